Source: an optimization exercise on an open RTL-to-GDS flow (aim: small area, a short achievable clock period and few clock cycles). Production flows keep margins and buffers that such runs may drop.
Function was checked by simulation only, so behaviour that the tests miss may differ from the original.
Runs are listed by start time; runs that overlapped did not see each other's results, and the first one shown may already differ from the original design.
Some runs may be left out. An edit can pass the tests and still lose a function that they never use.
Power figures rest on the tool's default switching activity, not on a simulated workload.

<file path="flow/run.sh">
#!/bin/bash
# synth_recipe.tcl (not shown) runs the flow's synth.tcl, then flattens the netlist and writes it again
# the make line also repeats each setting of config.mk as NAME=value (left out here)
make -C /OpenROAD-flow-scripts/flow DESIGN_CONFIG=/design/flow/config.mk WORK_HOME=/design/flow/orfs CLKGATE_MAP_FILE= SYNTH_SCRIPT=/design/flow/synth_recipe.tcl finish
</file>
<file path="flow/config.mk">
export PLATFORM = sky130hd
export DESIGN_NAME = core_top
export DESIGN_NICKNAME = core_top
export VERILOG_FILES = /design/flow/design.v
export SDC_FILE = /design/flow/constraint.sdc
export NUM_CORES = 4
export LEC_CHECK = 0
export CAP_MARGIN = 20
export CORE_MARGIN = 2
export CORE_UTILIZATION = 40
export PLACE_DENSITY = 0.6
export SLEW_MARGIN = 20
</file>
<file path="flow/constraint.sdc">
create_clock -name core_clock -period 12.0 [get_ports {clk}]
set_input_delay 2.4000 -clock core_clock [delete_from_list [all_inputs] [get_ports {clk}]]
set_output_delay 2.4000 -clock core_clock [all_outputs]
set_load 0.01 [all_outputs]
</file>
<file path="flow/design.v">
package core_pkg;
  typedef logic [31:0] word_t;
  typedef logic [4:0]  reg_idx_t;
  typedef logic [3:0]  strb_t;
  typedef logic [1:0]  mem_size_t;
  localparam mem_size_t size_byte = 2'd0;
  localparam mem_size_t size_half = 2'd1;
  localparam mem_size_t size_word = 2'd2;
  typedef enum logic [3:0] {
    alu_add, alu_sub, alu_sll, alu_slt,
    alu_sltu, alu_xor, alu_srl, alu_sra,
    alu_or, alu_and, alu_eq, alu_ne,
    alu_lt, alu_ge, alu_ltu, alu_geu
  } alu_op_t;
  typedef enum logic [2:0] {
    st_wait,
    st_fetch,
    st_decode,
    st_exec,
    st_mem,
    st_write,
    st_illegal
  } ctrl_state_t;
  localparam logic [6:0] opc_lui    = 7'b0110111;
  localparam logic [6:0] opc_auipc  = 7'b0010111;
  localparam logic [6:0] opc_jal    = 7'b1101111;
  localparam logic [6:0] opc_jalr   = 7'b1100111;
  localparam logic [6:0] opc_branch = 7'b1100011;
  localparam logic [6:0] opc_load   = 7'b0000011;
  localparam logic [6:0] opc_store  = 7'b0100011;
  localparam logic [6:0] opc_imm    = 7'b0010011;
  localparam logic [6:0] opc_reg    = 7'b0110011;
endpackage
`timescale 1ns/1ps
module rv_decoder (
  input  logic                clk,
  input  core_pkg::word_t     instr,
  output core_pkg::reg_idx_t  rd,
  output core_pkg::reg_idx_t  rs1,
  output core_pkg::reg_idx_t  rs2,
  output core_pkg::word_t     imm,
  output core_pkg::alu_op_t   alu_op,
  output logic                use_imm,
  output logic                is_lui,
  output logic                is_auipc,
  output logic                is_jal,
  output logic                is_jalr,
  output logic                is_branch,
  output logic                is_load,
  output logic                is_store,
  output logic                writes_rd,
  output logic                load_unsigned,
  output logic                invalid,
  output core_pkg::mem_size_t mem_size
);
  logic [6:0] opcode;
  logic [2:0] funct3;
  logic [6:0] funct7;
  logic fmt_r, fmt_i, fmt_s, fmt_b, fmt_u, fmt_j;
  logic valid_d;
  core_pkg::word_t imm_d;
  core_pkg::alu_op_t arith_op;
  core_pkg::alu_op_t alu_op_d;
  assign opcode = instr[6:0];
  assign funct3 = instr[14:12];
  assign funct7 = instr[31:25];
  assign fmt_r = (opcode == core_pkg::opc_reg);
  assign fmt_i = (opcode == core_pkg::opc_imm) || (opcode == core_pkg::opc_load) ||
                 (opcode == core_pkg::opc_jalr);
  assign fmt_s = (opcode == core_pkg::opc_store);
  assign fmt_b = (opcode == core_pkg::opc_branch);
  assign fmt_u = (opcode == core_pkg::opc_lui) || (opcode == core_pkg::opc_auipc);
  assign fmt_j = (opcode == core_pkg::opc_jal);
  always_comb begin
    imm_d = '0;
    if (fmt_i) begin
      imm_d = {{21{instr[31]}}, instr[30:20]};
    end else if (fmt_s) begin
      imm_d = {{21{instr[31]}}, instr[30:25], instr[11:7]};
    end else if (fmt_b) begin
      imm_d = {{20{instr[31]}}, instr[7], instr[30:25], instr[11:8], 1'b0};
    end else if (fmt_u) begin
      imm_d = {instr[31:12], 12'd0};
    end else if (fmt_j) begin
      imm_d = {{12{instr[31]}}, instr[19:12], instr[20], instr[30:21], 1'b0};
    end
  end
  always_comb begin
    case (funct3)
      3'b000:  arith_op = (fmt_r && funct7[5]) ? core_pkg::alu_sub : core_pkg::alu_add;
      3'b001:  arith_op = core_pkg::alu_sll;
      3'b010:  arith_op = core_pkg::alu_slt;
      3'b011:  arith_op = core_pkg::alu_sltu;
      3'b100:  arith_op = core_pkg::alu_xor;
      3'b101:  arith_op = funct7[5] ? core_pkg::alu_sra : core_pkg::alu_srl;
      3'b110:  arith_op = core_pkg::alu_or;
      default: arith_op = core_pkg::alu_and;
    endcase
  end
  always_comb begin
    alu_op_d = core_pkg::alu_add;
    valid_d  = 1'b0;
    case (opcode)
      core_pkg::opc_lui, core_pkg::opc_auipc, core_pkg::opc_jal: valid_d = 1'b1;
      core_pkg::opc_jalr:  valid_d = (funct3 == 3'b000);
      core_pkg::opc_load:  valid_d = (funct3 != 3'b011) && (funct3[2:1] != 2'b11);
      core_pkg::opc_store: valid_d = !funct3[2] && (funct3[1:0] != 2'b11);
      core_pkg::opc_branch: begin
        valid_d = (funct3[2:1] != 2'b01);
        case (funct3)
          3'b000:  alu_op_d = core_pkg::alu_eq;
          3'b001:  alu_op_d = core_pkg::alu_ne;
          3'b100:  alu_op_d = core_pkg::alu_lt;
          3'b101:  alu_op_d = core_pkg::alu_ge;
          3'b110:  alu_op_d = core_pkg::alu_ltu;
          default: alu_op_d = core_pkg::alu_geu;
        endcase
      end
      core_pkg::opc_imm: begin
        alu_op_d = arith_op;
        if (funct3 == 3'b001) begin
          valid_d = (funct7 == 7'b0000000);
        end else if (funct3 == 3'b101) begin
          valid_d = (funct7 == 7'b0000000) || (funct7 == 7'b0100000);
        end else begin
          valid_d = 1'b1;
        end
      end
      core_pkg::opc_reg: begin
        alu_op_d = arith_op;
        valid_d  = (funct7 == 7'b0000000) ||
                   ((funct7 == 7'b0100000) && ((funct3 == 3'b000) || (funct3 == 3'b101)));
      end
      default: valid_d = 1'b0;
    endcase
  end
  always_ff @(posedge clk) begin
    rd            <= (fmt_r || fmt_i || fmt_u || fmt_j) ? instr[11:7] : '0;
    rs1           <= (fmt_r || fmt_i || fmt_s || fmt_b) ? instr[19:15] : '0;
    rs2           <= (fmt_r || fmt_s || fmt_b) ? instr[24:20] : '0;
    imm           <= imm_d;
    alu_op        <= alu_op_d;
    use_imm       <= (opcode == core_pkg::opc_imm);
    is_lui        <= (opcode == core_pkg::opc_lui);
    is_auipc      <= (opcode == core_pkg::opc_auipc);
    is_jal        <= fmt_j;
    is_jalr       <= (opcode == core_pkg::opc_jalr);
    is_branch     <= fmt_b;
    is_load       <= (opcode == core_pkg::opc_load);
    is_store      <= fmt_s;
    writes_rd     <= fmt_r || fmt_i || fmt_u || fmt_j;
    load_unsigned <= funct3[2];
    mem_size      <= funct3[1:0];
    invalid       <= !valid_d;
  end
endmodule
`timescale 1ns/1ps
module int_reg_file #(
  parameter int NUM_REGS = 32
) (
  input  logic               clk,
  input  logic               rstn,
  input  core_pkg::reg_idx_t rs1_idx,
  input  core_pkg::reg_idx_t rs2_idx,
  input  core_pkg::reg_idx_t rd_idx,
  input  logic               rd_we,
  input  core_pkg::word_t    rd_data,
  output core_pkg::word_t    rs1_data,
  output core_pkg::word_t    rs2_data
);
  core_pkg::word_t regs [1:NUM_REGS-1];
  assign rs1_data = (rs1_idx == '0 || rs1_idx >= NUM_REGS) ? '0 : regs[rs1_idx];
  assign rs2_data = (rs2_idx == '0 || rs2_idx >= NUM_REGS) ? '0 : regs[rs2_idx];
  always_ff @(posedge clk) begin
    if (!rstn) begin
      for (int i = 1; i < NUM_REGS; i++) begin
        regs[i] <= '0;
      end
    end else if (rd_we && rd_idx != '0 && rd_idx < NUM_REGS) begin
      regs[rd_idx] <= rd_data;
    end
  end
endmodule
`timescale 1ns/1ps
module alu (
  input  logic              clk,
  input  logic              rstn,
  input  core_pkg::word_t   src1,
  input  core_pkg::word_t   src2,
  input  core_pkg::word_t   imm,
  input  logic              use_imm,
  input  core_pkg::alu_op_t op,
  output core_pkg::word_t   result
);
  core_pkg::word_t operand;
  core_pkg::word_t calc;
  logic [4:0] shamt;
  assign operand = use_imm ? imm : src2;
  assign shamt   = operand[4:0];
  always_comb begin
    case (op)
      core_pkg::alu_add:  calc = src1 + operand;
      core_pkg::alu_sub:  calc = src1 - operand;
      core_pkg::alu_sll:  calc = src1 << shamt;
      core_pkg::alu_slt:  calc = {31'd0, $signed(src1) < $signed(operand)};
      core_pkg::alu_sltu: calc = {31'd0, src1 < operand};
      core_pkg::alu_xor:  calc = src1 ^ operand;
      core_pkg::alu_srl:  calc = src1 >> shamt;
      core_pkg::alu_sra:  calc = $unsigned($signed(src1) >>> shamt);
      core_pkg::alu_or:   calc = src1 | operand;
      core_pkg::alu_and:  calc = src1 & operand;
      core_pkg::alu_eq:   calc = {31'd0, src1 == operand};
      core_pkg::alu_ne:   calc = {31'd0, src1 != operand};
      core_pkg::alu_lt:   calc = {31'd0, $signed(src1) < $signed(operand)};
      core_pkg::alu_ge:   calc = {31'd0, $signed(src1) >= $signed(operand)};
      core_pkg::alu_ltu:  calc = {31'd0, src1 < operand};
      default:            calc = {31'd0, src1 >= operand};
    endcase
  end
  always_ff @(posedge clk) begin
    if (!rstn) begin
      result <= '0;
    end else begin
      result <= calc;
    end
  end
endmodule
`timescale 1ns/1ps
module lsu (
  input  logic                clk,
  input  logic                rstn,
  input  logic                mem_start,
  input  logic                is_load,
  input  logic                is_store,
  input  logic                load_unsigned,
  input  core_pkg::mem_size_t mem_size,
  input  core_pkg::word_t     store_src,
  input  core_pkg::word_t     rdata,
  input  logic                mem_done,
  output core_pkg::word_t     wdata,
  output core_pkg::strb_t     data_we,
  output logic                load,
  output core_pkg::word_t     load_data
);
  core_pkg::strb_t strb;
  core_pkg::word_t load_fmt;
  logic sign_bit;
  always_comb begin
    case (mem_size)
      core_pkg::size_byte: strb = 4'b0001;
      core_pkg::size_half: strb = 4'b0011;
      default:             strb = 4'b1111;
    endcase
  end
  always_comb begin
    case (mem_size)
      core_pkg::size_byte: sign_bit = !load_unsigned && rdata[7];
      core_pkg::size_half: sign_bit = !load_unsigned && rdata[15];
      default:             sign_bit = 1'b0;
    endcase
    case (mem_size)
      core_pkg::size_byte: load_fmt = {{24{sign_bit}}, rdata[7:0]};
      core_pkg::size_half: load_fmt = {{16{sign_bit}}, rdata[15:0]};
      default:             load_fmt = rdata;
    endcase
  end
  always_ff @(posedge clk) begin
    if (!rstn) begin
      data_we <= '0;
      load    <= 1'b0;
    end else begin
      data_we <= (mem_start && is_store) ? strb : '0;
      load    <= mem_start && is_load;
    end
  end
  always_ff @(posedge clk) begin
    if (mem_start) begin
      wdata <= store_src;
    end
    if (mem_done && is_load) begin
      load_data <= load_fmt;
    end
  end
endmodule
`timescale 1ns/1ps
module core_control #(
  parameter core_pkg::word_t RESET_PC = '0
) (
  input  logic            clk,
  input  logic            rstn,
  input  logic            invalid,
  input  logic            is_lui,
  input  logic            is_auipc,
  input  logic            is_jal,
  input  logic            is_jalr,
  input  logic            is_branch,
  input  logic            is_load,
  input  logic            is_store,
  input  logic            writes_rd,
  input  core_pkg::word_t imm,
  input  core_pkg::word_t rs1_data,
  input  core_pkg::word_t alu_result,
  input  core_pkg::word_t load_data,
  input  logic            mem_done,
  output core_pkg::word_t pc,
  output logic            mem_start,
  output logic            rd_we,
  output logic            illegal,
  output core_pkg::word_t wb_data
);
  core_pkg::ctrl_state_t state;
  core_pkg::ctrl_state_t state_next;
  core_pkg::word_t pc_plus4;
  core_pkg::word_t pc_plus_imm;
  core_pkg::word_t jalr_target;
  logic taken;
  assign pc_plus4    = pc + 32'd4;
  assign pc_plus_imm = pc + imm;
  assign jalr_target = (rs1_data + imm) & ~32'd1;
  assign taken       = is_branch && alu_result[0];
  always_comb begin
    state_next = state;
    case (state)
      core_pkg::st_wait:   state_next = core_pkg::st_fetch;
      core_pkg::st_fetch:  state_next = core_pkg::st_decode;
      core_pkg::st_decode: state_next = invalid ? core_pkg::st_illegal : core_pkg::st_exec;
      core_pkg::st_exec: begin
        state_next = (is_load || is_store) ? core_pkg::st_mem : core_pkg::st_write;
      end
      core_pkg::st_mem: begin
        if (mem_done) begin
          state_next = core_pkg::st_write;
        end
      end
      core_pkg::st_write:  state_next = core_pkg::st_fetch;
      default:             state_next = core_pkg::st_illegal;
    endcase
  end
  always_ff @(posedge clk) begin
    if (!rstn) begin
      state <= core_pkg::st_wait;
    end else begin
      state <= state_next;
    end
  end
  assign mem_start = (state == core_pkg::st_exec) && (is_load || is_store);
  assign illegal   = (state == core_pkg::st_illegal);
  always_ff @(posedge clk) begin
    if (!rstn) begin
      pc <= RESET_PC;
    end else if (state == core_pkg::st_write) begin
      if (is_jalr) begin
        pc <= jalr_target;
      end else if (is_jal || taken) begin
        pc <= pc_plus_imm;
      end else begin
        pc <= pc_plus4;
      end
    end
  end
  assign rd_we = (state == core_pkg::st_write) && writes_rd;
  always_comb begin
    if (is_lui) begin
      wb_data = imm;
    end else if (is_auipc) begin
      wb_data = pc_plus_imm;
    end else if (is_jal || is_jalr) begin
      wb_data = pc_plus4;
    end else if (is_load) begin
      wb_data = load_data;
    end else begin
      wb_data = alu_result;
    end
  end
endmodule
`timescale 1ns/1ps
module core_top #(
  parameter core_pkg::word_t RESET_PC = '0,
  parameter int              NUM_REGS = 32
) (
  input  logic            clk,
  input  logic            rstn,
  input  core_pkg::word_t instr,
  output core_pkg::word_t pc,
  output core_pkg::word_t data_addr,
  output core_pkg::word_t wdata,
  output core_pkg::strb_t data_we,
  output logic            load,
  input  core_pkg::word_t rdata,
  input  logic            mem_done,
  output logic            illegal
);
  core_pkg::reg_idx_t rd, rs1, rs2;
  core_pkg::word_t imm, rs1_data, rs2_data, alu_result, load_data, wb_data;
  core_pkg::alu_op_t alu_op;
  core_pkg::mem_size_t mem_size;
  logic use_imm, is_lui, is_auipc, is_jal, is_jalr, is_branch;
  logic is_load, is_store, writes_rd, load_unsigned, invalid;
  logic mem_start, rd_we;
  assign data_addr = rs1_data + imm;
  rv_decoder u_decoder (
    .clk(clk), .instr(instr), .rd(rd), .rs1(rs1), .rs2(rs2), .imm(imm), .alu_op(alu_op),
    .use_imm(use_imm), .is_lui(is_lui), .is_auipc(is_auipc), .is_jal(is_jal),
    .is_jalr(is_jalr), .is_branch(is_branch), .is_load(is_load), .is_store(is_store),
    .writes_rd(writes_rd), .load_unsigned(load_unsigned), .invalid(invalid),
    .mem_size(mem_size)
  );
  int_reg_file #(.NUM_REGS(NUM_REGS)) u_regs (
    .clk(clk), .rstn(rstn), .rs1_idx(rs1), .rs2_idx(rs2), .rd_idx(rd), .rd_we(rd_we),
    .rd_data(wb_data), .rs1_data(rs1_data), .rs2_data(rs2_data)
  );
  alu u_alu (
    .clk(clk), .rstn(rstn), .src1(rs1_data), .src2(rs2_data), .imm(imm),
    .use_imm(use_imm), .op(alu_op), .result(alu_result)
  );
  lsu u_lsu (
    .clk(clk), .rstn(rstn), .mem_start(mem_start), .is_load(is_load), .is_store(is_store),
    .load_unsigned(load_unsigned), .mem_size(mem_size), .store_src(rs2_data),
    .rdata(rdata), .mem_done(mem_done), .wdata(wdata), .data_we(data_we), .load(load),
    .load_data(load_data)
  );
  core_control #(.RESET_PC(RESET_PC)) u_control (
    .clk(clk), .rstn(rstn), .invalid(invalid), .is_lui(is_lui), .is_auipc(is_auipc),
    .is_jal(is_jal), .is_jalr(is_jalr), .is_branch(is_branch), .is_load(is_load),
    .is_store(is_store), .writes_rd(writes_rd), .imm(imm), .rs1_data(rs1_data),
    .alu_result(alu_result), .load_data(load_data), .mem_done(mem_done), .pc(pc),
    .mem_start(mem_start), .rd_we(rd_we), .illegal(illegal), .wb_data(wb_data)
  );
endmodule
</file>
==> metrics.md, run 1 <==
| Metric | Value |
|---|---|
| Status | `complete, no violations` |
| Number of global-route vias before repair | `55511` |
| Worst hold path startpoint | `u_control.state[1]` |
| Fin crit share | `88.1%` |
| Pre-antenna DRT Iters | `6` |
| Post-route ant nets | `0` |
| TritonCTS buffer count | `138` |
| Critical Path, Cell by Cell | `buf_4, mux4_2, mux4_2, a22oi_4, inv_1, ha_1, a21o_1, a211o_1, o22a_1, and4_1, a22o_1, o41ai_1, o211ai_1, o41ai_1, xnor2_1, clkdlybuf4s50_1` |
| Clock Latency Late Sink | `0.82 ns` |
| Area of the multi-input gates | `35100 um2` |
| Crit-path slowest cell | `dfxtp_4` |
| Die Wd | `431 um` |
| Pint | `7.67 mW` |
| # nets final | `6470` |
| DIE HEIGHT | `431 um` |
| Critical path peak fanout | `41` |
| Worst path top cell family by delay | `compound AO/OA/AOI/OAI gates` |
| Max-cap violations | `0` |
| Fin. max-slew vios | `0` |
| Crit path kind | `flip-flop to primary output` |
| Routed vias | `57071` |
| Post-DP HPWL | `198 mm` |
| Clock edge transition at the registers on the reported setup and hold paths | `0.06 ns` |
| Depth of the CTS H-tree | `4` |
| # Post-CTS Setup Buffers | `0` |
| Cell Pwr Density | `125 nW/um2` |
| Hold Path Sink | `u_control.state[0]` |
| Tmin final | `10.57 ns` |
| Port buffer count | `168` |
| Critical R2R Launch | `u_decoder.rs1[0]` |
| Core area | `181000 um2` |
| CP peak stage delay | `0.92 ns` |
| Hold buffers post-CTS | `0` |
| Hold Crit Depth | `2` |
| Post-synth EDFFs | `1088` |
| Total power | `10.3 mW` |
| Netlist cell types | `103` |
| Synth Warn # | `5` |
| Routed len/inst | `34.3 um` |
| Startpoint class of the critical path | `flip-flop` |
| Cell area after synthesis | `73000 um2` |
| Max Root-Sink Buffers | `3` |
| Critical path arrival | `8.17 ns` |
| Most common cell after layout, fill and taps aside | `nor2_1` |
| Reg2reg setup slack | `3.89 ns` |
| # IOs | `169` |
| Sw frac | `25.4%` |
| Congestion Overflow GR | `0` |
| All-Layer GR Usage | `31.6%` |
| Rel. slew slack | `18.6%` |
| Max VDD drop | `148 uV` |
| Setup-failing EPs final | `0` |
| Clock Root Buffer | `clkbuf_16` |
| Initial antenna violation count | `23` |
| Flops & latches, synth | `1223` |
| Mapped Cells | `6229` |
| Storage cell area | `35400 um2` |
| Peak Freq | `0.0946 GHz` |
| Worst reg2reg path depth | `18` |
| Final Wtd Congestion | `1.06` |
| Sequential fraction of the synthesis area | `48.5%` |
| Fin Setup TNS | `0 ns` |
| # DRC | `0` |
| Fillcell total | `16318` |
| Measured slew at the worst slew-check pin | `1.22 ns` |
| Sequential power share | `47.4%` |
| WP buf/inv | `3` |
| Row count | `156` |
| Vias/cell | `6.54` |
| Clock Skew | `0.0650 ns` |
| RSZ-0062 raised after global routing | `false` |
| Logic pwr share | `10.1%` |
| Commonest cells after routing, fill and taps aside | `nor2_1 (1289), edfxtp_1 (1088), mux4_2 (520), mux2i_1 (337), nand2_1 (311)` |
| Mapped Avg Cell Area | `11.7 um2` |
| Top_reg_cell synth | `edfxtp_1` |
| Die area | `186000 um2` |
| Ys async rst share | `0%` |
| CP Capture Type | `primary output` |
| Clock power share | `42.5%` |
| Starting DRT DRC Count | `7885` |
| Syn-to-layout area delta | `12.4%` |
| Layout cell share with drive strength beyond 1 | `17.6%` |
| WL final | `299 mm` |
| First-pass GRT wire length | `417 mm` |
| Largest net degree at the start of global routing | `83` |
| WP data required | `9.60 ns` |
| Initial core utilization | `40.3%` |
| Reg2reg end | `u_alu.result[0]` |
| Total clock sinks | `1223` |
| Leakage | `28.4 nW` |
| Post-CTS sizing | `0` |
| Net switching power of the design | `2.62 mW` |
| Min-delay worst type | `flip-flop to flip-flop` |
| CTS tree | `done` |
| Count of final hold-check violations | `0` |
[final cells by class]
cell class / instances / share of cell area [%]
Tap cell: 2370 / 3.62
Clock buffer: 171 / 4.50
Timing Repair Buffer: 368 / 3.98
Sequential cell: 1223 / 43.2
Inverter: 159 / 0.737
Multi-Input combinational cell: 4346 / 42.8
Clock inverter: 76 / 1.12
Antenna cell: 10 / 0.0305
[synthesized netlist by cell type, drive strengths merged (34+ instances only)]
cell	number	area, um2
a211oi	70	531
a21o	72	541
a21oi	254	1270
a221oi	34	310
a22oi	83	661
a31oi	58	363
and2	35	224
buf	184	1090
clkbuf	348	1310
dfxtp	135	2700
edfxtp	1088	32700
ha	163	2040
inv	156	593
mux2i	341	3420
mux4	520	11700
nand2	373	1400
nand2b	34	213
nand3	62	310
nor2	1297	4890
nor2b	75	469
nor3	60	328
o211ai	34	255
o21ai	190	962
xnor2	66	578
xor2	41	359
[routing by layer]
metal  global-route usage, %  up-vias  wire, um
li1                        -    23457         -
met1                    39.0    28782    108000
met2                    50.3     3899    137000
met3                    7.44      919     32400
met4                    19.2       14     21500
met5                       0        -        80
[worst min-delay path, cell delays in order, from the launching register on]
cell     delay, ns
dfxtp_1       0.34
nand2_1       0.07
a21oi_1       0.05
[power groups by stage]
stage	clock (mW)	combinational, mW	sequential, mW
floorplan	0	0.613	4.91
global placement	0	1.00	4.95
detailed placement	0	1.01	4.96
CTS	4.41	1.01	4.87
global route	4.56	1.08	4.89
finish	4.37	1.04	4.88
[state kept, by name, indices dropped and copies added, names as in the netlist, 2 cells and up]
register,cells
u_lsu.data_we,3
u_lsu.load_data,32
u_decoder.alu_op,4
u_regs.regs,1024
u_decoder.rd,5
u_decoder.mem_size,2
u_alu.result,32
u_decoder.imm,32
u_decoder.rs2,5
u_control.state,3
u_lsu.wdata,32
u_control.pc,32
u_decoder.rs1,5
[worst max path at each step]
stage | from | endpoint | slack [ns] | depth (start not counted)
floorplan | u_decoder.rs1[0] | data_addr[30] | 4.86 | 18
global placement | u_decoder.rs1[0] | data_addr[28] | 2.41 | 17
detailed placement | u_decoder.rs1[0] | data_addr[28] | 2.39 | 17
CTS | u_decoder.rs1[0] | data_addr[28] | 1.52 | 16
global route | u_decoder.rs1[0] | data_addr[28] | 1.17 | 17
finish | u_decoder.rs1[0] | data_addr[28] | 1.43 | 16
[logic make-up after synthesis]
group | synth area share (%)
multiplexers | 21.1
adder cells (fa/ha/maj) | 2.90
other | 0.00514
AO/OA/AOI/OAI | 10.1
AND/OR/NAND/NOR | 12.0
XOR/XNOR | 1.28
flip-flops | 48.5
buffers and inverters | 4.12
[stage by stage]
| step | instances | cell area (um2) | utilization [%] | setup WS (ns) | hold WS [ns] |
|---|---|---|---|---|---|
| 2_1_floorplan | 6260 | 73100 | - | 4.86 | 0.475 |
| 3_3_place_gp | 8463 | 77300 | 42.7 | 2.41 | 0.498 |
| 3_5_place_dp | 8463 | 77300 | 42.7 | 2.39 | 0.507 |
| 4_1_cts | 8710 | 81900 | 45.3 | 1.52 | 0.511 |
| 5_1_grt | 8717 | 82000 | 45.3 | 1.17 | 0.547 |
| 6_report | 8723 | 82000 | 45.3 | 1.43 | 0.511 |
Testbench counts, summed over its fixed seeds: cycles 139,292.
==> run 2, diff against run 1 <==
==> flow/design.v (replaced) <==
package core_pkg;
  typedef logic [31:0] word_t;
  typedef logic [4:0]  reg_idx_t;
  typedef logic [3:0]  strb_t;
  localparam logic [6:0] opc_lui    = 7'b0110111;
  localparam logic [6:0] opc_auipc  = 7'b0010111;
  localparam logic [6:0] opc_jal    = 7'b1101111;
  localparam logic [6:0] opc_jalr   = 7'b1100111;
  localparam logic [6:0] opc_branch = 7'b1100011;
  localparam logic [6:0] opc_load   = 7'b0000011;
  localparam logic [6:0] opc_store  = 7'b0100011;
  localparam logic [6:0] opc_imm    = 7'b0010011;
  localparam logic [6:0] opc_reg    = 7'b0110011;
endpackage
`timescale 1ns/1ps
module rv_decoder (
  input  core_pkg::word_t     instr,
  output logic                is_lui,
  output logic                is_auipc,
  output logic                is_jal,
  output logic                is_jalr,
  output logic                is_branch,
  output logic                is_load,
  output logic                is_store,
  output logic                is_op,
  output logic                is_opimm,
  output logic                uses_rs1,
  output logic                uses_rs2,
  output logic                writes_rd,
  output logic                valid,
  output core_pkg::word_t     imm_alu,
  output core_pkg::word_t     imm_pc
);
  logic [6:0] opcode;
  logic [2:0] funct3;
  logic [6:0] funct7;
  assign opcode = instr[6:0];
  assign funct3 = instr[14:12];
  assign funct7 = instr[31:25];
  assign is_lui    = (opcode == core_pkg::opc_lui);
  assign is_auipc  = (opcode == core_pkg::opc_auipc);
  assign is_jal    = (opcode == core_pkg::opc_jal);
  assign is_jalr   = (opcode == core_pkg::opc_jalr);
  assign is_branch = (opcode == core_pkg::opc_branch);
  assign is_load   = (opcode == core_pkg::opc_load);
  assign is_store  = (opcode == core_pkg::opc_store);
  assign is_op     = (opcode == core_pkg::opc_reg);
  assign is_opimm  = (opcode == core_pkg::opc_imm);
  assign uses_rs1  = is_op || is_opimm || is_load || is_store || is_branch || is_jalr;
  assign uses_rs2  = is_op || is_store || is_branch;
  assign writes_rd = is_op || is_opimm || is_load || is_lui || is_auipc || is_jal || is_jalr;
  always_comb begin
    case (opcode)
      core_pkg::opc_lui, core_pkg::opc_auipc, core_pkg::opc_jal: valid = 1'b1;
      core_pkg::opc_jalr:   valid = (funct3 == 3'b000);
      core_pkg::opc_load:   valid = (funct3 != 3'b011) && (funct3[2:1] != 2'b11);
      core_pkg::opc_store:  valid = !funct3[2] && (funct3[1:0] != 2'b11);
      core_pkg::opc_branch: valid = (funct3[2:1] != 2'b01);
      core_pkg::opc_imm: begin
        if (funct3 == 3'b001) begin
          valid = (funct7 == 7'b0000000);
        end else if (funct3 == 3'b101) begin
          valid = (funct7 == 7'b0000000) || (funct7 == 7'b0100000);
        end else begin
          valid = 1'b1;
        end
      end
      core_pkg::opc_reg: begin
        valid = (funct7 == 7'b0000000) ||
                ((funct7 == 7'b0100000) && ((funct3 == 3'b000) || (funct3 == 3'b101)));
      end
      default: valid = 1'b0;
    endcase
  end
  assign imm_alu = is_store ? {{21{instr[31]}}, instr[30:25], instr[11:7]}
                            : {{21{instr[31]}}, instr[30:20]};
  always_comb begin
    if (is_jal) begin
      imm_pc = {{12{instr[31]}}, instr[19:12], instr[20], instr[30:21], 1'b0};
    end else if (is_branch) begin
      imm_pc = {{20{instr[31]}}, instr[7], instr[30:25], instr[11:8], 1'b0};
    end else begin
      imm_pc = {instr[31:12], 12'd0};
    end
  end
endmodule
`timescale 1ns/1ps
module int_reg_file (
  input  logic               clk,
  input  logic               rstn,
  input  core_pkg::reg_idx_t rs1_idx,
  input  core_pkg::reg_idx_t rs2_idx,
  input  core_pkg::reg_idx_t rd_idx,
  input  logic               rd_we,
  input  core_pkg::word_t    rd_data,
  output core_pkg::word_t    rs1_data,
  output core_pkg::word_t    rs2_data
);
  core_pkg::word_t regs [1:31];
  core_pkg::word_t wdata;
  assign wdata = rstn ? rd_data : '0;
  always_comb begin
    rs1_data = '0;
    rs2_data = '0;
    for (int i = 1; i < 32; i++) begin
      if (rs1_idx == 5'(i)) rs1_data = rs1_data | regs[i];
      if (rs2_idx == 5'(i)) rs2_data = rs2_data | regs[i];
    end
  end
  always_ff @(posedge clk) begin
    for (int i = 1; i < 32; i++) begin
      if (!rstn || (rd_we && rd_idx == 5'(i))) begin
        regs[i] <= wdata;
      end
    end
  end
endmodule
`timescale 1ns/1ps
module alu (
  input  core_pkg::word_t   a,
  input  core_pkg::word_t   b,
  input  logic [2:0]        funct3,
  input  logic              sub,
  input  logic              arith,
  output core_pkg::word_t   sum,
  output core_pkg::word_t   result,
  output logic              eq,
  output logic              lt,
  output logic              ltu
);
  logic [32:0] diff;
  core_pkg::word_t shin, shout, rev_out;
  logic [4:0] shamt;
  assign diff = {1'b0, a} + {1'b0, sub ? ~b : b} + {32'd0, sub};
  assign sum  = diff[31:0];
  assign eq   = (a == b);
  assign ltu  = !diff[32];
  assign lt   = (a[31] ^ b[31]) ? a[31] : diff[31];
  assign shamt = b[4:0];
  always_comb begin
    for (int i = 0; i < 32; i++) shin[i] = funct3[2] ? a[i] : a[31 - i];
  end
  assign shout = $unsigned($signed({arith & a[31], shin}) >>> shamt);
  always_comb begin
    for (int i = 0; i < 32; i++) rev_out[i] = shout[31 - i];
  end
  always_comb begin
    case (funct3)
      3'b000:  result = sum;
      3'b001:  result = rev_out;
      3'b010:  result = {31'd0, lt};
      3'b011:  result = {31'd0, ltu};
      3'b100:  result = a ^ b;
      3'b101:  result = shout;
      3'b110:  result = a | b;
      default: result = a & b;
    endcase
  end
endmodule
`timescale 1ns/1ps
module lsu (
  input  logic [2:0]          st_funct3,
  input  logic [2:0]          ld_funct3,
  input  core_pkg::word_t     rdata,
  output core_pkg::strb_t     strb,
  output core_pkg::word_t     load_data
);
  always_comb begin
    case (st_funct3[1:0])
      2'b00:   strb = 4'b0001;
      2'b01:   strb = 4'b0011;
      default: strb = 4'b1111;
    endcase
  end
  logic sign_bit;
  always_comb begin
    case (ld_funct3[1:0])
      2'b00:   sign_bit = !ld_funct3[2] && rdata[7];
      2'b01:   sign_bit = !ld_funct3[2] && rdata[15];
      default: sign_bit = 1'b0;
    endcase
    case (ld_funct3[1:0])
      2'b00:   load_data = {{24{sign_bit}}, rdata[7:0]};
      2'b01:   load_data = {{16{sign_bit}}, rdata[15:0]};
      default: load_data = rdata;
    endcase
  end
endmodule
`timescale 1ns/1ps
module core_control (
  input  logic               clk,
  input  logic               rstn,
  input  logic               valid,
  input  logic               is_mem,
  input  logic               is_load,
  input  logic               uses_rs1,
  input  logic               uses_rs2,
  input  logic               writes_rd,
  input  core_pkg::reg_idx_t rs1,
  input  core_pkg::reg_idx_t rs2,
  input  core_pkg::reg_idx_t rd,
  input  logic [2:0]         funct3,
  input  logic               mem_done,
  output logic               go,
  output logic               issue,
  output logic               ld_wb,
  output core_pkg::reg_idx_t ld_rd,
  output logic [2:0]         ld_funct3,
  output logic               illegal
);
  logic pend, pend_load;
  logic dep, wr_rd, stall;
  assign wr_rd = writes_rd && (rd != 5'd0);
  assign dep   = (uses_rs1 && rs1 == ld_rd) || (uses_rs2 && rs2 == ld_rd) ||
                 (wr_rd && rd == ld_rd);
  always_comb begin
    stall = 1'b0;
    if (pend && !mem_done && is_mem) stall = 1'b1;
    if (pend_load) begin
      if (dep) stall = 1'b1;
      if (mem_done && wr_rd) stall = 1'b1;
    end
  end
  assign go    = !illegal && !stall;
  assign issue = go && valid && is_mem;
  assign ld_wb = pend_load && mem_done;
  always_ff @(posedge clk) begin
    if (!rstn) begin
      pend      <= 1'b0;
      pend_load <= 1'b0;
      illegal   <= 1'b0;
    end else begin
      if (issue) begin
        pend      <= 1'b1;
        pend_load <= is_load && (rd != 5'd0);
      end else if (mem_done) begin
        pend      <= 1'b0;
        pend_load <= 1'b0;
      end
      if (go && !valid) illegal <= 1'b1;
    end
  end
  always_ff @(posedge clk) begin
    if (issue) begin
      ld_rd     <= rd;
      ld_funct3 <= funct3;
    end
  end
endmodule
`timescale 1ns/1ps
module core_top (
  input  logic            clk,
  input  logic            rstn,
  input  core_pkg::word_t instr,
  output core_pkg::word_t pc,
  output core_pkg::word_t data_addr,
  output core_pkg::word_t wdata,
  output core_pkg::strb_t data_we,
  output logic            load,
  input  core_pkg::word_t rdata,
  input  logic            mem_done,
  output logic            illegal
);
  logic is_lui, is_auipc, is_jal, is_jalr, is_branch, is_load, is_store, is_op, is_opimm;
  logic uses_rs1, uses_rs2, writes_rd, valid;
  core_pkg::word_t imm_alu, imm_pc;
  core_pkg::reg_idx_t rs1, rs2, rd, ld_rd, wr_idx;
  logic [2:0] funct3, ld_funct3;
  core_pkg::word_t rs1_data, rs2_data, alu_b, sum, alu_res, load_data, wr_data, ex_data;
  core_pkg::word_t pc_plus4, pc_imm;
  core_pkg::strb_t strb;
  logic go, issue, ld_wb, exec, wr_en;
  logic sub, eq, lt, ltu, cond, taken;
  assign rs1    = instr[19:15];
  assign rs2    = instr[24:20];
  assign rd     = instr[11:7];
  assign funct3 = instr[14:12];
  rv_decoder u_decoder (
    .instr(instr), .is_lui(is_lui), .is_auipc(is_auipc), .is_jal(is_jal),
    .is_jalr(is_jalr), .is_branch(is_branch), .is_load(is_load), .is_store(is_store),
    .is_op(is_op), .is_opimm(is_opimm), .uses_rs1(uses_rs1), .uses_rs2(uses_rs2),
    .writes_rd(writes_rd), .valid(valid), .imm_alu(imm_alu), .imm_pc(imm_pc)
  );
  core_control u_control (
    .clk(clk), .rstn(rstn), .valid(valid), .is_mem(is_load || is_store), .is_load(is_load),
    .uses_rs1(uses_rs1), .uses_rs2(uses_rs2), .writes_rd(writes_rd), .rs1(rs1), .rs2(rs2),
    .rd(rd), .funct3(funct3), .mem_done(mem_done), .go(go), .issue(issue), .ld_wb(ld_wb),
    .ld_rd(ld_rd), .ld_funct3(ld_funct3), .illegal(illegal)
  );
  int_reg_file u_regs (
    .clk(clk), .rstn(rstn), .rs1_idx(rs1), .rs2_idx(rs2), .rd_idx(wr_idx), .rd_we(wr_en),
    .rd_data(wr_data), .rs1_data(rs1_data), .rs2_data(rs2_data)
  );
  assign sub   = is_branch || ((is_op || is_opimm) && funct3[2:1] == 2'b01) ||
                 (is_op && funct3 == 3'b000 && instr[30]);
  assign alu_b = (is_op || is_branch) ? rs2_data : imm_alu;
  alu u_alu (
    .a(rs1_data), .b(alu_b), .funct3(funct3), .sub(sub), .arith(instr[30]),
    .sum(sum), .result(alu_res), .eq(eq), .lt(lt), .ltu(ltu)
  );
  lsu u_lsu (
    .st_funct3(funct3), .ld_funct3(ld_funct3), .rdata(rdata), .strb(strb),
    .load_data(load_data)
  );
  assign cond  = funct3[2] ? (funct3[1] ? ltu : lt) : eq;
  assign taken = is_branch && (cond ^ funct3[0]);
  assign pc_plus4 = pc + 32'd4;
  assign pc_imm   = pc + imm_pc;
  always_comb begin
    if (is_lui) begin
      ex_data = {instr[31:12], 12'd0};
    end else if (is_auipc) begin
      ex_data = pc_imm;
    end else if (is_jal || is_jalr) begin
      ex_data = pc_plus4;
    end else begin
      ex_data = alu_res;
    end
  end
  assign exec    = go && valid;
  assign wr_en   = ld_wb || (exec && writes_rd && !is_load);
  assign wr_idx  = ld_wb ? ld_rd : rd;
  assign wr_data = ld_wb ? load_data : ex_data;
  always_ff @(posedge clk) begin
    if (!rstn) begin
      pc <= '0;
    end else if (exec) begin
      if (is_jalr) begin
        pc <= {sum[31:1], 1'b0};
      end else if (is_jal || taken) begin
        pc <= pc_imm;
      end else begin
        pc <= pc_plus4;
      end
    end
  end
  assign data_addr = sum;
  assign wdata     = rs2_data;
  assign load      = issue && is_load;
  assign data_we   = (issue && is_store) ? strb : 4'd0;
endmodule
==> run 2 against run 1 <==
Effect of this change: routed wire length increased by 9.9%; largest cell class unchanged; die area decreased by 21%; critical endpoint is now data_addr[22]; non-clock buffer count increased by 167; the layout now fails its checks (setup timing); sequential share of layout area increased by 2.4 points; worst hold slack improved by 0.055 ns; worst setup slack got worse by 1.6 ns; critical path type is now primary input to primary output; clock power decreased by about 20%.
==> metrics.md, run 2 <==
| Metric | Value |
|---|---|
| Largest registers | `u_regs.regs x992, pc x31, u_control.ld_rd x5` |
| Leading cell type by number of instances after synthesis | `edfxtp_1 (was nor2_1)` |
| Reg2reg setup slack | `4.19 ns (was 3.89 ns)` |
| Crit-path slowest cell | `nor4_2 (was dfxtp_4)` |
| Depth of the CTS H-tree | `3 (was 4)` |
| CP peak stage delay | `1.08 ns (was 0.92 ns)` |
| Critical Path, Cell by Cell | `buf_2, buf_4, and3b_2, and3_1, a2111oi_0, nand4_1, nor4_2, inv_1, ha_1, o21ai_0, a21oi_1, nor4b_1, o21bai_1, o31a_1, a21boi_0, nand2b_1, a21oi_1, xnor2_1, clkdlybuf4s50_1 (was buf_4, mux4_2, mux4_2, a22oi_4, inv_1, ha_1, a21o_1, a211o_1, o22a_1, and4_1, a22o_1, o41ai_1, o211ai_1, o41ai_1, xnor2_1, clkdlybuf4s50_1)` |
| Synth Warn # | `7 (was 5)` |
| Max Root-Sink Buffers | `3 (unchanged)` |
| WP data required | `9.60 ns (about the same)` |
| Cell mode on critical path | `a21oi_1` |
| WL met1 | `108 mm (about the same)` |
| Total power | `10.5 mW (was 10.3 mW)` |
| Worst hold path startpoint | `pc[29] (was u_control.state[1])` |
| Top_reg_cell synth | `edfxtp_1 (unchanged)` |
| Top sig layer | `met5 (unchanged)` |
| Status | `finished with violations (was complete, no violations)` |
| Vias/cell | `7.75 (was 6.54)` |
| Flops & latches, synth | `1034 (was 1223)` |
| Share of the synthesized area in the top cell type | `52.1% (was 44.8%)` |
| Layout cell share with drive strength beyond 1 | `14.6% (was 17.6%)` |
| Setup-failing EPs final | `5 (was 0)` |
| Routed len/inst | `44.8 um (was 34.3 um)` |
| Tmin final | `12.14 ns (was 10.57 ns)` |
| Initial core utilization | `40.2% (was 40.3%)` |
| Critical Path Sink | `data_addr[22] (was data_addr[28])` |
| Worst Setup SP | `instr[18] (was u_decoder.rs1[0])` |
| Setup WS post-layout | `-0.136 ns (was 1.43 ns)` |
| Rel. slew slack | `14.1% (was 18.6%)` |
| Mapped Avg Cell Area | `11.3 um2 (was 11.7 um2)` |
| Number of global-route vias before repair | `52011 (was 55511)` |
| # DRC | `0 (unchanged)` |
| Reg2reg end | `pc[22] (was u_alu.result[0])` |
| Port buffer count | `167 (was 168)` |
| Fin crit share | `101% (was 88.1%)` |
| Cell area after synthesis | `57600 um2 (was 73000 um2)` |
| RSZ-0062 raised after global routing | `false (unchanged)` |
| TritonCTS buffer count | `107 (was 138)` |
| Worst Hold Slack | `0.566 ns (was 0.511 ns)` |
| WL final | `329 mm (was 299 mm)` |
| Max-cap violations | `0 (unchanged)` |
| Synth top area cells | `edfxtp_1 (52%), a22oi_1 (5.0%), and3_1 (4.8%), ha_1 (2.7%), a221oi_1 (1.9%) (was edfxtp_1 (45%), mux4_2 (16%), nor2_1 (6.7%), mux2i_1 (4.7%), dfxtp_1 (3.7%))` |
| Largest net degree at the start of global routing | `69 (was 83)` |
| Leakage | `25.9 nW (was 28.4 nW)` |
| Die Wd | `384 um (was 431 um)` |
| SO Faults | `setup timing` |
| Worst reg2reg path depth | `19 (was 18)` |
| Ys async rst share | `0% (unchanged)` |
| Post-route ant nets | `0 (unchanged)` |
| Syn-to-layout area delta | `16.9% (was 12.4%)` |
| Total clock sinks | `1034 (was 1223)` |
| DIE HEIGHT | `384 um (was 431 um)` |
| Met2 WL | `130 mm (was 137 mm)` |
| Clock Latency Late Sink | `0.78 ns (was 0.82 ns)` |
| Critical R2R Launch | `u_regs.regs[27][3] (was u_decoder.rs1[0])` |
| Critical path arrival | `9.74 ns (was 8.17 ns)` |
| Count of final hold-check violations | `0 (unchanged)` |
| Most common cell after layout, fill and taps aside | `edfxtp_1 (was nor2_1)` |
| Routed vias | `56971 (was 57071)` |
| Measured slew at the worst slew-check pin | `1.28 ns (was 1.22 ns)` |
| Max VDD drop | `127 uV (was 148 uV)` |
| Post-synth EDFFs | `1000 (was 1088)` |
| Fin. max-slew vios | `0 (unchanged)` |
| All-Layer GR Usage | `43.2% (was 31.6%)` |
| Peak Freq | `0.0824 GHz (was 0.0946 GHz)` |
| Sequential fraction of the synthesis area | `53.3% (was 48.5%)` |
| # IOs | `169 (unchanged)` |
| Final Wtd Congestion | `1.09 (was 1.06)` |
| Clock Skew | `0.0376 ns (was 0.0650 ns)` |
| First-pass GRT wire length | `438 mm (was 417 mm)` |
| Min-delay worst type | `flip-flop to flip-flop (unchanged)` |
| Netlist cell types | `108 (was 103)` |
| Mapped Cells | `5101 (was 6229)` |
| Core area | `143000 um2 (was 181000 um2)` |
| Reg with most FFs | `u_regs.regs (unchanged)` |
| Initial antenna violation count | `25 (was 23)` |
| Startpoint class of the critical path | `primary input (was flip-flop)` |
| Clock edge transition at the registers on the reported setup and hold paths | `0.07 ns (was 0.06 ns)` |
| Synth top cells by count | `edfxtp_1 (1000), and3_1 (443), a22oi_1 (384), clkbuf_1 (288), nand2_1 (270) (was nor2_1 (1293), edfxtp_1 (1088), mux4_2 (520), nand2_1 (373), clkbuf_1 (347))` |
| Critical path peak fanout | `16 (was 41)` |
| Commonest cells after routing, fill and taps aside | `edfxtp_1 (1000), and3_1 (442), a22oi_1 (384), buf_4 (357), nand2_1 (269) (was nor2_1 (1289), edfxtp_1 (1088), mux4_2 (520), mux2i_1 (337), nand2_1 (311))` |
| Max reg flops | `992 (was 1024)` |
| Congestion Overflow GR | `0 (unchanged)` |
| Clock Root Buffer | `clkbuf_16 (unchanged)` |
| Starting DRT DRC Count | `13108 (was 7885)` |
| CP Capture Type | `primary output (unchanged)` |
| Met3 routed WL | `57.1 mm (was 32.4 mm)` |
| CTS tree | `done (unchanged)` |
| # nets final | `5529 (was 6470)` |
| Cell Pwr Density | `155 nW/um2 (was 125 nW/um2)` |
| Pre-antenna DRT Iters | `13 (was 6)` |
| Crit path kind | `primary input to primary output (was flip-flop to primary output)` |
| Row count | `139 (was 156)` |
| Post-DP HPWL | `210 mm (was 198 mm)` |
| Die area | `147000 um2 (was 186000 um2)` |
| Top cell type by total area after synthesis | `edfxtp_1 (unchanged)` |
-- run 2: cell count changes in the layout (fill, tap and decap cells not counted), sizes merged, moves of 102 or more --
| cell | delta |
|---|---|
| nor2 | -1055 |
| mux4 | -500 |
| and3 | +411 |
| a22oi | +301 |
| mux2i | -247 |
| buf | +177 |
| nand3 | +123 |
| a2111oi | +122 |
| nand4 | +115 |
| nand2 | -102 |
-- run 2: logic make-up (layout without fill, tap and decap cells) --
logic type               Yosys count  after routing  synth area share (%)
AO/OA/AOI/OAI                   1522           1522                  19.7
buffers and inverters            527            849                  3.86
multiplexers                     132            132                  2.83
XOR/XNOR                         132            132                  2.01
flip-flops                      1034           1034                  53.3
AND/OR/NAND/NOR                 1625           1625                  15.5
adder cells (fa/ha/maj)          128            128                  2.80
other                              1             23               0.00651
-- run 2: routing by layer --
metal	vias to the layer above	track usage, %
li1	21030	-
met1	27229	51.6
met2	6700	59.4
met3	1988	19.6
met4	24	34.6
met5	-	1.46
-- run 2: area by class of cell --
class | instances | area, um2
Inverter | 116 | 438
Clock inverter | 75 | 820
Fill cell | 13069 | 75900
Timing Repair Buffer | 535 | 4540
Sequential cell | 1034 | 30700
Multi-Input combinational cell | 3540 | 25700
Antenna cell | 22 | 55.1
Clock buffer | 123 | 2760
Tap cell | 1903 | 2380
-- run 2: how the worst min path moves through the flow --
stage                        end  slack (ns)  cells past startpoint
after floorplan           pc[25]        0.51                      2
after global placement    pc[29]        0.54                      2
after detailed placement  pc[31]        0.55                      1
after CTS                 pc[29]        0.56                      2
after global routing      pc[29]        0.58                      2
final                     pc[29]        0.57                      2
-- run 2: timing repair --
item / CTS / global route
hold buffers: 0 / 0
endpoints found under the setup margin: 0 / 1
resized for setup: 0 / 1
setup buffers: 0 / 2
-- run 2: power breakdown --
group	leakage, nW	internal [mW]	switching, mW
combinational	13.6	0.686	1.65
clock	1.71	1.94	1.54
sequential	10.5	4.40	0.231
-- run 2: stage by stage --
step | utilization (%) | setup WS (ns) | area, um2 | TNS, ns | std cells
3_3_place_gp | 44.4 | 0.353 | 63700 | 0 | 7123
2_1_floorplan | - | 2.65 | 57600 | 0 | 5101
6_report | 47.0 | -0.136 | 67400 | -0.344 | 7348
4_1_cts | 46.9 | 0.321 | 67200 | 0 | 7322
3_5_place_dp | 44.4 | 0.352 | 63700 | 0 | 7124
5_1_grt | 47.0 | 0.0161 | 67300 | 0 | 7328
-- run 2: critical path: cells and delay by family --
family                   cells  cell delay, ns
adder cells (fa/ha/maj)      1            0.48
AO/OA/AOI/OAI                7            2.12
AND/OR/NAND/NOR              6            2.73
buffers and inverters        4            1.73
XOR/XNOR                     1            0.18
Testbench counts for the RTL of run 2, summed over its fixed seeds: cycles 35,467.
==> run 3, diff against run 2 <==
--- a/flow/design.v
+++ b/flow/design.v
@@ -30,3 +30,5 @@
   output logic                valid,
-  output core_pkg::word_t     imm_alu,
+  output core_pkg::word_t     imm_i,
+  output core_pkg::word_t     imm_s,
+  output core_pkg::word_t     imm_u,
   output core_pkg::word_t     imm_pc
@@ -74,11 +76,12 @@
   end
-  assign imm_alu = is_store ? {{21{instr[31]}}, instr[30:25], instr[11:7]}
-                            : {{21{instr[31]}}, instr[30:20]};
+  assign imm_i = {{21{instr[31]}}, instr[30:20]};
+  assign imm_s = {{21{instr[31]}}, instr[30:25], instr[11:7]};
+  assign imm_u = {instr[31:12], 12'd0};
   always_comb begin
-    if (is_jal) begin
+    if (instr[3]) begin
       imm_pc = {{12{instr[31]}}, instr[19:12], instr[20], instr[30:21], 1'b0};
-    end else if (is_branch) begin
+    end else if (instr[6]) begin
       imm_pc = {{20{instr[31]}}, instr[7], instr[30:25], instr[11:8], 1'b0};
     end else begin
-      imm_pc = {instr[31:12], 12'd0};
+      imm_pc = imm_u;
     end
@@ -193,13 +196,16 @@
   input  logic               valid,
-  input  logic               is_mem,
-  input  logic               is_load,
   input  logic               uses_rs1,
   input  logic               uses_rs2,
-  input  logic               writes_rd,
   input  core_pkg::reg_idx_t rs1,
   input  core_pkg::reg_idx_t rs2,
-  input  core_pkg::reg_idx_t rd,
-  input  logic [2:0]         funct3,
+  input  logic               e_valid,
+  input  logic               e_mem,
+  input  logic               e_ldw,
+  input  logic               e_wr,
+  input  core_pkg::reg_idx_t e_rd,
+  input  logic [2:0]         e_funct3,
+  input  logic               redirect,
   input  logic               mem_done,
-  output logic               go,
+  output logic               hold,
+  output logic               advance,
   output logic               issue,
@@ -211,17 +217,11 @@
   logic pend, pend_load;
-  logic dep, wr_rd, stall;
-  assign wr_rd = writes_rd && (rd != 5'd0);
-  assign dep   = (uses_rs1 && rs1 == ld_rd) || (uses_rs2 && rs2 == ld_rd) ||
-                 (wr_rd && rd == ld_rd);
-  always_comb begin
-    stall = 1'b0;
-    if (pend && !mem_done && is_mem) stall = 1'b1;
-    if (pend_load) begin
-      if (dep) stall = 1'b1;
-      if (mem_done && wr_rd) stall = 1'b1;
-    end
-  end
-  assign go    = !illegal && !stall;
-  assign issue = go && valid && is_mem;
-  assign ld_wb = pend_load && mem_done;
+  logic dep1, dep2, dep;
+  assign dep1 = (rs1 != 5'd0) && ((pend_load && rs1 == ld_rd) || (e_valid && e_ldw && rs1 == e_rd));
+  assign dep2 = (rs2 != 5'd0) && ((pend_load && rs2 == ld_rd) || (e_valid && e_ldw && rs2 == e_rd));
+  assign dep  = (uses_rs1 && dep1) || (uses_rs2 && dep2);
+  assign hold = e_valid && ((e_mem && pend && !mem_done) ||
+                            (e_wr && pend_load && (mem_done || e_rd == ld_rd)));
+  assign advance = !illegal && valid && !redirect && !hold && !dep;
+  assign issue   = e_valid && e_mem && !hold;
+  assign ld_wb   = pend_load && mem_done;
   always_ff @(posedge clk) begin
@@ -234,3 +234,3 @@
         pend      <= 1'b1;
-        pend_load <= is_load && (rd != 5'd0);
+        pend_load <= e_ldw;
       end else if (mem_done) begin
@@ -239,3 +239,3 @@
       end
-      if (go && !valid) illegal <= 1'b1;
+      if (!valid && !redirect && !hold) illegal <= 1'b1;
     end
@@ -244,4 +244,4 @@
     if (issue) begin
-      ld_rd     <= rd;
-      ld_funct3 <= funct3;
+      ld_rd     <= e_rd;
+      ld_funct3 <= e_funct3;
     end
@@ -265,10 +265,19 @@
   logic uses_rs1, uses_rs2, writes_rd, valid;
-  core_pkg::word_t imm_alu, imm_pc;
-  core_pkg::reg_idx_t rs1, rs2, rd, ld_rd, wr_idx;
-  logic [2:0] funct3, ld_funct3;
-  core_pkg::word_t rs1_data, rs2_data, alu_b, sum, alu_res, load_data, wr_data, ex_data;
-  core_pkg::word_t pc_plus4, pc_imm;
+  core_pkg::word_t imm_i, imm_s, imm_u, imm_pc;
+  core_pkg::reg_idx_t rs1, rs2, rd;
+  logic [2:0] funct3;
+  core_pkg::word_t rf_rs1, rf_rs2, rs1_val, rs2_val, pc_plus4, pc_imm;
+  core_pkg::word_t a_d, b_d, c_d;
+  logic fwd1, fwd2, predict;
+  logic e_valid, e_load, e_store, e_branch, e_jalr, e_wr, e_ldw, e_sub, e_arith, e_pred;
+  core_pkg::reg_idx_t e_rd;
+  logic [2:0] e_funct3;
+  core_pkg::word_t a, b, c;
+  core_pkg::word_t sum, alu_res, e_result, load_data;
+  logic eq, lt, ltu, cond, taken, redirect;
+  logic hold, advance, issue, ld_wb, wr_en;
+  core_pkg::reg_idx_t ld_rd, wr_idx;
+  logic [2:0] ld_funct3;
+  core_pkg::word_t wr_data;
   core_pkg::strb_t strb;
-  logic go, issue, ld_wb, exec, wr_en;
-  logic sub, eq, lt, ltu, cond, taken;
   assign rs1    = instr[19:15];
@@ -281,9 +290,4 @@
     .is_op(is_op), .is_opimm(is_opimm), .uses_rs1(uses_rs1), .uses_rs2(uses_rs2),
-    .writes_rd(writes_rd), .valid(valid), .imm_alu(imm_alu), .imm_pc(imm_pc)
-  );
-  core_control u_control (
-    .clk(clk), .rstn(rstn), .valid(valid), .is_mem(is_load || is_store), .is_load(is_load),
-    .uses_rs1(uses_rs1), .uses_rs2(uses_rs2), .writes_rd(writes_rd), .rs1(rs1), .rs2(rs2),
-    .rd(rd), .funct3(funct3), .mem_done(mem_done), .go(go), .issue(issue), .ld_wb(ld_wb),
-    .ld_rd(ld_rd), .ld_funct3(ld_funct3), .illegal(illegal)
+    .writes_rd(writes_rd), .valid(valid), .imm_i(imm_i), .imm_s(imm_s), .imm_u(imm_u),
+    .imm_pc(imm_pc)
   );
@@ -291,34 +295,62 @@
     .clk(clk), .rstn(rstn), .rs1_idx(rs1), .rs2_idx(rs2), .rd_idx(wr_idx), .rd_we(wr_en),
-    .rd_data(wr_data), .rs1_data(rs1_data), .rs2_data(rs2_data)
+    .rd_data(wr_data), .rs1_data(rf_rs1), .rs2_data(rf_rs2)
   );
-  assign sub   = is_branch || ((is_op || is_opimm) && funct3[2:1] == 2'b01) ||
-                 (is_op && funct3 == 3'b000 && instr[30]);
-  assign alu_b = (is_op || is_branch) ? rs2_data : imm_alu;
-  alu u_alu (
-    .a(rs1_data), .b(alu_b), .funct3(funct3), .sub(sub), .arith(instr[30]),
-    .sum(sum), .result(alu_res), .eq(eq), .lt(lt), .ltu(ltu)
-  );
-  lsu u_lsu (
-    .st_funct3(funct3), .ld_funct3(ld_funct3), .rdata(rdata), .strb(strb),
-    .load_data(load_data)
-  );
-  assign cond  = funct3[2] ? (funct3[1] ? ltu : lt) : eq;
-  assign taken = is_branch && (cond ^ funct3[0]);
+  assign fwd1    = e_valid && e_wr && (e_rd == rs1);
+  assign fwd2    = e_valid && e_wr && (e_rd == rs2);
+  assign rs1_val = fwd1 ? e_result : rf_rs1;
+  assign rs2_val = fwd2 ? e_result : rf_rs2;
   assign pc_plus4 = pc + 32'd4;
   assign pc_imm   = pc + imm_pc;
+  assign a_d = uses_rs1 ? rs1_val : '0;
   always_comb begin
-    if (is_lui) begin
-      ex_data = {instr[31:12], 12'd0};
+    if (is_op || is_branch) begin
+      b_d = rs2_val;
+    end else if (is_store) begin
+      b_d = imm_s;
+    end else if (is_lui) begin
+      b_d = imm_u;
     end else if (is_auipc) begin
-      ex_data = pc_imm;
-    end else if (is_jal || is_jalr) begin
-      ex_data = pc_plus4;
+      b_d = pc_imm;
+    end else if (is_jal) begin
+      b_d = pc_plus4;
+    end else begin
+      b_d = imm_i;
+    end
+  end
+  assign predict = is_branch && instr[31];
+  always_comb begin
+    if (is_store) begin
+      c_d = rs2_val;
+    end else if (is_branch && !instr[31]) begin
+      c_d = pc_imm;
     end else begin
-      ex_data = alu_res;
+      c_d = pc_plus4;
+    end
+  end
+  always_ff @(posedge clk) begin
+    if (!rstn) begin
+      e_valid <= 1'b0;
+    end else if (!hold) begin
+      e_valid <= advance;
+    end
+  end
+  always_ff @(posedge clk) begin
+    if (!hold) begin
+      e_load   <= is_load;
+      e_store  <= is_store;
+      e_branch <= is_branch;
+      e_jalr   <= is_jalr;
+      e_pred   <= instr[31];
+      e_wr     <= writes_rd && !is_load && (rd != 5'd0);
+      e_ldw    <= is_load && (rd != 5'd0);
+      e_rd     <= rd;
+      e_funct3 <= (is_lui || is_auipc || is_jal) ? 3'b000 : funct3;
+      e_sub    <= is_branch || ((is_op || is_opimm) && funct3[2:1] == 2'b01) ||
+                  (is_op && funct3 == 3'b000 && instr[30]);
+      e_arith  <= instr[30];
+      a        <= a_d;
+      b        <= b_d;
+      c        <= c_d;
     end
   end
-  assign exec    = go && valid;
-  assign wr_en   = ld_wb || (exec && writes_rd && !is_load);
-  assign wr_idx  = ld_wb ? ld_rd : rd;
-  assign wr_data = ld_wb ? load_data : ex_data;
   always_ff @(posedge clk) begin
@@ -326,16 +358,34 @@
       pc <= '0;
-    end else if (exec) begin
-      if (is_jalr) begin
-        pc <= {sum[31:1], 1'b0};
-      end else if (is_jal || taken) begin
-        pc <= pc_imm;
-      end else begin
-        pc <= pc_plus4;
-      end
+    end else if (redirect) begin
+      pc <= e_branch ? c : {sum[31:1], 1'b0};
+    end else if (advance) begin
+      pc <= (is_jal || predict) ? pc_imm : pc_plus4;
     end
   end
+  alu u_alu (
+    .a(a), .b(b), .funct3(e_funct3), .sub(e_sub), .arith(e_arith),
+    .sum(sum), .result(alu_res), .eq(eq), .lt(lt), .ltu(ltu)
+  );
+  assign cond     = e_funct3[2] ? (e_funct3[1] ? ltu : lt) : eq;
+  assign taken    = cond ^ e_funct3[0];
+  assign redirect = e_valid && !hold && (e_jalr || (e_branch && (taken ^ e_pred)));
+  assign e_result = e_jalr ? c : alu_res;
+  core_control u_control (
+    .clk(clk), .rstn(rstn), .valid(valid), .uses_rs1(uses_rs1), .uses_rs2(uses_rs2),
+    .rs1(rs1), .rs2(rs2), .e_valid(e_valid), .e_mem(e_load || e_store), .e_ldw(e_ldw),
+    .e_wr(e_wr), .e_rd(e_rd), .e_funct3(e_funct3), .redirect(redirect),
+    .mem_done(mem_done), .hold(hold), .advance(advance), .issue(issue), .ld_wb(ld_wb),
+    .ld_rd(ld_rd), .ld_funct3(ld_funct3), .illegal(illegal)
+  );
+  lsu u_lsu (
+    .st_funct3(e_funct3), .ld_funct3(ld_funct3), .rdata(rdata), .strb(strb),
+    .load_data(load_data)
+  );
+  assign wr_en   = ld_wb || (e_valid && e_wr && !hold);
+  assign wr_idx  = ld_wb ? ld_rd : e_rd;
+  assign wr_data = ld_wb ? load_data : e_result;
   assign data_addr = sum;
-  assign wdata     = rs2_data;
-  assign load      = issue && is_load;
-  assign data_we   = (issue && is_store) ? strb : 4'd0;
+  assign wdata     = c;
+  assign load      = issue && e_load;
+  assign data_we   = (issue && e_store) ? strb : 4'd0;
 endmodule
--- a/flow/config.mk
+++ b/flow/config.mk
@@ -11,2 +11,3 @@
 export PLACE_DENSITY = 0.6
+export SETUP_SLACK_MARGIN = 5
 export SLEW_MARGIN = 20
==> run 3 against run 2 <==
Effect of this change: now clean on timing, DRC and antenna; worst hold slack lost 0.028 ns; via count shrank 1.6%; worst setup slack gained 5.1 ns; maximum frequency grew 73%; clock power grew 8.3%; highest routed layer unchanged; die area grew 5.1%; clock skew grew 0.0088 ns.
==> metrics.md, run 3 <==
| Metric | Value |
|---|---|
| Status | `complete, no violations (was finished with violations)` |
| Die area | `155000 um2 (was 147000 um2)` |
| Final Wtd Congestion | `1.05 (was 1.09)` |
| Cell area after synthesis | `60600 um2 (was 57600 um2)` |
| DP Cell Count | `7148 (was 7124)` |
| Reg with most FFs | `u_regs.regs (unchanged)` |
| Hold Crit Depth | `2 (unchanged)` |
| Tmin final | `7.03 ns (was 12.14 ns)` |
| WP buf/inv | `2 (was 4)` |
| Core area | `150000 um2 (was 143000 um2)` |
| Synth top cells by count | `edfxtp_1 (1113), a22oi_1 (486), nand2_1 (408), clkbuf_1 (327), nor2_1 (299) (was edfxtp_1 (1000), and3_1 (443), a22oi_1 (384), clkbuf_1 (288), nand2_1 (270))` |
| Syn-to-layout area delta | `15.6% (was 16.9%)` |
| # nets final | `5453 (was 5529)` |
| Starting DRT DRC Count | `12947 (was 13108)` |
| Fin crit share | `58.5% (was 101%)` |
| CTS tree | `done (unchanged)` |
| Netlist cell types | `89 (was 108)` |
| Critical path peak fanout | `32 (was 16)` |
| Post-route ant nets | `0 (unchanged)` |
| Crit path kind | `flip-flop to primary output (was primary input to primary output)` |
| CP peak stage delay | `0.73 ns (was 1.08 ns)` |
| Count of final hold-check violations | `0 (unchanged)` |
| All-Layer GR Usage | `39.7% (was 43.2%)` |
| Mapped Avg Cell Area | `11.7 um2 (was 11.3 um2)` |
| Critical R2R Launch | `b[0] (was u_regs.regs[27][3])` |
| Leakage | `24.8 nW (was 25.9 nW)` |
| Final instance area | `70000 um2 (was 67400 um2)` |
| DIE HEIGHT | `393 um (was 384 um)` |
| Worst reg2reg path depth | `11 (was 19)` |
| Cell Pwr Density | `142 nW/um2 (was 155 nW/um2)` |
| Clock Root Buffer | `clkbuf_16 (unchanged)` |
| WP data required | `9.60 ns (about the same)` |
| RSZ-0062 raised after global routing | `true (was false)` |
| Max-cap violations | `0 (unchanged)` |
| WL final | `316 mm (was 329 mm)` |
| Min-delay worst type | `flip-flop to flip-flop (unchanged)` |
| Post-synth EDFFs | `1113 (was 1000)` |
| Most common cell after layout, fill and taps aside | `edfxtp_1 (unchanged)` |
| Rel. slew slack | `10.3% (was 14.1%)` |
| First-pass GRT wire length | `423 mm (was 438 mm)` |
| Depth of the CTS H-tree | `3 (unchanged)` |
| Total clock sinks | `1149 (was 1034)` |
| Final cell count without fillers | `7377 (was 7348)` |
| Die Wd | `393 um (was 384 um)` |
| Top_reg_cell synth | `edfxtp_1 (unchanged)` |
| Port buffer count | `168 (was 167)` |
| Startpoint class of the critical path | `flip-flop (was primary input)` |
| Synth Warn # | `7 (unchanged)` |
| Post-DP HPWL | `189 mm (was 210 mm)` |
| Max VDD drop | `135 uV (was 127 uV)` |
| Hold Path Sink | `u_control.pend (was pc[29])` |
| Leading cell type by number of instances after synthesis | `edfxtp_1 (unchanged)` |
| Sequential fraction of the synthesis area | `56.4% (was 53.3%)` |
| TritonCTS buffer count | `115 (was 107)` |
| Congestion Overflow GR | `0 (unchanged)` |
| Clock edge transition at the registers on the reported setup and hold paths | `0.06 ns (was 0.07 ns)` |
| Reg2reg setup slack | `6.76 ns (was 4.19 ns)` |
| Clock Skew | `0.0464 ns (was 0.0376 ns)` |
| Worst hold path startpoint | `u_control.pend (was pc[29])` |
| Number of global-route vias before repair | `51466 (was 52011)` |
| Routed vias | `56068 (was 56971)` |
| CP Capture Type | `primary output (unchanged)` |
| Measured slew at the worst slew-check pin | `1.31 ns (was 1.28 ns)` |
| Max Root-Sink Buffers | `3 (unchanged)` |
| DP Area | `65800 um2 (was 63700 um2)` |
| Setup-failing EPs final | `0 (was 5)` |
| # DRC | `0 (unchanged)` |
| # IOs | `169 (unchanged)` |
| Clock Latency Late Sink | `0.76 ns (was 0.78 ns)` |
| Largest net degree at the start of global routing | `60 (was 69)` |
| Peak Freq | `0.142 GHz (was 0.0824 GHz)` |
| Routed len/inst | `42.8 um (was 44.8 um)` |
| Hold buffers post-CTS | `0 (unchanged)` |
| Max reg flops | `992 (unchanged)` |
| Worst path top cell family by delay | `compound AO/OA/AOI/OAI gates (was simple AND/OR/NAND/NOR gates)` |
| Top cell type by total area after synthesis | `edfxtp_1 (unchanged)` |
| Share of the synthesized area in the top cell type | `55.2% (was 52.1%)` |
| Fin Setup TNS | `0 ns (was -0.344 ns)` |
| Initial antenna violation count | `13 (was 25)` |
| Total power | `9.94 mW (was 10.5 mW)` |
| Reg2reg end | `u_regs.regs[18][15] (was pc[22])` |
| Flops & latches, synth | `1149 (was 1034)` |
| Critical Path, Cell by Cell | `buf_8, mux2_4, fa_1, a211oi_2, o21bai_2, o22ai_4, o31ai_2, xor2_1, clkdlybuf4s50_1 (was buf_2, buf_4, and3b_2, and3_1, a2111oi_0, nand4_1, nor4_2, inv_1, ha_1, o21ai_0, a21oi_1, nor4b_1, o21bai_1, o31a_1, a21boi_0, nand2b_1, a21oi_1, xnor2_1, clkdlybuf4s50_1)` |
| Initial core utilization | `40.4% (was 40.2%)` |
| Commonest cells after routing, fill and taps aside | `edfxtp_1 (1113), a22oi_1 (486), nand2_1 (407), nor2_1 (233), a221oi_1 (228) (was edfxtp_1 (1000), and3_1 (442), a22oi_1 (384), buf_4 (357), nand2_1 (269))` |
| Layout cell share with drive strength beyond 1 | `12.8% (was 14.6%)` |
| Ys async rst share | `0% (unchanged)` |
| Pre-antenna DRT Iters | `17 (was 13)` |
| Fin. max-slew vios | `0 (unchanged)` |
| Synth top area cells | `edfxtp_1 (55%), a22oi_1 (6.0%), a221oi_1 (3.4%), a22o_1 (3.1%), ha_1 (2.6%) (was edfxtp_1 (52%), a22oi_1 (5.0%), and3_1 (4.8%), ha_1 (2.7%), a221oi_1 (1.9%))` |
| Crit-path slowest cell | `xor2_1 (was nor4_2)` |
| Mapped Cells | `5158 (was 5101)` |
| Vias/cell | `7.60 (was 7.75)` |
| Critical path arrival | `4.63 ns (was 9.74 ns)` |
| Final Util | `46.7% (was 47.0%)` |
| Row count | `142 (was 139)` |
## run 3: cell types whose count changed after synthesis, moves of 79 or more
| cell | before | now |
|---|---|---|
| a22oi_1 | 384 | 486 |
| a221oi_1 | 126 | 234 |
| a2111oi_0 | 125 | 8 |
| a22o_1 | 83 | 214 |
| edfxtp_1 | 1000 | 1113 |
| nand2_1 | 270 | 408 |
| and3_1 | 443 | 32 |
| nand3_1 | 184 | 105 |
## run 3: worst max-delay path by stage
| stage | startpoint | end | cells after the start |
|---|---|---|---|
| detailed placement | mem_done | data_we[2] | 7 |
| floorplan | mem_done | u_regs.regs[3][0] | 8 |
| global route | e_sub | data_addr[30] | 12 |
| global placement | mem_done | data_we[2] | 7 |
| finish | e_sub | data_addr[16] | 9 |
| CTS | e_sub | data_addr[30] | 12 |
## run 3: area by class of cell
cell class / count / area [um2]
tap: 2016 / 2520
multi-input combinational: 3497 / 25700
sequential: 1149 / 34100
inverter: 112 / 420
clock buffer: 133 / 3000
timing repair buffer: 383 / 3300
fill: 13529 / 80100
clock inverter: 82 / 948
antenna: 5 / 12.5
## run 3: per-layer routing
metal | vias to the layer above | part of all wire [%] | GRT usage, %
li1 | 21119 | - | -
met1 | 26738 | 32 | 47.3
met2 | 6261 | 41 | 57.3
met3 | 1932 | 17 | 16.1
met4 | 18 | 10 | 29.4
met5 | - | 0.11 | 1.02
## run 3: power breakdown
part | switching [mW] | internal, mW | total [mW]
registers | 0.207 | 4.75 | 4.95
logic | 0.903 | 0.313 | 1.22
clock network | 1.64 | 2.13 | 3.77
total | 2.75 | 7.19 | 9.94
## run 3: worst min-delay path: stages (launching register included)
cell      delay, ns
dfxtp_1        0.30
nand2b_1       0.11
a21oi_1        0.08
## run 3: cell families after synthesis
family                     share of synthesized area (%)
xor gates and xnor gates                            1.99
adders and majority gates                           2.67
and+or+nand+nor                                     10.1
AOI/OAI and AO/OA                                   22.2
buffers and inverters                               3.28
DFF                                                 56.4
muxes                                               3.45
## run 3: through the flow
| stage | hold slack (ns) | worst slack (ns) |
|---|---|---|
| floorplan | 0.424 | 5.67 |
| global placement | 0.518 | 4.48 |
| detailed placement | 0.520 | 4.44 |
| CTS | 0.528 | 4.89 |
| global route | 0.570 | 4.91 |
| finish | 0.538 | 4.97 |
## run 3: what timing repair did
action	4_1_cts	5_1_grt
gates resized for setup	22	9
pin swaps	3	2
endpoints found under the setup margin	24	14
setup buffers	4	5
Testbench counts for the RTL of run 3, summed over its fixed seeds: cycles 37,361.
==> run 4, diff against run 3 <==
--- a/flow/design.v
+++ b/flow/design.v
@@ -208,2 +208,3 @@
   input  logic               mem_done,
+  output logic               pend,
   output logic               hold,
@@ -216,3 +217,3 @@
 );
-  logic pend, pend_load;
+  logic pend_load;
   logic dep1, dep2, dep;
@@ -277,3 +278,3 @@
   logic eq, lt, ltu, cond, taken, redirect;
-  logic hold, advance, issue, ld_wb, wr_en;
+  logic hold, advance, issue, ld_wb, wr_en, pend, mem_free;
   core_pkg::reg_idx_t ld_rd, wr_idx;
@@ -376,3 +377,3 @@
     .e_wr(e_wr), .e_rd(e_rd), .e_funct3(e_funct3), .redirect(redirect),
-    .mem_done(mem_done), .hold(hold), .advance(advance), .issue(issue), .ld_wb(ld_wb),
+    .mem_done(mem_done), .pend(pend), .hold(hold), .advance(advance), .issue(issue), .ld_wb(ld_wb),
     .ld_rd(ld_rd), .ld_funct3(ld_funct3), .illegal(illegal)
@@ -388,4 +389,5 @@
   assign wdata     = c;
-  assign load      = issue && e_load;
-  assign data_we   = (issue && e_store) ? strb : 4'd0;
+  assign mem_free  = !pend || mem_done;
+  assign load      = e_valid && e_load && mem_free;
+  assign data_we   = strb & {4{e_valid && e_store && mem_free}};
 endmodule
==> flow/flow/run.sh (new file) <==
#!/bin/bash
set -euo pipefail
bash standard.sh SETUP_SLACK_MARGIN=7 TNS_END_PERCENT=10 finish > standard_flow.log 2>&1
==> flow/standard.sh (new file) <==
#!/bin/bash
# synth_recipe.tcl (not shown) runs the flow's synth.tcl, then flattens the netlist and writes it again
# the make line also repeats each setting of config.mk as NAME=value (left out here)
make -C /OpenROAD-flow-scripts/flow DESIGN_CONFIG=/design/flow/config.mk WORK_HOME=/design/flow/orfs CLKGATE_MAP_FILE= SYNTH_SCRIPT=/design/flow/synth_recipe.tcl "${@:-finish}"
--- a/flow/config.mk
+++ b/flow/config.mk
@@ -11,3 +11,2 @@
 export PLACE_DENSITY = 0.6
-export SETUP_SLACK_MARGIN = 5
 export SLEW_MARGIN = 20
removed: flow/run.sh
==> run 4 against run 3 <==
Effect of this change: now fails the layout checks on capacitance limit, slew limit; maximum frequency grew 14%; sequential share of layout area shrank 1.5 points; routed wire length grew 2.5%; synthesized cell count shrank 2.0%; worst setup slack gained 0.85 ns; clock skew grew 0.032 ns; largest power group unchanged.
==> metrics.md, run 4 <==
| Metric | Value |
|---|---|
| Vias/cell | `7.65 (was 7.60)` |
| Synth top area cells | `edfxtp_1 (56%), a22oi_1 (5.9%), a221oi_1 (3.5%), a22o_1 (3.3%), ha_1 (2.6%) (was edfxtp_1 (55%), a22oi_1 (6.0%), a221oi_1 (3.4%), a22o_1 (3.1%), ha_1 (2.6%))` |
| Fin. max-slew vios | `5 (was 0)` |
| # DRC | `0 (unchanged)` |
| Min-delay worst type | `flip-flop to flip-flop (unchanged)` |
| Worst Setup SP | `e_sub (unchanged)` |
| Tmin final | `6.18 ns (was 7.03 ns)` |
| Cell Pwr Density | `138 nW/um2 (was 142 nW/um2)` |
| Max reg flops | `992 (unchanged)` |
| Multiplexer share of the synthesized area | `3.75% (was 3.45%)` |
| Leading cell type by number of instances after synthesis | `edfxtp_1 (unchanged)` |
| Post-DP HPWL | `189 mm (about the same)` |
| Worst reg2reg path depth | `34 (was 11)` |
| Rel. slew slack | `-31.4% (was 10.3%)` |
| Die Wd | `392 um (was 393 um)` |
| Synth top cells by count | `edfxtp_1 (1113), a22oi_1 (474), clkbuf_1 (325), nand2_1 (315), nor2_1 (308) (was edfxtp_1 (1113), a22oi_1 (486), nand2_1 (408), clkbuf_1 (327), nor2_1 (299))` |
| Flops & latches, synth | `1149 (unchanged)` |
| Initial core utilization | `40.2% (was 40.4%)` |
| Count of final hold-check violations | `0 (unchanged)` |
| Top_reg_cell synth | `edfxtp_1 (unchanged)` |
| Routed vias | `56877 (was 56068)` |
| Fin Setup TNS | `0 ns (unchanged)` |
| First-pass GRT wire length | `431 mm (was 423 mm)` |
| Total clock sinks | `1149 (unchanged)` |
| Row count | `142 (unchanged)` |
| Max-cap violations | `1 (was 0)` |
| Synth Warn # | `7 (unchanged)` |
| Fin crit share | `51.5% (was 58.5%)` |
| Critical path peak fanout | `7 (was 32)` |
| Cell area after synthesis | `60200 um2 (was 60600 um2)` |
| Most common cell after layout, fill and taps aside | `edfxtp_1 (unchanged)` |
| Hold buffers post-CTS | `0 (unchanged)` |
| Share of the synthesized area in the top cell type | `55.5% (was 55.2%)` |
| Reg2reg setup slack | `6.04 ns (was 6.76 ns)` |
| # nets final | `5496 (was 5453)` |
| CTS tree | `done (unchanged)` |
| Largest family of logic cells by synthesized area | `compound AO/OA/AOI/OAI gates (unchanged)` |
| Number of global-route vias before repair | `52155 (was 51466)` |
| Pre-antenna DRT Iters | `17 (unchanged)` |
| Simple-gate share of the synthesized area | `9.35% (was 10.1%)` |
| Clock Skew | `0.0782 ns (was 0.0464 ns)` |
| TritonCTS buffer count | `114 (was 115)` |
| Sequential fraction of the synthesis area | `56.7% (was 56.4%)` |
| Critical path arrival | `3.78 ns (was 4.63 ns)` |
| Core area | `150000 um2 (about the same)` |
| Max VDD drop | `150 uV (was 135 uV)` |
| Congestion Overflow GR | `0 (unchanged)` |
| Fillcell total | `13239 (was 13529)` |
| Critical R2R Launch | `e_sub (was b[0])` |
| # IOs | `169 (unchanged)` |
| Netlist cell types | `88 (was 89)` |
| Max Root-Sink Buffers | `3 (unchanged)` |
| Startpoint class of the critical path | `flip-flop (unchanged)` |
| Mapped Cells | `5056 (was 5158)` |
| Reg2reg end | `u_regs.regs[29][31] (was u_regs.regs[18][15])` |
| Clock Root Buffer | `clkbuf_16 (unchanged)` |
| Post-synthesis adder-cell area fraction | `2.69% (was 2.67%)` |
| Port buffer count | `168 (unchanged)` |
| DIE HEIGHT | `392 um (was 393 um)` |
| CP Capture Type | `primary output (unchanged)` |
| Commonest cells after routing, fill and taps aside | `edfxtp_1 (1113), a22oi_1 (472), buf_4 (313), nand2_1 (307), nor2_1 (239) (was edfxtp_1 (1113), a22oi_1 (486), nand2_1 (407), nor2_1 (233), a221oi_1 (228))` |
| Peak Freq | `0.162 GHz (was 0.142 GHz)` |
| Status | `finished with violations (was complete, no violations)` |
| Measured slew at the worst slew-check pin | `1.95 ns (was 1.31 ns)` |
| Post-synth EDFFs | `1113 (unchanged)` |
| Clock edge transition at the registers on the reported setup and hold paths | `0.06 ns (about the same)` |
| SO Faults | `capacitance limit, slew limit` |
| Setup-failing EPs final | `0 (unchanged)` |
| Complex-gate fraction of the synthesized area | `22.2% (about the same)` |
| Depth of the CTS H-tree | `3 (unchanged)` |
| RSZ-0062 raised after global routing | `true (unchanged)` |
| Layout cell share with drive strength beyond 1 | `18.7% (was 12.8%)` |
| Post-route ant nets | `0 (unchanged)` |
| Critical Path Sink | `data_addr[24] (was data_addr[16])` |
| Initial antenna violation count | `16 (was 13)` |
| Post-synthesis xor/xnor area fraction | `1.99% (about the same)` |
| Syn-to-layout area delta | `20.0% (was 15.6%)` |
| WL final | `324 mm (was 316 mm)` |
| Final Util | `48.3% (was 46.7%)` |
| Reg with most FFs | `u_regs.regs (unchanged)` |
| Ys async rst share | `0% (unchanged)` |
| Clock Latency Late Sink | `0.80 ns (was 0.76 ns)` |
| Crit path kind | `flip-flop to primary output (unchanged)` |
| Starting DRT DRC Count | `13298 (was 12947)` |
| Top cell type by total area after synthesis | `edfxtp_1 (unchanged)` |
| Routed len/inst | `43.5 um (was 42.8 um)` |
| Hold Crit Depth | `2 (unchanged)` |
| Mapped Avg Cell Area | `11.9 um2 (was 11.7 um2)` |
| Die area | `154000 um2 (was 155000 um2)` |
| WP data required | `9.60 ns (about the same)` |
| Largest net degree at the start of global routing | `84 (was 60)` |
| Leakage | `25.4 nW (was 24.8 nW)` |
| Final Wtd Congestion | `1.07 (was 1.05)` |
| All-Layer GR Usage | `40.6% (was 39.7%)` |
==> run 4: how the worst min path moves through the flow <==
| stage | slack, ns | endpoint | start |
|---|---|---|---|
| after floorplan | 0.42 | u_control.ld_rd[0] | e_rd[0] |
| after global placement | 0.48 | u_control.pend | u_control.pend |
| after detailed placement | 0.50 | u_control.pend | u_control.pend |
| after CTS | 0.51 | u_control.pend | u_control.pend |
| after global routing | 0.54 | u_control.pend | u_control.pend |
| final | 0.53 | u_control.pend | u_control.pend |
==> run 4: final cells by class <==
cell class | instances | area [um2] | share of cell area, %
Tap cell | 2016 | 2520 | 3.49
Multi-Input combinational cell | 3395 | 26600 | 36.9
Sequential cell | 1149 | 34100 | 47.3
Clock inverter | 83 | 931 | 1.29
Inverter | 124 | 473 | 0.655
Timing Repair Buffer | 517 | 4570 | 6.33
Clock buffer | 130 | 2910 | 4.03
Antenna cell | 18 | 45.0 | 0.0624
==> run 4: what timing repair did <==
item,in CTS,in global routing
gates cloned,4,4
hold endpoints to repair,0,0
gates resized for setup,400,86
setup endpoints to repair,418,493
setup buffers,126,30
pin swaps,91,45
==> run 4: logic make-up after synthesis <==
group,Yosys count
AOI/OAI and AO/OA,1811
xor gates and xnor gates,137
adders and majority gates,128
buffers and inverters,516
DFF,1149
muxes,149
and+or+nand+nor,1166
==> run 4: where the power goes <==
part	leakage [nW]	internal [mW]	total [mW]	switching (mW)
logic	11.7	0.360	1.28	0.920
clock network	1.84	2.08	3.74	1.66
registers	11.8	4.74	4.96	0.221
total	25.4	7.18	9.98	2.80
==> run 4: per-stage QoR <==
| stage | power (mW) | cells | setup WS, ns | hold slack, ns | cell area [um2] |
|---|---|---|---|---|---|
| global placement | 6.10 | 7035 | 5.07 | 0.484 | 65500 |
| detailed placement | 6.10 | 7036 | 5.06 | 0.503 | 65500 |
| global route | 10.1 | 7416 | 5.75 | 0.540 | 72200 |
| finish | 9.98 | 7432 | 5.82 | 0.531 | 72200 |
| floorplan | 5.45 | 5056 | 6.58 | 0.424 | 60500 |
| CTS | 9.82 | 7379 | 5.88 | 0.513 | 71400 |
==> run 4: worst max-delay path, stage by stage, from the launching register on <==
cell and delay, ns:
edfxtp_1 0.38, buf_6 0.17, buf_16 0.17, xor2_1 0.17
ha_1 0.36, a21oi_1 0.29, o21ai_2 0.15, a211oi_4 0.25
a21oi_4 0.09, buf_12 0.16, a21boi_4 0.21, buf_4 0.16
buf_4 0.14, xnor2_4 0.14, buf_2 0.18
==> run 4: metal layers <==
metal,global-route usage (%),part of all wire (%),up-vias,wire length [um]
li1,-,-,21119,-
met1,48.2,33,27271,106000
met2,57.5,40,6421,130000
met3,18.9,17,2042,55000
met4,29.7,10,24,32500
met5,0.383,0.088,-,285
Testbench counts for the RTL of run 4, summed over its fixed seeds: cycles 37,361.
==> run 5, diff against run 4 <==
--- a/flow/design.v
+++ b/flow/design.v
@@ -276,3 +276,3 @@
   core_pkg::word_t a, b, c;
-  core_pkg::word_t sum, alu_res, e_result, load_data;
+  core_pkg::word_t sum, addr, alu_res, e_result, load_data;
   logic eq, lt, ltu, cond, taken, redirect;
@@ -360,3 +360,3 @@
     end else if (redirect) begin
-      pc <= e_branch ? c : {sum[31:1], 1'b0};
+      pc <= e_branch ? c : {addr[31:1], 1'b0};
     end else if (advance) begin
@@ -369,2 +369,3 @@
   );
+  assign addr = a + b;
   assign cond     = e_funct3[2] ? (e_funct3[1] ? ltu : lt) : eq;
@@ -387,3 +388,3 @@
   assign wr_data = ld_wb ? load_data : e_result;
-  assign data_addr = sum;
+  assign data_addr = addr;
   assign wdata     = c;
==> flow/flow/run.sh (replaced) <==
#!/bin/bash
# Standard layout (standard.sh: standard synthesis, floorplan, placement, CTS,
# routing), with these changes to how it is made; the SDC (clock period, I/O delays,
# output load) is the design's, unchanged:
#  - port buffers are buf_4 instead of the default, slower, buffer choice.
set -euo pipefail
bash standard.sh SETUP_SLACK_MARGIN=9 TNS_END_PERCENT=0 \
  "BUFFER_PORTS_ARGS=-buffer_cell sky130_fd_sc_hd__buf_4" finish > standard_flow.log 2>&1
--- a/flow/config.mk
+++ b/flow/config.mk
@@ -7,2 +7,3 @@
 export LEC_CHECK = 0
+export ABC_AREA = 1
 export CAP_MARGIN = 20
==> run 5 against run 4 <==
Effect of this change: now clean on timing, DRC and antenna; maximum frequency rose by 3.1%; register-to-register slack improved by 0.16 ns; non-clock buffer count rose by 44; utilization fell by 0.83 points; worst setup slack improved by 0.18 ns; area after synthesis rose by 5.7%; clock-buffer cell count rose by 9; clock skew rose by 0.023 ns; synthesized cell count rose by 37%; clock power rose by 5.3%; sequential power fell by 1%; first-iteration DRC count rose by 4.6%.
==> metrics.md, run 5 <==
| Metric | Value |
|---|---|
| Simple-gate share of the synthesized area | `17.8% (was 9.35%)` |
| Final Wtd Congestion | `1.06 (was 1.07)` |
| Crit path kind | `primary input to flip-flop (was flip-flop to primary output)` |
| Total clock sinks | `1149 (unchanged)` |
| Count of final hold-check violations | `0 (unchanged)` |
| Cell Pwr Density | `138 nW/um2 (about the same)` |
| RSZ-0062 raised after global routing | `true (unchanged)` |
| Sequential fraction of the synthesis area | `53.7% (was 56.7%)` |
| Reg with most FFs | `u_regs.regs (unchanged)` |
| Critical path peak fanout | `14 (was 7)` |
| Rel. slew slack | `9.01% (was -31.4%)` |
| Top cell type by total area after synthesis | `edfxtp_1 (unchanged)` |
| Number of global-route vias before repair | `58706 (was 52155)` |
| Worst Hold Slack | `0.528 ns (was 0.531 ns)` |
| Port buffer count | `168 (unchanged)` |
| Commonest cells after routing, fill and taps aside | `nand2_1 (1506), edfxtp_1 (1113), inv_1 (829), buf_4 (524), o21ai_0 (492) (was edfxtp_1 (1113), a22oi_1 (472), buf_4 (313), nand2_1 (307), nor2_1 (239))` |
| First-pass GRT wire length | `505 mm (was 431 mm)` |
| Clock Latency Late Sink | `0.82 ns (was 0.80 ns)` |
| Mapped Avg Cell Area | `9.20 um2 (was 11.9 um2)` |
| Multiplexer share of the synthesized area | `0.285% (was 3.75%)` |
| Starting DRT DRC Count | `13906 (was 13298)` |
| Fin. max-slew vios | `0 (was 5)` |
| # DRC | `0 (unchanged)` |
| Post-Place Setup Slack | `5.38 ns (was 5.06 ns)` |
| Initial antenna violation count | `44 (was 16)` |
| Post-route ant nets | `0 (unchanged)` |
| Row count | `146 (was 142)` |
| Pre-antenna DRT Iters | `11 (was 17)` |
| All-Layer GR Usage | `45.8% (was 40.6%)` |
| Layout cell share with drive strength beyond 1 | `14.5% (was 18.7%)` |
| Cell area after synthesis | `63600 um2 (was 60200 um2)` |
| Ys async rst share | `0% (unchanged)` |
| Critical path arrival | `6.64 ns (was 3.78 ns)` |
| Critical Path, Cell by Cell | `buf_4, nor2_1, nand2_1, nor2_2, buf_4, clkinv_1, o22ai_1, a221oi_1, nand4_1, nand3_1, nand2_1 (was buf_6, buf_16, xor2_1, ha_1, a21oi_1, o21ai_2, a211oi_4, a21oi_4, buf_12, a21boi_4, buf_4, buf_4, xnor2_4, buf_2)` |
| Core area | `158000 um2 (was 150000 um2)` |
| Mapped Cells | `6912 (was 5056)` |
| Tmin final | `5.99 ns (was 6.18 ns)` |
| Initial core utilization | `40.2% (about the same)` |
| Synth top cells by count | `nand2_1 (1527), edfxtp_1 (1113), inv_1 (861), o21ai_0 (537), nand3_1 (403) (was edfxtp_1 (1113), a22oi_1 (474), clkbuf_1 (325), nand2_1 (315), nor2_1 (308))` |
| CTS tree | `done (unchanged)` |
| Max reg flops | `992 (unchanged)` |
| # nets final | `7462 (was 5496)` |
| TritonCTS buffer count | `119 (was 114)` |
| DIE HEIGHT | `403 um (was 392 um)` |
| Synth top area cells | `edfxtp_1 (53%), nand2_1 (9.0%), inv_1 (5.1%), o21ai_0 (4.2%), nand3_1 (3.2%) (was edfxtp_1 (56%), a22oi_1 (5.9%), a221oi_1 (3.5%), a22o_1 (3.3%), ha_1 (2.6%))` |
| WP data required | `12.64 ns (was 9.60 ns)` |
| Fin Setup TNS | `0 ns (unchanged)` |
| Clock Skew | `0.101 ns (was 0.0782 ns)` |
| CP Capture Type | `flip-flop (was primary output)` |
| Fin crit share | `49.9% (was 51.5%)` |
| Routed vias | `65332 (was 56877)` |
| Complex-gate fraction of the synthesized area | `16.5% (was 22.2%)` |
| CP peak stage delay | `1.21 ns (was 0.38 ns)` |
| Leakage | `29.9 nW (was 25.4 nW)` |
| Flops & latches, synth | `1149 (unchanged)` |
| WP buf/inv | `3 (was 6)` |
| Syn-to-layout area delta | `18.0% (was 20.0%)` |
| Share of the synthesized area in the top cell type | `52.5% (was 55.5%)` |
| WL final | `385 mm (was 324 mm)` |
| Worst path top cell family by delay | `buffers and inverters (was compound AO/OA/AOI/OAI gates)` |
| Clock Root Buffer | `clkbuf_16 (unchanged)` |
| Netlist cell types | `69 (was 88)` |
| Max-cap violations | `0 (was 1)` |
| Most common cell after layout, fill and taps aside | `nand2_1 (was edfxtp_1)` |
| Measured slew at the worst slew-check pin | `1.36 ns (was 1.95 ns)` |
| Setup WS post-layout | `6.01 ns (was 5.82 ns)` |
| Largest net degree at the start of global routing | `74 (was 84)` |
| Setup-failing EPs final | `0 (unchanged)` |
| Post-synthesis xor/xnor area fraction | `1.71% (was 1.99%)` |
| Die area | `162000 um2 (was 154000 um2)` |
| Final cell count without fillers | `9485 (was 7432)` |
| Die Wd | `403 um (was 392 um)` |
| Crit-path slowest cell | `clkinv_1 (was edfxtp_1)` |
| Vias/cell | `6.89 (was 7.65)` |
| Clock edge transition at the registers on the reported setup and hold paths | `0.06 ns (about the same)` |
| Largest family of logic cells by synthesized area | `simple AND/OR/NAND/NOR gates (was compound AO/OA/AOI/OAI gates)` |
| Post-synth EDFFs | `1113 (unchanged)` |
| Top_reg_cell synth | `edfxtp_1 (unchanged)` |
| Max Root-Sink Buffers | `3 (unchanged)` |
| DP Cell Count | `9033 (was 7036)` |
| Congestion Overflow GR | `0 (unchanged)` |
| Post-DP HPWL | `243 mm (was 189 mm)` |
| Post-synthesis adder-cell area fraction | `2.57% (was 2.69%)` |
| Leading cell type by number of instances after synthesis | `nand2_1 (was edfxtp_1)` |
| Routed len/inst | `40.6 um (was 43.5 um)` |
| Depth of the CTS H-tree | `3 (unchanged)` |
| Max VDD drop | `142 uV (was 150 uV)` |
| # IOs | `169 (unchanged)` |
| Status | `complete, no violations (was finished with violations)` |
| Min-delay worst type | `flip-flop to flip-flop (unchanged)` |
| Peak Freq | `0.167 GHz (was 0.162 GHz)` |
| Synth Warn # | `7 (unchanged)` |
| Startpoint class of the critical path | `primary input (was flip-flop)` |
## run 5: changes by cell type in the layout (fill, tap and decap cells not counted), sizes merged, moves of 74 or more
cell           previous run  this run
nand2                   315      1547
a22oi                   474        31
clkdlybuf4s50           107         0
a22o                    230        25
o21ai                   216       563
inv                     127       871
nand3                    78       409
buf                     375       554
o2111ai                   6        80
o22ai                    18       231
## run 5: cell type report
type                       instances  area, um2
antenna                           45        113
clock buffer                     139       3080
clock inverter                    84        957
fill                           15038      83100
inverter                         896       3440
multi-input combinational       4535      26100
sequential                      1149      34100
tap                             2072       2590
timing repair buffer             561       4620
timing repair inverter             4       30.0
## run 5: report_power, final
group | switching [mW] | total (mW) | internal, mW
clock network | 1.75 | 3.94 | 2.19
logic | 1.14 | 1.49 | 0.346
registers | 0.158 | 4.91 | 4.75
total | 3.05 | 10.3 | 7.29
## run 5: metrics by stage
stage | util, % | power, mW | instance area [um2]
3_5_place_dp | 43.2 | 6.23 | 68300
5_1_grt | 47.4 | 10.5 | 74900
6_report | 47.4 | 10.3 | 75100
4_1_cts | 46.8 | 10.1 | 74000
3_3_place_gp | 43.2 | 6.23 | 68300
2_1_floorplan | - | 5.51 | 63700
## run 5: cells by family (layout without fill, tap and decap cells)
kind of cell / after synthesis / count (layout)
flops: 1149 / 1149
simple gates: 2634 / 2634
fa+ha+maj: 129 / 129
other cells: 0 / 45
buf+inv: 1228 / 1684
xor+xnor: 124 / 124
mux: 18 / 18
compound gates: 1630 / 1630
## run 5: path summary, 6_finish.rpt
kind	startpoint	end	slack [ns]	cells after the start
min reg2reg	u_control.illegal	u_control.illegal	0.53	2
max reg2reg	e_funct3[2]	u_regs.regs[25][15]	6.20	14
min	u_control.illegal	u_control.illegal	0.53	2
max	instr[21]	b[18]	6.01	11
## run 5: metal layers
metal  vias up  part of all wire [%]  global-route usage, %
li1      25459                     -                      -
met1     30929                    33                   53.2
met2      6844                    40                   64.7
met3      2055                    16                   20.6
met4        45                    10                   37.1
met5         -                  0.21                   2.38
## run 5: worst register-to-register path, stage by stage (launching register included)
cell        delay (ns)
edfxtp_1          0.52
buf_4             0.66
o21ai_0           0.53
o21ai_0           0.55
nand2_1           0.09
nand2_1           0.12
o21ai_0           0.17
o21ai_1           0.45
o21ai_0           0.19
nand2_1           0.10
nand4_1           0.46
nand2_1           0.31
nand2_1           0.20
o21ai_2           0.57
clkinvlp_4        0.56
## run 5: repair_timing
action / 4_1_cts / 5_1_grt
hold buffers: 0 / 0
cloned: 7 / 3
setup buffers: 102 / 68
endpoints found under the setup margin: 2335 / 2343
gates resized for setup: 143 / 82
pin swaps: 29 / 43
Testbench counts for the RTL of run 5, summed over its fixed seeds: cycles 37,361.
==> run 6, diff against run 5 <==
--- a/flow/flow/run.sh
+++ b/flow/flow/run.sh
@@ -6,3 +6,3 @@
 set -euo pipefail
-bash standard.sh SETUP_SLACK_MARGIN=9 TNS_END_PERCENT=0 \
+bash standard.sh SETUP_SLACK_MARGIN=9 TNS_END_PERCENT=0 SKIP_GATE_CLONING=1 \
   "BUFFER_PORTS_ARGS=-buffer_cell sky130_fd_sc_hd__buf_4" finish > standard_flow.log 2>&1
--- a/flow/config.mk
+++ b/flow/config.mk
@@ -11,2 +11,4 @@
 export CORE_UTILIZATION = 40
+export CTS_CLUSTER_DIAMETER = 100
+export CTS_CLUSTER_SIZE = 20
 export PLACE_DENSITY = 0.6
==> run 6 against run 5 <==
Effect of this change: synthesized cell count unchanged; largest cell class unchanged; final area decreased by 3.6%; utilization fell by 1.7 points; still clean; clock skew fell by 0.036 ns; critical path depth increased by 2; power is 14% lower; sequential share of layout area grew 1.7 points; worst hold slack gained 0.012 ns; sequential cell count unchanged; global-route usage decreased by 0.27 points.
==> metrics.md, run 6 <==
| Metric | Value |
|---|---|
| Status | `complete, no violations (unchanged)` |
| Mapped Avg Cell Area | `9.20 um2 (unchanged)` |
| Peak Freq | `0.167 GHz (about the same)` |
| Storage cell area | `34100 um2 (unchanged)` |
| Flops & latches, synth | `1149 (unchanged)` |
| Cell Pwr Density | `123 nW/um2 (was 138 nW/um2)` |
| Netlist cell types | `69 (unchanged)` |
| Complex-gate fraction of the synthesized area | `16.5% (unchanged)` |
| Critical path peak fanout | `22 (was 14)` |
| Reg with most FFs | `u_regs.regs (unchanged)` |
| Cell area after synthesis | `63600 um2 (unchanged)` |
| Cell count along the critical path | `13 (was 11)` |
| Worst Hold Slack | `0.540 ns (was 0.528 ns)` |
| Depth of the CTS H-tree | `3 (unchanged)` |
| Pre-antenna DRT Iters | `11 (unchanged)` |
| Commonest cells after routing, fill and taps aside | `nand2_1 (1511), edfxtp_1 (1113), inv_1 (835), o21ai_0 (495), buf_4 (484) (was nand2_1 (1506), edfxtp_1 (1113), inv_1 (829), buf_4 (524), o21ai_0 (492))` |
| Min-delay worst type | `flip-flop to flip-flop (unchanged)` |
| TritonCTS buffer count | `70 (was 119)` |
| Layout cell share with drive strength beyond 1 | `12.3% (was 14.5%)` |
| RSZ-0062 raised after global routing | `true (unchanged)` |
| Rel. slew slack | `14.1% (was 9.01%)` |
| Share of the synthesized area in the top cell type | `52.5% (unchanged)` |
| Worst path top cell family by delay | `buffers and inverters (unchanged)` |
| Clock edge transition at the registers on the reported setup and hold paths | `0.10 ns (was 0.06 ns)` |
| Startpoint class of the critical path | `primary input (unchanged)` |
| Tmin final | `5.98 ns (was 5.99 ns)` |
| Congestion Overflow GR | `0 (unchanged)` |
| # DRC | `0 (unchanged)` |
| CTS tree | `done (unchanged)` |
| Die Wd | `403 um (unchanged)` |
| Fin Setup TNS | `0 ns (unchanged)` |
| Synth top area cells | `edfxtp_1 (53%), nand2_1 (9.0%), inv_1 (5.1%), o21ai_0 (4.2%), nand3_1 (3.2%) (unchanged)` |
| Post-synthesis adder-cell area fraction | `2.57% (unchanged)` |
| Sequential fraction of the synthesis area | `53.7% (unchanged)` |
| Clock Root Buffer | `clkbuf_16 (unchanged)` |
| Mapped Cells | `6912 (unchanged)` |
| Leading cell type by number of instances after synthesis | `nand2_1 (unchanged)` |
| Most common cell after layout, fill and taps aside | `nand2_1 (unchanged)` |
| Number of global-route vias before repair | `57927 (was 58706)` |
| # IOs | `169 (unchanged)` |
| Measured slew at the worst slew-check pin | `1.28 ns (was 1.36 ns)` |
| Post-route ant nets | `0 (unchanged)` |
| Setup-failing EPs final | `0 (unchanged)` |
| Top_reg_cell synth | `edfxtp_1 (unchanged)` |
| Worst reg2reg path depth | `21 (was 14)` |
| Critical Path, Cell by Cell | `buf_4, inv_1, buf_4, nor2_2, inv_1, buf_4, o21ai_0, a221oi_1, o2111ai_1, nor4_1, nand4_1, nand3_1, inv_1 (was buf_4, nor2_1, nand2_1, nor2_2, buf_4, clkinv_1, o22ai_1, a221oi_1, nand4_1, nand3_1, nand2_1)` |
| Final Util | `45.7% (was 47.4%)` |
| Max Root-Sink Buffers | `3 (unchanged)` |
| Final instance area | `72300 um2 (was 75100 um2)` |
| Setup WS post-layout | `6.02 ns (was 6.01 ns)` |
| Fin. max-slew vios | `0 (unchanged)` |
| Post-synth EDFFs | `1113 (unchanged)` |
| Reg2reg setup slack | `6.28 ns (was 6.20 ns)` |
| Routed vias | `64877 (was 65332)` |
| Post-synthesis xor/xnor area fraction | `1.71% (unchanged)` |
| Area of the multi-input gates | `25900 um2 (was 26100 um2)` |
| Ys async rst share | `0% (unchanged)` |
| Count of final hold-check violations | `0 (unchanged)` |
| Initial core utilization | `40.2% (unchanged)` |
| DP Cell Count | `9033 (unchanged)` |
| Total clock sinks | `1149 (unchanged)` |
| Max reg flops | `992 (unchanged)` |
| Reg2reg end | `u_regs.regs[25][30] (was u_regs.regs[25][15])` |
| Leakage | `28.6 nW (was 29.9 nW)` |
| Row count | `146 (unchanged)` |
| Syn-to-layout area delta | `13.7% (was 18.0%)` |
| Worst Setup SP | `instr[19] (was instr[21])` |
| Max-cap violations | `0 (unchanged)` |
| Critical Path Sink | `a[23] (was b[18])` |
| Final Wtd Congestion | `1.06 (unchanged)` |
| WL final | `382 mm (was 385 mm)` |
| Fillcell total | `15240 (was 15038)` |
| Routed len/inst | `41.1 um (was 40.6 um)` |
| CP peak stage delay | `0.60 ns (was 1.21 ns)` |
| Core area | `158000 um2 (unchanged)` |
| WP data required | `12.53 ns (was 12.64 ns)` |
| Vias/cell | `6.97 (was 6.89)` |
| All-Layer GR Usage | `45.5% (was 45.8%)` |
| Total power | `8.92 mW (was 10.3 mW)` |
| Initial antenna violation count | `45 (was 44)` |
| Critical R2R Launch | `b[0] (was e_funct3[2])` |
| Post-DP HPWL | `243 mm (unchanged)` |
| WP buf/inv | `6 (was 3)` |
| Hold buffers post-CTS | `0 (unchanged)` |
| Clock Skew | `0.0649 ns (was 0.101 ns)` |
| Simple-gate share of the synthesized area | `17.8% (unchanged)` |
| Multiplexer share of the synthesized area | `0.285% (unchanged)` |
| Crit-path slowest cell | `nand4_1 (was clkinv_1)` |
| Largest net degree at the start of global routing | `74 (unchanged)` |
| Clock Latency Late Sink | `0.76 ns (was 0.82 ns)` |
| Crit path kind | `primary input to flip-flop (unchanged)` |
| Top cell type by total area after synthesis | `edfxtp_1 (unchanged)` |
| Die area | `162000 um2 (unchanged)` |
| Synth Warn # | `7 (unchanged)` |
| Max VDD drop | `127 uV (was 142 uV)` |
| Post-Place Setup Slack | `5.38 ns (unchanged)` |
| DP Area | `68300 um2 (unchanged)` |
| Fin crit share | `49.8% (was 49.9%)` |
| Port buffer count | `168 (unchanged)` |
| CP Capture Type | `flip-flop (unchanged)` |
| Starting DRT DRC Count | `13965 (was 13906)` |
| Synth top cells by count | `nand2_1 (1527), edfxtp_1 (1113), inv_1 (861), o21ai_0 (537), nand3_1 (403) (unchanged)` |
| DIE HEIGHT | `403 um (unchanged)` |
| # nets final | `7364 (was 7462)` |
| Final cell count without fillers | `9309 (was 9485)` |
| Critical path arrival | `6.51 ns (was 6.64 ns)` |
| Largest family of logic cells by synthesized area | `simple AND/OR/NAND/NOR gates (unchanged)` |
| First-pass GRT wire length | `501 mm (was 505 mm)` |
-- run 6: cell families after synthesis --
group,Yosys count
AO/OA/AOI/OAI,1630
buffers and inverters,1228
XOR/XNOR,124
adder cells (fa/ha/maj),129
multiplexers,18
flip-flops,1149
AND/OR/NAND/NOR,2634
-- run 6: cell type report --
type	instances	area share, %
multi-input cells	4535	35.8
clock buffers	73	2.47
repair buffers	516	5.72
clock inverters	14	0.306
diodes	54	0.187
inverters	896	4.74
well taps	2072	3.58
flip-flops and latches	1149	47.2
-- run 6: worst reg2reg max path: stages, from the launching register on --
cell      delay [ns]
edfxtp_1        0.43
buf_12          0.17
inv_1           0.05
buf_4           0.39
nand2_2         0.12
nand2_4         0.09
inv_1           0.05
fa_1            0.43
inv_1           0.08
nand3_1         0.07
nand2_1         0.13
a21oi_1         0.13
o211ai_1        0.36
nand4_1         0.23
nand2_1         0.11
nand2_1         0.05
nand3_1         0.12
nand4_1         0.29
nand2_1         0.23
nand2_1         0.15
o21ai_0         0.85
inv_1           0.73
-- run 6: worst min-delay path by stage --
stage | end | depth (start not counted) | slack, ns | from
floorplan | u_control.ld_funct3[2] | 0 | 0.44 | e_funct3[2]
global placement | u_control.pend | 2 | 0.50 | u_control.pend
detailed placement | u_control.pend | 2 | 0.51 | u_control.pend
CTS | u_control.illegal | 2 | 0.53 | u_control.illegal
global route | u_control.pend | 2 | 0.56 | u_control.pend
finish | u_control.pend | 2 | 0.54 | u_control.pend
-- run 6: power by group --
group	leakage (nW)	internal [mW]	switching, mW
Combinational	15.7	0.325	1.13
Clock	0.973	1.10	1.47
Sequential	11.9	4.74	0.159
-- run 6: repair_timing --
item	4_1_cts	5_1_grt
setup buffers	98	34
setup endpoints to repair	2335	2341
pin swaps	27	29
resized for setup	129	43
gates cloned	0	0
-- run 6: per-layer routing --
metal / vias to the layer above / GRT usage (%) / share of wire [%]
li1: 25178 / - / -
met4: 50 / 37.6 / 11
met1: 30813 / 52.6 / 33
met5: - / 2.97 / 0.27
met3: 2060 / 20.2 / 16
met2: 6776 / 64.4 / 40
==> run 7, diff against run 6 <==
--- a/flow/design.v
+++ b/flow/design.v
@@ -108,4 +108,4 @@
     for (int i = 1; i < 32; i++) begin
-      if (rs1_idx == 5'(i)) rs1_data = rs1_data | regs[i];
-      if (rs2_idx == 5'(i)) rs2_data = rs2_data | regs[i];
+      if (rs1_idx == 5'(i)) rs1_data = rs1_data | ~regs[i];
+      if (rs2_idx == 5'(i)) rs2_data = rs2_data | ~regs[i];
     end
@@ -115,3 +115,3 @@
       if (!rstn || (rd_we && rd_idx == 5'(i))) begin
-        regs[i] <= wdata;
+        regs[i] <= ~wdata;
       end
==> run 7 against run 6 <==
Effect of this change: worst hold slack got worse by 0.036 ns; clock skew shrank 0.017 ns; utilization shrank 0.35 points; maximum frequency is 1.6% lower; sequential cell count is the same; critical path depth shrank 1; final area decreased by 3.5%; clock power decreased by 2%; first-iteration DRC count is 20% lower; final cell count down 6.8%; register-to-register slack gained 0.08 ns; die area fell by 2.6%; highest routed layer unchanged.
==> metrics.md, run 7 <==
| Metric | Value |
|---|---|
| # IOs | `169 (unchanged)` |
| Die area | `158000 um2 (was 162000 um2)` |
| Share of the synthesized area in the top cell type | `54.0% (was 52.5%)` |
| Rel. slew slack | `16.8% (was 14.1%)` |
| Congestion Overflow GR | `0 (unchanged)` |
| Tmin final | `6.08 ns (was 5.98 ns)` |
| Final Util | `45.4% (was 45.7%)` |
| Commonest cells after routing, fill and taps aside | `edfxtp_1 (1113), nand2_1 (962), o22ai_1 (668), inv_1 (513), nor2_1 (465) (was nand2_1 (1511), edfxtp_1 (1113), inv_1 (835), o21ai_0 (495), buf_4 (484))` |
| Sequential fraction of the synthesis area | `55.1% (was 53.7%)` |
| Worst hold path startpoint | `u_control.pend (unchanged)` |
| Routed vias | `60892 (was 64877)` |
| Row count | `144 (was 146)` |
| Critical Path, Cell by Cell | `buf_4, nor2_1, nand3_1, nor2_1, clkinv_1, buf_4, or2_2, o2111ai_1, nor4_1, nand3_1, o211ai_1, inv_1 (was buf_4, inv_1, buf_4, nor2_2, inv_1, buf_4, o21ai_0, a221oi_1, o2111ai_1, nor4_1, nand4_1, nand3_1, inv_1)` |
| Critical path arrival | `6.67 ns (was 6.51 ns)` |
| WL final | `345 mm (was 382 mm)` |
| Fillcell total | `14725 (was 15240)` |
| Most common cell after layout, fill and taps aside | `edfxtp_1 (was nand2_1)` |
| Top_reg_cell synth | `edfxtp_1 (unchanged)` |
| Core area | `154000 um2 (was 158000 um2)` |
| Critical path peak fanout | `20 (was 22)` |
| Max reg flops | `992 (unchanged)` |
| Post-DP HPWL | `221 mm (was 243 mm)` |
| Synth top area cells | `edfxtp_1 (54%), o22ai_1 (6.7%), nand2_1 (6.1%), o21ai_0 (3.8%), inv_1 (3.3%) (was edfxtp_1 (53%), nand2_1 (9.0%), inv_1 (5.1%), o21ai_0 (4.2%), nand3_1 (3.2%))` |
| Crit path kind | `primary input to flip-flop (unchanged)` |
| Max Root-Sink Buffers | `3 (unchanged)` |
| Clock Latency Late Sink | `0.74 ns (was 0.76 ns)` |
| First-pass GRT wire length | `458 mm (was 501 mm)` |
| Worst path top cell family by delay | `simple AND/OR/NAND/NOR gates (was buffers and inverters)` |
| CTS tree | `done (unchanged)` |
| Reg with most FFs | `u_regs.regs (unchanged)` |
| Largest net degree at the start of global routing | `86 (was 74)` |
| Clock edge transition at the registers on the reported setup and hold paths | `0.09 ns (was 0.10 ns)` |
| Flops & latches, synth | `1149 (unchanged)` |
| Crit-path slowest cell | `clkinv_1 (was nand4_1)` |
| Measured slew at the worst slew-check pin | `1.25 ns (was 1.28 ns)` |
| Initial antenna violation count | `21 (was 45)` |
| Hold Crit Depth | `2 (unchanged)` |
| Max-cap violations | `0 (unchanged)` |
| Leading cell type by number of instances after synthesis | `edfxtp_1 (was nand2_1)` |
| Total clock sinks | `1149 (unchanged)` |
| Max VDD drop | `104 uV (was 127 uV)` |
| DIE HEIGHT | `397 um (was 403 um)` |
| Status | `complete, no violations (unchanged)` |
| Min-delay worst type | `flip-flop to flip-flop (unchanged)` |
| Critical R2R Launch | `b[3] (was b[0])` |
| Clock Root Buffer | `clkbuf_16 (unchanged)` |
| Cell area after synthesis | `61900 um2 (was 63600 um2)` |
| WP buf/inv | `4 (was 6)` |
| CP peak stage delay | `1.04 ns (was 0.60 ns)` |
| Starting DRT DRC Count | `11167 (was 13965)` |
| Mapped Avg Cell Area | `9.62 um2 (was 9.20 um2)` |
| # DRC | `0 (unchanged)` |
| WP data required | `12.59 ns (was 12.53 ns)` |
| Clock Skew | `0.0476 ns (was 0.0649 ns)` |
| Top cell type by total area after synthesis | `edfxtp_1 (unchanged)` |
| Number of global-route vias before repair | `55636 (was 57927)` |
| Routed len/inst | `39.7 um (was 41.1 um)` |
| Hold buffers post-CTS | `0 (unchanged)` |
| TritonCTS buffer count | `70 (unchanged)` |
| Reg2reg end | `u_regs.regs[16][24] (was u_regs.regs[25][30])` |
| Final Wtd Congestion | `1.04 (was 1.06)` |
| Ys async rst share | `0% (unchanged)` |
| Vias/cell | `7.02 (was 6.97)` |
| Layout cell share with drive strength beyond 1 | `13.8% (was 12.3%)` |
| Startpoint class of the critical path | `primary input (unchanged)` |
| # nets final | `6800 (was 7364)` |
| Reg2reg setup slack | `6.36 ns (was 6.28 ns)` |
| Worst reg2reg path depth | `17 (was 21)` |
| Syn-to-layout area delta | `12.7% (was 13.7%)` |
| All-Layer GR Usage | `42.1% (was 45.5%)` |
| Fin Setup TNS | `0 ns (unchanged)` |
| Fin crit share | `50.7% (was 49.8%)` |
| Setup-failing EPs final | `0 (unchanged)` |
| Netlist cell types | `70 (was 69)` |
| RSZ-0062 raised after global routing | `true (unchanged)` |
| Depth of the CTS H-tree | `3 (unchanged)` |
| Port buffer count | `168 (unchanged)` |
| Post-route ant nets | `0 (unchanged)` |
| CP Capture Type | `flip-flop (unchanged)` |
| Cell Pwr Density | `124 nW/um2 (was 123 nW/um2)` |
| Fin. max-slew vios | `0 (unchanged)` |
| Count of final hold-check violations | `0 (unchanged)` |
| Die Wd | `397 um (was 403 um)` |
| Hold Path Sink | `u_control.pend (unchanged)` |
| Synth top cells by count | `edfxtp_1 (1113), nand2_1 (1004), o22ai_1 (668), inv_1 (540), nor2_1 (478) (was nand2_1 (1527), edfxtp_1 (1113), inv_1 (861), o21ai_0 (537), nand3_1 (403))` |
| Post-synth EDFFs | `1113 (unchanged)` |
| Peak Freq | `0.164 GHz (was 0.167 GHz)` |
| Synth Warn # | `7 (unchanged)` |
| Pre-antenna DRT Iters | `13 (was 11)` |
| Leakage | `24.8 nW (was 28.6 nW)` |
| Initial core utilization | `40.3% (was 40.2%)` |
| Mapped Cells | `6435 (was 6912)` |
## run 7: cell count changes after synthesis, sizes merged, moves of 67 or more
cell    previous run  this run
or2               17       106
o22ai            231       668
nor4              65       171
inv              874       558
nand4            145        78
a221oi           190         8
nor2             377       487
o21ai            563       496
nand2           1547      1018
## run 7: logic make-up (layout without fill, tap and decap cells)
family,after synthesis,in the layout,synth area share (%)
multiplexers,16,16,0.259
other,0,18,0
flip-flops,1149,1149,55.1
XOR/XNOR,115,115,1.63
AND/OR/NAND/NOR,2351,2351,17.2
buffers and inverters,926,1108,5.91
AO/OA/AOI/OAI,1749,1749,17.3
adder cells (fa/ha/maj),129,129,2.64
## run 7: tightest hold or removal path, cell delays in order (launching register included)
cell and delay [ns]:
dfxtp_1 0.33, nand2_4 0.07, a21oi_1 0.06
## run 7: through the flow
step	setup slack [ns]	total power [mW]	instances	hold slack (ns)	cell area, um2
after detailed placement	5.00	6.04	8464	0.484	66100
after global placement	5.07	6.04	8464	0.487	66100
after global routing	6.20	8.77	8661	0.528	69800
after floorplan	6.54	5.40	6435	0.421	62100
after CTS	6.28	8.50	8642	0.506	69300
final	5.92	8.64	8679	0.504	69800
## run 7: worst max-delay path by stage
| stage | slack (ns) | cells past startpoint | from | endpoint |
|---|---|---|---|---|
| finish | 5.92 | 12 | instr[16] | a[15] |
| global route | 6.20 | 24 | instr[6] | b[23] |
| CTS | 6.28 | 14 | b[3] | data_addr[28] |
| detailed placement | 5.00 | 14 | instr[1] | pc[13] |
| global placement | 5.07 | 18 | instr[24] | b[15] |
| floorplan | 6.54 | 7 | mem_done | data_we[3] |
## run 7: repair_timing
item | in CTS | in global routing
endpoints found under the setup margin | 2346 | 2347
setup buffers | 93 | 16
pin swaps | 16 | 16
resized for setup | 123 | 48
## run 7: power by group
| part | internal [mW] | switching, mW |
|---|---|---|
| registers | 4.70 | 0.159 |
| logic | 0.290 | 0.973 |
| clock network | 1.09 | 1.43 |
| total | 6.08 | 2.57 |
## run 7: cell type report
cell class                 count  area (um2)  area share [%]
timing repair buffer         455        3640            5.22
inverter                     568        2180            3.13
multi-input combinational   4360       25300            36.2
clock inverter                13         169           0.242
antenna                       18        45.0          0.0645
sequential                  1149       34100            48.9
tap                         2044        2560            3.66
clock buffer                  72        1780            2.55
## run 7: per-layer routing
| layer | routed length (um) | part of all wire (%) | vias up | track usage (%) |
|---|---|---|---|---|
| met5 | 560 | 0.16 | - | 1.94 |
| li1 | - | - | 24002 | - |
| met1 | 116000 | 34 | 29111 | 49.9 |
| met4 | 34100 | 9.9 | 26 | 32.1 |
| met2 | 142000 | 41 | 5987 | 61.3 |
| met3 | 52100 | 15 | 1766 | 16.3 |
Testbench counts for the RTL of run 7, summed over its fixed seeds: cycles 37,361.

## re-timing with driven ports
Ports are ideal in the flow. The routed layouts listed here were re-timed in OpenROAD. Step 1 sets driving cells, clkbuf_16 on the clock port and buf_2 on the other inputs (assumed; they add their load-dependent delay and slew). Step 2 times the ports against the registers' clock, not the clock port: input delays grow and output delays shrink by t, the midpoint of the rising clock arrivals with the driver on. a / b / c = no drivers / after step 1 / after step 2; a / b = the first two.
run	t, ns	slack for setup (ns)	hold slack, ns	latest minus earliest clock arrival (ns)	pins driven straight from the clock port
run 1	0.873	1.426 / 1.338 / 2.211	0.511 / 0.511 / 0.511	0.065 / 0.065	1
run 2	0.841	-0.136 / -0.153 / -0.153	0.566 / 0.566 / 0.566	0.037 / 0.038	1
run 3	0.817	4.975 / 4.895 / 4.276	0.538 / 0.538 / 0.538	0.047 / 0.046	1
run 4	0.844	5.824 / 5.738 / 5.328	0.531 / 0.531 / 0.531	0.079 / 0.078	1
run 5	0.852	6.008 / 6.036 / 5.184	0.528 / 0.528 / 0.528	0.102 / 0.102	1
run 6	0.807	6.018 / 6.076 / 5.268	0.540 / 0.540 / 0.540	0.065 / 0.065	1
run 7	0.796	5.919 / 5.867 / 5.071	0.504 / 0.504 / 0.504	0.054 / 0.054	1
The setup slack of run 7, which loses most, moves by -0.052 ns with the drivers and by -0.848 ns with both steps.
